From an optimization exercise on the open Yosys and OpenROAD flow, aimed at small area, a short achievable clock period and few clock cycles per item; shortcuts taken in it are not production practice.
Only simulation tests tie the RTL to the original design; equivalence was not proved.
The runs stand in the order in which they began. Some may have run side by side, so a run need not build on the results above it, and the first need not be the original design.
Some runs may be left out. An edit can pass the tests and still lose a function that they never use.
Power is estimated from default activity; no workload was simulated.

<file path="config.mk">
export PLATFORM = sky130hd
export DESIGN_NAME = indexed_list_engine
export DESIGN_NICKNAME = indexed_list_engine
export VERILOG_FILES = /design/flow/design.v
export SDC_FILE = /design/flow/constraint.sdc
export NUM_CORES = 4
export LEC_CHECK = 0
export CAP_MARGIN = 20
export CORE_MARGIN = 2
export CORE_UTILIZATION = 40
export SLEW_MARGIN = 20
</file>
<file path="constraint.sdc">
create_clock -name core_clock -period 5.0 [get_ports {clk}]
set_input_delay 1.0000 -clock core_clock [delete_from_list [all_inputs] [get_ports {clk}]]
set_output_delay 1.0000 -clock core_clock [all_outputs]
set_load 0.01 [all_outputs]
</file>
<file path="design.v">
package ile_pkg;
    localparam int MAX_ENTRIES_DEF = 64;
    typedef enum logic [2:0] {
        OP_READ     = 3'd0,
        OP_INS_HEAD = 3'd1,
        OP_INS_TAIL = 3'd2,
        OP_INS_POS  = 3'd3,
        OP_DELETE   = 3'd4
    } op_t;
    typedef struct packed {
        logic [2:0]          op;
        logic signed [15:0]  position;
        logic signed [31:0]  value;
    } in_item_t;
    typedef struct packed {
        logic signed [31:0]  read_value;
        logic                found;
        logic                accepted;
        logic [6:0]          length;
    } out_item_t;
    typedef struct packed {
        logic capture;      
        logic mem_read;     
        logic shift_step;   
        logic commit;       
        logic emit;         
    } ctrl_cmd_t;
    typedef struct packed {
        logic modify;       
        logic shift_done;   
        logic out_free;     
    } ctrl_stat_t;
endpackage
module ile_datapath
#(
    parameter int MAX_ENTRIES = ile_pkg::MAX_ENTRIES_DEF
)
(
    input  logic       clk,
    input  logic       rst_n,
    input  ile_pkg::in_item_t   item,
    input  ile_pkg::ctrl_cmd_t  cmd,
    output ile_pkg::ctrl_stat_t stat,
    output logic       result_valid,
    input  logic       result_stall,
    output ile_pkg::out_item_t  result
);
    localparam int IDX_W = $clog2(MAX_ENTRIES);
    localparam int CNT_W = $clog2(MAX_ENTRIES + 1);
    logic [31:0] mem [MAX_ENTRIES];
    logic [CNT_W-1:0] count_reg, count_next;
    logic             pend_reg, pend_next;
    logic             result_valid_reg, result_valid_next;
    logic [2:0]        op_reg;
    logic [31:0]       val_reg;
    logic [IDX_W-1:0]  slot_reg;
    logic              is_ins_reg;
    logic              mod_reg;
    logic              hit_reg;
    logic [CNT_W-1:0]  ptr_reg, ptr_next;
    logic [CNT_W-1:0]  rem_reg, rem_next;
    logic [IDX_W-1:0]  pend_addr_reg, pend_addr_next;
    logic [31:0]       rdata_reg;
    ile_pkg::out_item_t         result_reg;
    logic        pos_neg;
    logic [15:0] pos_u;
    logic [15:0] cnt16;
    logic        in_range;
    logic        full;
    logic [15:0] slot16;
    logic        ins_op;
    logic        ins_ok;
    logic             mem_we;
    logic             mem_re;
    logic [IDX_W-1:0] waddr;
    logic [31:0]      wdata;
    always_comb
    begin
        pos_neg  = item.position[15];
        pos_u    = item.position;
        cnt16    = 16'(count_reg);
        in_range = !pos_neg && (pos_u < cnt16);
        full     = (count_reg == CNT_W'(MAX_ENTRIES));
        ins_op   = (item.op == ile_pkg::OP_INS_HEAD) || (item.op == ile_pkg::OP_INS_TAIL) ||
                   (item.op == ile_pkg::OP_INS_POS);
        case (item.op)
            ile_pkg::OP_INS_HEAD: slot16 = '0;
            ile_pkg::OP_INS_TAIL: slot16 = cnt16;
            ile_pkg::OP_INS_POS:  slot16 = pos_neg ? 16'd0 : pos_u;
            default:     slot16 = '0;
        endcase
        ins_ok = !full && (slot16 <= cnt16);
    end
    always_comb
    begin
        mem_re = cmd.mem_read || (cmd.shift_step && (rem_reg != '0));
        mem_we = (cmd.shift_step && pend_reg) || (cmd.commit && is_ins_reg);
        waddr  = cmd.commit ? slot_reg : pend_addr_reg;
        wdata  = cmd.commit ? val_reg : rdata_reg;
    end
    always_comb
    begin
        ptr_next       = ptr_reg;
        rem_next       = rem_reg;
        pend_next      = pend_reg;
        pend_addr_next = pend_addr_reg;
        count_next     = count_reg;
        if (cmd.capture)
        begin
            pend_next = 1'b0;
            if (item.op == ile_pkg::OP_READ)
            begin
                ptr_next = CNT_W'(pos_u);
            end
            else if (item.op == ile_pkg::OP_DELETE)
            begin
                ptr_next = CNT_W'(pos_u) + CNT_W'(1);
                rem_next = count_reg - CNT_W'(pos_u) - CNT_W'(1);
            end
            else
            begin
                ptr_next = count_reg - CNT_W'(1);
                rem_next = count_reg - CNT_W'(slot16);
            end
        end
        else if (cmd.shift_step)
        begin
            if (rem_reg != '0)
            begin
                pend_next = 1'b1;
                rem_next  = rem_reg - CNT_W'(1);
                if (is_ins_reg)
                begin
                    pend_addr_next = ptr_reg[IDX_W-1:0] + IDX_W'(1);
                    ptr_next       = ptr_reg - CNT_W'(1);
                end
                else
                begin
                    pend_addr_next = ptr_reg[IDX_W-1:0] - IDX_W'(1);
                    ptr_next       = ptr_reg + CNT_W'(1);
                end
            end
            else
            begin
                pend_next = 1'b0;
            end
        end
        else if (cmd.commit)
        begin
            count_next = is_ins_reg ? count_reg + CNT_W'(1) : count_reg - CNT_W'(1);
        end
    end
    always_comb
    begin
        result_valid_next = result_valid_reg;
        if (cmd.emit)
        begin
            result_valid_next = 1'b1;
        end
        else if (!result_stall)
        begin
            result_valid_next = 1'b0;
        end
    end
    always_ff @(posedge clk or negedge rst_n)
    begin
        if (!rst_n)
        begin
            count_reg        <= '0;
            pend_reg         <= 1'b0;
            result_valid_reg <= 1'b0;
        end
        else
        begin
            count_reg        <= count_next;
            pend_reg         <= pend_next;
            result_valid_reg <= result_valid_next;
        end
    end
    always_ff @(posedge clk)
    begin
        if (cmd.capture)
        begin
            op_reg     <= item.op;
            val_reg    <= item.value;
            slot_reg   <= IDX_W'(slot16);
            is_ins_reg <= ins_op;
            mod_reg    <= (ins_op && ins_ok) || ((item.op == ile_pkg::OP_DELETE) && in_range);
            hit_reg    <= (item.op == ile_pkg::OP_READ) && in_range;
        end
        ptr_reg       <= ptr_next;
        rem_reg       <= rem_next;
        pend_addr_reg <= pend_addr_next;
    end
    always_ff @(posedge clk)
    begin
        if (mem_we)
        begin
            mem[waddr] <= wdata;
        end
        if (mem_re)
        begin
            rdata_reg <= mem[ptr_reg[IDX_W-1:0]];
        end
    end
    always_ff @(posedge clk)
    begin
        if (cmd.emit)
        begin
            if (op_reg == ile_pkg::OP_READ)
            begin
                result_reg.read_value <= hit_reg ? rdata_reg : 32'hFFFF_FFFF;
            end
            else
            begin
                result_reg.read_value <= '0;
            end
            result_reg.found    <= hit_reg;
            result_reg.accepted <= mod_reg;
            result_reg.length   <= 7'(count_reg);
        end
    end
    assign stat.modify     = mod_reg;
    assign stat.shift_done = (rem_reg == '0) && !pend_reg;
    assign stat.out_free   = !result_valid_reg || !result_stall;
    assign result_valid = result_valid_reg;
    assign result       = result_reg;
endmodule
module ile_controller
(
    input  logic       clk,
    input  logic       rst_n,
    input  logic       item_valid,
    output logic       item_stall,
    input  ile_pkg::ctrl_stat_t stat,
    output ile_pkg::ctrl_cmd_t  cmd
);
    typedef enum logic [4:0] {
        S_IDLE   = 5'b00001,
        S_DECIDE = 5'b00010,
        S_SHIFT  = 5'b00100,
        S_FINISH = 5'b01000,
        S_OUT    = 5'b10000
    } state_t;
    state_t state_reg, state_next;
    always_comb
    begin
        state_next = state_reg;
        cmd        = '0;
        item_stall = 1'b1;
        case (state_reg)
            S_IDLE:
            begin
                item_stall = 1'b0;
                if (item_valid)
                begin
                    cmd.capture = 1'b1;
                    state_next  = S_DECIDE;
                end
            end
            S_DECIDE:
            begin
                cmd.mem_read = 1'b1;
                state_next   = stat.modify ? S_SHIFT : S_OUT;
            end
            S_SHIFT:
            begin
                if (stat.shift_done)
                begin
                    state_next = S_FINISH;
                end
                else
                begin
                    cmd.shift_step = 1'b1;
                end
            end
            S_FINISH:
            begin
                cmd.commit = 1'b1;
                state_next = S_OUT;
            end
            S_OUT:
            begin
                if (stat.out_free)
                begin
                    cmd.emit   = 1'b1;
                    state_next = S_IDLE;
                end
            end
            default:
            begin
                state_next = S_IDLE;
            end
        endcase
    end
    always_ff @(posedge clk or negedge rst_n)
    begin
        if (!rst_n)
        begin
            state_reg <= S_IDLE;
        end
        else
        begin
            state_reg <= state_next;
        end
    end
endmodule
module indexed_list_engine
#(
    parameter int MAX_ENTRIES = ile_pkg::MAX_ENTRIES_DEF
)
(
    input  logic      clk,
    input  logic      rst_n,
    input  logic      item_valid,
    output logic      item_stall,
    input  logic [50:0] item,
    output logic      result_valid,
    input  logic      result_stall,
    output logic [40:0] result
);
    ile_pkg::in_item_t  item_s;
    ile_pkg::out_item_t result_s;
    assign item_s = item;
    assign result = result_s;
    ile_pkg::ctrl_cmd_t  cmd;
    ile_pkg::ctrl_stat_t stat;
    ile_controller u_ctrl
    (
        .clk        (clk),
        .rst_n      (rst_n),
        .item_valid (item_valid),
        .item_stall (item_stall),
        .stat       (stat),
        .cmd        (cmd)
    );
    ile_datapath #(
        .MAX_ENTRIES (MAX_ENTRIES)
    ) u_dp
    (
        .clk          (clk),
        .rst_n        (rst_n),
        .item         (item_s),
        .cmd          (cmd),
        .stat         (stat),
        .result_valid (result_valid),
        .result_stall (result_stall),
        .result       (result_s)
    );
endmodule
</file>
<file path="run.sh">
#!/bin/bash
# synth_recipe.tcl (not shown) runs the flow's synth.tcl, then flattens the netlist and writes it again
# the make line also repeats each setting of config.mk as NAME=value (left out here)
make -C /OpenROAD-flow-scripts/flow DESIGN_CONFIG=/design/flow/config.mk WORK_HOME=/design/flow/orfs CLKGATE_MAP_FILE= SYNTH_SCRIPT=/design/flow/synth_recipe.tcl finish
</file>
==> results of run 1 <==
==> placed cells by master (no fill, tap or decap), drive strengths merged, types with 11 or more instances in the layout <==
| master | n |
|---|---|
| mux2 | 32 |
| o221ai | 29 |
| a21oi | 122 |
| and3 | 11 |
| edfxtp | 2184 |
| a211oi | 24 |
| a221oi | 48 |
| xnor2 | 32 |
| bufinv | 13 |
| clkdlybuf4s50 | 97 |
| nand4 | 12 |
| buf | 208 |
| and2 | 11 |
| o21ai | 55 |
| a21o | 11 |
| clkbuf | 275 |
| nor2 | 146 |
| o22ai | 50 |
| ha | 40 |
| inv | 77 |
| a22o | 25 |
| dfrtp | 13 |
| nand3 | 19 |
| nand2 | 117 |
| nor3 | 43 |
| mux2i | 111 |
| mux4 | 494 |
| nand2b | 14 |
| a22oi | 14 |
| clkinv | 88 |
==> cell type report <==
type | instances | area share
Multi-Input combinational cell | 1554 | 0.191
Clock buffer | 275 | 0.0570
Antenna cell | 2 | 0.0000511
Tap cell | 2821 | 0.0360
Timing Repair Buffer | 305 | 0.0296
Sequential cell | 2198 | 0.673
Inverter | 73 | 0.00282
Clock inverter | 110 | 0.0104
==> how the worst max path moves through the flow <==
stage	startpoint	end	slack [ns]
after floorplan	result_stall	u_dp.result_reg[0]	1.51
after detailed placement	item[48]	u_dp.rem_reg[6]	1.02
after CTS	u_ctrl.state_reg[4]	u_dp.mem[57][1]	1.02
final	u_ctrl.state_reg[4]	u_dp.mem[57][1]	0.99
after global placement	item[48]	u_dp.rem_reg[6]	0.95
after global routing	u_ctrl.state_reg[4]	u_dp.mem[57][1]	0.74
==> power by group through the flow <==
stage               clock [mW]  combinational (mW)  sequential [mW]
floorplan                    0                9.36             22.9
global placement             0                15.0             23.2
detailed placement           0                15.1             23.2
CTS                       15.6                15.2             22.8
global route              16.3                15.9             22.8
finish                    15.4                15.1             22.8
==> worst max-delay path, stage by stage, from the launching register on <==
cell and delay [ns]:
dfrtp_1 0.39, nor2_1 0.33, nand3_4 0.43, o21ai_0 0.58, nand2_1 0.57, nor2_4 1.00, buf_4 0.36
==> per-stage QoR <==
step / total power [mW] / instance area, sq um
floorplan: 32.2 / 85600
CTS: 53.6 / 97900
finish: 53.3 / 98000
global placement: 38.2 / 91300
global route: 55.0 / 98000
detailed placement: 38.3 / 91300
==> cell families (layout without fill, tap and decap cells) <==
family | Yosys count | in the layout
AOI/OAI and AO/OA | 428 | 428
xor gates and xnor gates | 36 | 36
adders and majority gates | 44 | 44
buffers and inverters | 271 | 763
DFF | 2198 | 2198
muxes | 637 | 637
other | 0 | 2
and+or+nand+nor | 409 | 409
==> metal layers <==
layer | vias to the layer above | GRT usage | part of all wire
li1 | 17458 | - | -
met4 | 0 | 0.0661 | 0.032
met1 | 23148 | 0.286 | 0.41
met5 | - | 0 | 0
met3 | 356 | 0.0347 | 0.072
met2 | 1807 | 0.340 | 0.49
==> impl_metrics.csv, run 1 <==
group,metric,value,unit
run_status,outcome,"complete, no violations",
routing,via_per_inst,5.83,
timing,finalSetupViolCount,0,
clocking,clk_latency,0.87,ns
power,power.share.clock,0.289,
synthesis,synth-adder-area-share,0.00678,
synthesis,synth-simple-area-share,0.0217,
worst_setup_path,reg2reg_slack,0.99,ns
cells_and_area,regArea,0.0659,sq mm
global_routing,antenna_found_initial,1,
cells_and_area,area_growth_syn_to_layout,14.4,%
global_routing,track_usage,0.208,
min_path,hold_path_depth,0,
worst_setup_path,crit_arrival,4.55,ns
clocking,hold_buffers,0,
worst_setup_path,crit_type,"register to register",
clocking,cts_inserted_buffers,211,
synthesis,synth-seq-cells,2198,
min_path,min_from,"u_dp.count_reg[6]",
floorplanning,chipHeight,467,um
synthesis,synth-edff-count,2184,
placed_design,dp.cells,6949,
min_path,holdPathEnd,"u_dp.result_reg[6]",
cells_and_area,finalNetCount,4442,
routing,drc,0,
worst_setup_path,required,5.55,ns
routing,wl_per_cell,31.1,um
timing,fin_tns_setup,0,ns
floorplanning,dieArea,0.218,sq mm
min_path,hp-class,"register to register",
global_routing,grt_pass1_wl,323000,um
synthesis,yosys.area.top_type,"edfxtp_1",
timing,finalWorstSetupSlack,0.992,ns
synthesis,synth_compound_area_frac,0.0334,
clocking,cts_tree,"built",
clocking,ctsHtreeMaxLevel,4,
cells_and_area,fill_cells,17606,
synthesis,synth_common_cells,"2,184 x edfxtp_1, 491 x mux4_2, 146 x nor2_1, 122 x a21oi_1, 117 x nand2_1",
power,leakagePower,31.0,nW
synthesis,synth_top_area_share,0.766,
synthesis,ys.flop_type,"edfxtp_1",
cells_and_area,largest_reg_flops,2048,
synthesis,synth_area_per_cell,21.3,sq um
synthesis,yosys-top-cells-area,"edfxtp_1 77%, mux4_2 13%, mux2i_1 1.3%, a21oi_1 0.71%, nor2_1 0.64%",
synthesis,ys_seq_area_frac,0.770,
floorplanning,core,0.213,sq mm
floorplanning,num_rows,169,
floorplanning,die_w,467,um
placed_design,gp_congestion,0.871,
synthesis,syn-instance-count,4023,
placed_design,io_buffers,97,
synthesis,synth_area,0.0856,sq mm
worst_setup_path,crit_path_end_kind,"register",
power,peakVddDrop,0.615,mV
synthesis,ys.warnings.count,2,
cells_and_area,drive_gt1_frac,0.241,
cells_and_area,multiInputGateArea,0.0187,sq mm
timing,holdWs,0.496,ns
power,p_sw_frac,0.317,
routing,first_pass_iters,5,
placed_design,dp_worst_setup_slack,1.02,ns
worst_setup_path,cp-start-kind,"register",
routing,vias,42769,
clocking,cts.clk_slew.worst_paths,0.06,ns
synthesis,ys_types,67,
clocking,cts_buffer_depth,3,
power,power.internal,36.4,mW
placed_design,detailed_place_hpwl,132000,um
clocking,cts_root_buf,"clkbuf_16",
global_routing,grt_pass1_vias,42913,
timing,fin_crit_sh,0.802,
timing,tightest_slew,1.13,ns
routing,drt-total-wl,228000,um
clocking,post_cts_buffers,0,
timing,slew_violations,0,
worst_setup_path,r2r_end,"u_dp.mem[57][1]",
worst_setup_path,rr_startpoint,"u_ctrl.state_reg[4]",
worst_setup_path,cp_max_fo,30,
power,p_seq_frac,0.427,
synthesis,yosys.area_share.xor_xnor,0.00368,
synthesis,synth_nets,4122,
cells_and_area,instances_no_fill,7338,
floorplanning,num_io_pins,98,
timing,max_freq,0.250,GHz
routing,drt_iter0_markers,5469,
cells_and_area,utilization,0.461,
timing,hold_viol,0,
synthesis,synthArstFlopShare,0.00637,
clocking,clkSinkCount,2198,
timing,finalCriticalPeriod,4.01,ns
timing,grt_setup_unrepaired,"false",
timing,clock_skew,0.0315,ns
synthesis,synth.most_common_cell,"edfxtp_1",
synthesis,synth_mux_area_frac,0.147,
clocking,cts_resized,0,
worst_setup_path,worstRegToRegCells,6,
power,powerDensity,544,mW/mm^2
routing,antenna_left,0,
timing,relSlewSlack,0.249,
global_routing,gr-total-overflow,0,
global_routing,grt_max_degree,109,
synthesis,synth_comb_area_leader,"multiplexers",
floorplanning,start_util,0.403,
job,cap_violations,0,
power,power.switching,16.9,mW
power,power_frac_comb,0.284,
Testbench counts, summed over its fixed seeds: cycles 183,604, items 12,800.
==> inputs of run 2 (changes only) <==
==> design.v (replaced) <==
package ile_pkg;
    localparam int MAX_ENTRIES_DEF = 64;
    localparam logic [2:0] OP_READ     = 3'd0;
    localparam logic [2:0] OP_INS_HEAD = 3'd1;
    localparam logic [2:0] OP_INS_TAIL = 3'd2;
    localparam logic [2:0] OP_INS_POS  = 3'd3;
    localparam logic [2:0] OP_DELETE   = 3'd4;
endpackage
module ile_datapath
(
    input  logic        clk,
    input  logic        rst_n,
    input  logic [50:0] item,
    input  logic        s1_load,
    input  logic        exec,
    input  logic        r0_load,
    input  logic        r0_from_r1,
    input  logic        r1_load,
    output logic [40:0] result
);
    logic [6:0]  cnt;
    logic [5:0]  head, tail;
    logic        do_ins, do_del;
    logic [2:0]  d_op;
    logic [15:0] d_pos;
    logic [5:0]  d_p;
    logic        d_neg, d_far, d_pin;
    logic [3:0]  d_lt;      
    logic [2:0]  d_full;    
    logic        d_read, d_ins, d_tail, d_insp, d_del;
    logic [2:0]  d_okk;     
    logic [2:0]  d_hitk;    
    logic        d_ok, d_hit;
    logic [5:0]  d_x;
    logic [5:0]  d_head;
    logic [6:0]  d_sum;
    logic [5:0]  d_a;
    logic        d_wrap;
    logic [63:0] d_gea, d_oha, d_lth, d_g, d_gt;
    always_comb
    begin
        d_op  = item[50:48];
        d_pos = item[47:32];
        d_p   = d_pos[5:0];
        d_neg = d_pos[15];
        d_far = !d_neg && (d_pos[14:6] != '0);
        d_pin = !d_neg && !d_far;
        d_read = (d_op == ile_pkg::OP_READ);
        d_ins  = (d_op == ile_pkg::OP_INS_HEAD) || (d_op == ile_pkg::OP_INS_TAIL) ||
                 (d_op == ile_pkg::OP_INS_POS);
        d_tail = (d_op == ile_pkg::OP_INS_TAIL);
        d_insp = (d_op == ile_pkg::OP_INS_POS);
        d_del  = (d_op == ile_pkg::OP_DELETE);
        d_lt[0] = (8'(d_p) + 8'd1 < 8'(cnt));
        d_lt[1] = (8'(d_p) < 8'(cnt));
        d_lt[2] = (8'(d_p) < 8'(cnt) + 8'd1);
        d_lt[3] = (8'(d_p) < 8'(cnt) + 8'd2);
        d_full[0] = 1'b0;
        d_full[1] = (cnt == 7'd64);
        d_full[2] = (cnt == 7'd63);
        for (int k = 0; k < 3; k++)
        begin
            d_okk[k]  = (d_ins && !d_full[k] &&
                         (!d_insp || d_neg || (!d_far && d_lt[k+1]))) ||
                        (d_del && d_pin && d_lt[k]);
            d_hitk[k] = d_read && d_pin && d_lt[k];
        end
        d_ok  = do_ins ? d_okk[2] : (do_del ? d_okk[0] : d_okk[1]);
        d_hit = do_ins ? d_hitk[2] : (do_del ? d_hitk[0] : d_hitk[1]);
        d_x    = ((d_op == ile_pkg::OP_INS_HEAD) || (d_insp && d_neg)) ? 6'd0 : d_p;
        d_head = head + 6'(do_del);
        d_sum  = {1'b0, head} + {1'b0, d_x} + 7'(do_del);
        d_a    = d_sum[5:0];
        d_wrap = d_sum[6] && !(head == 6'd63 && do_del);
        for (int j = 0; j < 64; j++)
        begin
            d_gea[j] = (6'(j) >= d_a);
            d_oha[j] = (6'(j) == d_a);
            d_lth[j] = (6'(j) < d_head);
        end
        d_g  = d_wrap ? (d_gea & d_lth) : (d_gea | d_lth);
        d_gt = d_g & ~d_oha;
    end
    logic        q_read, q_ins, q_tail, q_del;
    logic [63:0] q_gt;
    logic [31:0] q_val;
    logic        q_ok, q_hit;
    always_ff @(posedge clk)
    begin
        if (s1_load)
        begin
            q_read <= d_read;
            q_ins  <= d_ins;
            q_tail <= d_tail;
            q_del  <= d_del;
            q_gt   <= d_gt;
            q_val  <= item[31:0];
            q_ok   <= d_ok;
            q_hit  <= d_hit;
        end
    end
    logic        ok, hit;
    logic [63:0] gt, oh, oh_head, oh_tail;
    logic [63:0] ld, dn, hold;
    logic [6:0]  cnt_inc, cnt_dec, cnt_next;
    always_comb
    begin
        ok     = q_ok;
        hit    = q_hit;
        do_ins = exec && q_ins && ok;
        do_del = exec && q_del && ok;
        gt     = q_gt;
        for (int j = 0; j < 64; j++)
        begin
            oh_head[j] = (6'(j) == head);
            oh_tail[j] = (6'(j) == tail);
        end
        for (int j = 0; j < 64; j++)
        begin
            oh[j] = !gt[j] && (gt[(j + 1) % 64] || oh_head[(j + 1) % 64]);
        end
        for (int j = 0; j < 64; j++)
        begin
            ld[j]   = do_ins && (q_tail ? oh_tail[j] : oh[j]);
            dn[j]   = (do_ins && !q_tail && gt[j]) || (do_del && !gt[j] && !oh_head[j]);
            hold[j] = !(ld[j] || dn[j]);
        end
        cnt_inc  = cnt + 7'd1;
        cnt_dec  = cnt - 7'd1;
        cnt_next = do_ins ? cnt_inc : (do_del ? cnt_dec : cnt);
    end
    always_ff @(posedge clk or negedge rst_n)
    begin
        if (!rst_n)
        begin
            cnt  <= '0;
            head <= '0;
            tail <= '0;
        end
        else
        begin
            cnt <= cnt_next;
            if (do_ins)
                tail <= tail + 6'd1;
            if (do_del)
                head <= head + 6'd1;
        end
    end
    logic [31:0] ent [64];
    for (genvar j = 0; j < 64; j++)
    begin : g_ent
        ile_entry u_ent
        (
            .clk  (clk),
            .ld   (ld[j]),
            .dn   (dn[j]),
            .hold (hold[j]),
            .val  (q_val),
            .prev (ent[(j + 63) % 64]),
            .q    (ent[j])
        );
    end
    logic [31:0] rd;
    logic [40:0] res_exec;
    always_comb
    begin
        rd = '0;
        for (int j = 0; j < 64; j++)
        begin
            if (oh[j])
                rd = rd | ent[j];
        end
        res_exec[40:9] = !q_read ? 32'd0 : (hit ? rd : 32'hFFFF_FFFF);
        res_exec[8]    = hit;
        res_exec[7]    = ok && (q_ins || q_del);
        res_exec[6:0]  = cnt_next;
    end
    logic [40:0] r0, r1;
    always_ff @(posedge clk)
    begin
        if (r1_load)
            r1 <= res_exec;
        if (r0_load)
            r0 <= r0_from_r1 ? r1 : res_exec;
    end
    assign result = r0;
endmodule
module ile_entry
(
    input  logic        clk,
    input  logic        ld,
    input  logic        dn,
    input  logic        hold,
    input  logic [31:0] val,
    input  logic [31:0] prev,
    output logic [31:0] q
);
    always_ff @(posedge clk)
    begin
        q <= ({32{ld}} & val) | ({32{dn}} & prev) | ({32{hold}} & q);
    end
endmodule
module ile_controller
(
    input  logic clk,
    input  logic rst_n,
    input  logic item_valid,
    output logic item_stall,
    input  logic result_stall,
    output logic s1_load,       
    output logic exec,          
    output logic r0_load,       
    output logic r0_from_r1,    
    output logic r1_load,       
    output logic result_valid
);
    logic s1_valid, r0_valid, r1_valid;
    logic s1_valid_next, r1_valid_next;
    logic stall_reg;
    logic r0_free;
    assign exec         = s1_valid && !r1_valid;
    assign item_stall   = stall_reg;
    assign s1_load      = !item_stall;
    assign r0_free      = !r0_valid || !result_stall;
    assign r0_load      = r0_free && (r1_valid || exec);
    assign r0_from_r1   = r1_valid;
    assign r1_load      = exec && !r0_free;
    assign result_valid = r0_valid;
    assign s1_valid_next = s1_load ? item_valid : s1_valid;
    assign r1_valid_next = !r0_free && (r1_valid || exec);
    always_ff @(posedge clk or negedge rst_n)
    begin
        if (!rst_n)
        begin
            s1_valid  <= 1'b0;
            r0_valid  <= 1'b0;
            r1_valid  <= 1'b0;
            stall_reg <= 1'b0;
        end
        else
        begin
            s1_valid  <= s1_valid_next;
            r1_valid  <= r1_valid_next;
            stall_reg <= s1_valid_next && r1_valid_next;
            if (r0_free)
                r0_valid <= r1_valid || exec;
        end
    end
endmodule
module indexed_list_engine
(
    input  logic        clk,
    input  logic        rst_n,
    input  logic        item_valid,
    output logic        item_stall,
    input  logic [50:0] item,
    output logic        result_valid,
    input  logic        result_stall,
    output logic [40:0] result
);
    logic s1_load, exec, r0_load, r0_from_r1, r1_load;
    ile_controller u_ctrl
    (
        .clk          (clk),
        .rst_n        (rst_n),
        .item_valid   (item_valid),
        .item_stall   (item_stall),
        .result_stall (result_stall),
        .s1_load      (s1_load),
        .exec         (exec),
        .r0_load      (r0_load),
        .r0_from_r1   (r0_from_r1),
        .r1_load      (r1_load),
        .result_valid (result_valid)
    );
    ile_datapath u_dp
    (
        .clk        (clk),
        .rst_n      (rst_n),
        .item       (item),
        .s1_load    (s1_load),
        .exec       (exec),
        .r0_load    (r0_load),
        .r0_from_r1 (r0_from_r1),
        .r1_load    (r1_load),
        .result     (result)
    );
endmodule
==> flow/run.sh (new file) <==
#!/bin/bash
# Standard layout, with the entry flip-flops of the list array placed in a
# grid before global placement (see preplace.tcl). Each tool's output is in
# the ORFS logs under orfs/logs, and make's own output in standard.log.
set -euo pipefail
W=$(pwd)
export PRE_GLOBAL_PLACE_SKIP_IO_TCL=$W/flow/preplace.tcl
export PRE_GLOBAL_PLACE_TCL=$W/flow/preplace.tcl
export POST_GLOBAL_PLACE_TCL=$W/flow/unfix.tcl
bash standard.sh > $W/standard.log 2>&1
==> flow/preplace.tcl (new file) <==
# Places the 2048 entry flip-flops of the list array in a grid before global
# placement, and fixes them there so global placement builds the rest of the
# logic around them. Entry j's 32 flip-flops form one block (2 columns by 16
# rows); the 64 blocks lie on an 8 x 8 grid in ring order, so that entries
# j and j+1 (and 63 and 0) are neighbours. Flip-flops are put on legal sites,
# clear of the tap cells.
set blk [ord::get_db_block]
set core [$blk getCoreArea]
set cx0 [$core xMin]
set cy0 [$core yMin]
set cx1 [$core xMax]
set cy1 [$core yMax]
set dbu [[ord::get_db_tech] getDbUnitsPerMicron]

set rows [$blk getRows]
set row0 [lindex $rows 0]
set site [$row0 getSite]
set sw [$site getWidth]
set rh [$site getHeight]

# rows by index from the bottom, with their orientation
array set row_orient {}
foreach r $rows {
  set ry [lindex [$r getOrigin] 1]
  set ri [expr { ($ry - $cy0) / $rh }]
  set row_orient($ri) [$r getOrient]
  set row_x0($ri) [lindex [$r getOrigin] 0]
}

# tap cells by row
array set taps {}
set flops {}
foreach inst [$blk getInsts] {
  set m [[$inst getMaster] getName]
  if { [string match "*tapvpwrvgnd*" $m] } {
    set b [$inst getBBox]
    set ri [expr { ([$b yMin] - $cy0) / $rh }]
    lappend taps($ri) [list [$b xMin] [$b xMax]]
    continue
  }
  set n [string map {"\\" ""} [$inst getName]]
  if { [regexp {^u_dp\.g_ent\[(\d+)\]\.u_ent\.q\[(\d+)\]} $n -> e b] } {
    lappend flops [list $e $b $inst]
  }
}
puts "preplace: [llength $flops] entry flip-flops, row height $rh, site $sw"

# ring order over the 8 x 8 grid: column 0 upwards, then a snake over
# columns 1..7 in rows 7..1, then back along row 0
set cells {}
for { set r 0 } { $r < 8 } { incr r } { lappend cells [list 0 $r] }
for { set c 1 } { $c < 8 } { incr c } {
  if { $c % 2 } {
    for { set r 7 } { $r >= 1 } { incr r -1 } { lappend cells [list $c $r] }
  } else {
    for { set r 1 } { $r <= 7 } { incr r } { lappend cells [list $c $r] }
  }
}
for { set c 7 } { $c >= 1 } { incr c -1 } { lappend cells [list $c 0] }

# geometry (um): slot pitch, block pitch in x, rows per block pitch
set slot_um 15.0
set bgap_um 6.0
set brows 24
set slot [expr { int($slot_um * $dbu / $sw) * $sw }]
set bpitch [expr { 2 * $slot + int($bgap_um * $dbu / $sw) * $sw }]
set arr_w [expr { 8 * $bpitch }]
set arr_h [expr { 8 * $brows * $rh }]
set ax0 [expr { $cx0 + (($cx1 - $cx0 - $arr_w) / 2 / $sw) * $sw }]
set ar0 [expr { (($cy1 - $cy0) / $rh - 8 * $brows) / 2 }]
if { $ax0 < $cx0 } { set ax0 $cx0 }
if { $ar0 < 0 } { set ar0 0 }
puts "preplace: array [expr {$arr_w / double($dbu)}] x [expr {$arr_h / double($dbu)}] um"

proc clear_of_taps { ri x w } {
  global taps sw
  if { ![info exists taps($ri)] } { return $x }
  set moved 1
  while { $moved } {
    set moved 0
    foreach t $taps($ri) {
      lassign $t t0 t1
      if { $x < $t1 && $x + $w > $t0 } {
        set x $t1
        set moved 1
      }
    }
  }
  return $x
}

foreach f $flops {
  lassign $f e b inst
  lassign [lindex $cells $e] gc gr
  set col [expr { $b % 2 }]
  set rin [expr { $b / 2 }]
  # 16 flip-flop rows spread over the block's rows, one free row in three
  set ri [expr { $ar0 + $gr * $brows + $rin + $rin / 2 }]
  set x [expr { $ax0 + $gc * $bpitch + $col * $slot }]
  set x [expr { $row_x0($ri) + (($x - $row_x0($ri)) / $sw) * $sw }]
  set w [[$inst getMaster] getWidth]
  set x [clear_of_taps $ri $x $w]
  $inst setOrient $row_orient($ri)
  $inst setLocation $x [expr { $cy0 + $ri * $rh }]
  $inst setPlacementStatus FIRM
}
==> flow/unfix.tcl (new file) <==
# Releases the entry flip-flops placed by preplace.tcl, so that detailed
# placement may legalise them with the rest.
set blk [ord::get_db_block]
set k 0
foreach inst [$blk getInsts] {
  set n [string map {"\\" ""} [$inst getName]]
  if { [regexp {^u_dp\.g_ent\[\d+\]\.u_ent\.q\[\d+\]} $n] } {
    $inst setPlacementStatus PLACED
    incr k
  }
}
puts "unfix: released $k entry flip-flops"
==> standard.sh (new file) <==
#!/bin/bash
# synth_recipe.tcl (not shown) runs the flow's synth.tcl, then flattens the netlist and writes it again
# the make line also repeats each setting of config.mk as NAME=value (left out here)
make -C /OpenROAD-flow-scripts/flow DESIGN_CONFIG=/design/flow/config.mk WORK_HOME=/design/flow/orfs CLKGATE_MAP_FILE= SYNTH_SCRIPT=/design/flow/synth_recipe.tcl "${@:-finish}"
--- a/config.mk
+++ b/config.mk
@@ -9,3 +9,10 @@
 export CORE_MARGIN = 2
-export CORE_UTILIZATION = 40
+export CORE_UTILIZATION = 35
+export CTS_CLUSTER_DIAMETER = 100
+export CTS_CLUSTER_SIZE = 30
+export PLACE_DENSITY = 0.65
+export SETUP_SLACK_MARGIN = 2.4
 export SLEW_MARGIN = 20
+export SYNTH_HIERARCHICAL = 1
+export SYNTH_MINIMUM_KEEP_SIZE = 0
+export TNS_END_PERCENT = 5
removed: run.sh
==> impl_metrics.csv, run 2 <==
group,metric,value,unit
synthesis,synth_nets,11960,
synthesis,synth_area,0.112,sq mm
synthesis,syn-instance-count,11860,
placed_design,dp_worst_setup_slack,-0.0418,ns
synthesis,yosys-top-cells-area,"dfxtp_1 37%, a222oi_1 19%, inv_1 7.0%, a22oi_1 7.0%, edfxtp_1 4.9%",
floorplanning,chipHeight,569,um
synthesis,ys.warnings.count,10,
global_routing,track_usage,1.24,
synthesis,synth-simple-area-share,0.0976,
clocking,hold_buffers,0,
synthesis,synth_area_per_cell,9.44,sq um
synthesis,synth-edff-count,184,
run_status,last-stage-reached,"5_1_grt",
synthesis,ys_seq_area_frac,0.421,
run_status,outcome,"stopped before the end",
clocking,cts_buffer_depth,4,
placed_design,dp.cells,17703,
global_routing,grt_pass1_vias,187972,
synthesis,synth_common_cells,"2,097 x a222oi_1, 2,091 x inv_1, 2,048 x dfxtp_1, 1,037 x a22oi_1, 438 x clkbuf_1",
global_routing,grt_pass1_wl,2620000,um
placed_design,detailed_place_hpwl,1580000,um
placed_design,dpl-instance-area,0.140,sq mm
floorplanning,start_util,0.352,
global_routing,grt_max_degree,66,
floorplanning,num_io_pins,98,
floorplanning,num_rows,207,
synthesis,synth.most_common_cell,"a222oi_1",
synthesis,ys_types,84,
synthesis,ys.flop_type,"dfxtp_1",
clocking,cts_inserted_buffers,103,
synthesis,synth_comb_area_leader,"compound AO/OA/AOI/OAI gates",
run_status,firstError,"[ERROR GRT-0116] Global routing finished with congestion. Check the congestion regions in the DRC Viewer.",
clocking,cts_root_buf,"clkbuf_16",
placed_design,io_buffers,97,
synthesis,synthArstFlopShare,0.0102,
clocking,ctsHtreeMaxLevel,3,
synthesis,synth_top_area_share,0.366,
synthesis,yosys.area.top_type,"dfxtp_1",
synthesis,synth_compound_area_frac,0.337,
synthesis,synth_mux_area_frac,0.00277,
synthesis,synth-seq-cells,2255,
clocking,clkSinkCount,2255,
global_routing,gr-total-overflow,71927,
synthesis,yosys.area_share.xor_xnor,0.00282,
floorplanning,die_w,569,um
synthesis,synth-adder-area-share,0.00704,
==> run 2: cell types whose count changed after synthesis, sizes merged, moves of 565 or more <==
cell    before   now
a222oi       0  2097
dfxtp        0  2048
inv         71  2091
edfxtp    2184   184
a22oi       14  1037
buf        119   684
==> run 2: power by group through the flow <==
stage / logic [mW] / clock network [mW] / registers [mW]
floorplan: 13.7 / 0 / 31.1
global placement: 56.3 / 0 / 54.1
detailed placement: 55.1 / 0 / 53.0
CTS: 57.0 / 10.7 / 52.4
==> run 2: through the flow <==
step	TNS (ns)	util	hold WS, ns
after CTS	0	0.464	0.0453
after detailed placement	-0.0418	0.441	0.448
after global placement	-0.116	0.440	0.448
after floorplan	0	-	0.448
==> run 2: repair_timing <==
item / in CTS
gates cloned: 4
pin swaps: 79
resized for setup: 385
endpoints found under the setup margin: 2228
setup buffers: 216
==> run 2: worst min path at each step <==
stage	start	endpoint	slack [ns]	cells past startpoint
after floorplan	u_dp.g_ent[21].u_ent.q[30]	u_dp.g_ent[22].u_ent.q[30]	0.45	2
after global placement	u_dp.g_ent[14].u_ent.q[16]	u_dp.g_ent[14].u_ent.q[16]	0.45	2
after detailed placement	u_dp.g_ent[51].u_ent.q[24]	u_dp.g_ent[51].u_ent.q[24]	0.45	2
after CTS	rst_n	u_dp.head[4]	0.05	1
==> run 2: cells by family after synthesis <==
family,after synthesis
buffers and inverters,3214
xor gates and xnor gates,36
muxes,28
DFF,2255
and+or+nand+nor,1894
AOI/OAI and AO/OA,4367
adders and majority gates,66
==> run 2: modules after synthesis (local to each module, per instance), excerpt <==
module	flip-flops and latches	area, sq um	times used	cells inside
ile_datapath	203	37800	1	5123
ile_controller	4	170	1	17
ile_entry	32	1160	64	105
==> run 2: per-layer routing <==
metal / GRT usage / GRT overflow
met1: 1.15 / 16176
met2: 1.57 / 39748
met3: 1.07 / 8686
met4: 1.13 / 6316
met5: 0.971 / 1001
Testbench counts for the RTL of run 2, summed over its fixed seeds: cycles 12,816, items 12,800.
==> inputs of run 3 (changes only) <==
--- a/design.v
+++ b/design.v
@@ -34,3 +34,2 @@
     logic [5:0]  d_x;
-    logic [5:0]  d_head;
     logic [6:0]  d_sum;
@@ -38,3 +37,3 @@
     logic        d_wrap;
-    logic [63:0] d_gea, d_oha, d_lth, d_g, d_gt;
+    logic [63:0] d_gea, d_oha, d_lth, d_g, d_gt, d_oh;
     always_comb
@@ -70,6 +69,5 @@
         d_x    = ((d_op == ile_pkg::OP_INS_HEAD) || (d_insp && d_neg)) ? 6'd0 : d_p;
-        d_head = head + 6'(do_del);
-        d_sum  = {1'b0, head} + {1'b0, d_x} + 7'(do_del);
+        d_sum  = {1'b0, head} + {1'b0, d_x};
         d_a    = d_sum[5:0];
-        d_wrap = d_sum[6] && !(head == 6'd63 && do_del);
+        d_wrap = d_sum[6];
         for (int j = 0; j < 64; j++)
@@ -78,3 +76,3 @@
             d_oha[j] = (6'(j) == d_a);
-            d_lth[j] = (6'(j) < d_head);
+            d_lth[j] = (6'(j) < head);
         end
@@ -82,5 +80,11 @@
         d_gt = d_g & ~d_oha;
+        d_oh = d_oha;
+        if (do_del)
+        begin
+            d_gt = {d_gt[62:0], d_gt[63]};
+            d_oh = {d_oh[62:0], d_oh[63]};
+        end
     end
     logic        q_read, q_ins, q_tail, q_del;
-    logic [63:0] q_gt;
+    logic [63:0] q_gt, q_oh;
     logic [31:0] q_val;
@@ -96,2 +100,3 @@
             q_gt   <= d_gt;
+            q_oh   <= d_oh;
             q_val  <= item[31:0];
@@ -117,6 +122,3 @@
         end
-        for (int j = 0; j < 64; j++)
-        begin
-            oh[j] = !gt[j] && (gt[(j + 1) % 64] || oh_head[(j + 1) % 64]);
-        end
+        oh     = q_oh;
         for (int j = 0; j < 64; j++)
@@ -162,12 +164,17 @@
     end
-    logic [31:0] rd;
-    logic [40:0] res_exec;
+    logic [31:0]   rd;
+    logic [2047:0] ent_flat;
+    logic [40:0]   res_exec;
+    for (genvar j = 0; j < 64; j++)
+    begin : g_flat
+        assign ent_flat[32*j +: 32] = ent[j];
+    end
+    ile_readmux u_rd
+    (
+        .sel  (oh),
+        .data (ent_flat),
+        .rd   (rd)
+    );
     always_comb
     begin
-        rd = '0;
-        for (int j = 0; j < 64; j++)
-        begin
-            if (oh[j])
-                rd = rd | ent[j];
-        end
         res_exec[40:9] = !q_read ? 32'd0 : (hit ? rd : 32'hFFFF_FFFF);
@@ -200,2 +207,17 @@
         q <= ({32{ld}} & val) | ({32{dn}} & prev) | ({32{hold}} & q);
+    end
+endmodule
+module ile_readmux
+(
+    input  logic [63:0]   sel,
+    input  logic [2047:0] data,
+    output logic [31:0]   rd
+);
+    always_comb
+    begin
+        rd = '0;
+        for (int j = 0; j < 64; j++)
+        begin
+            rd = rd | ({32{sel[j]}} & data[32*j +: 32]);
+        end
     end
--- a/flow/preplace.tcl
+++ b/flow/preplace.tcl
@@ -1,4 +1,4 @@
-# Places the 2048 entry flip-flops of the list array in a grid before global
-# placement, and fixes them there so global placement builds the rest of the
-# logic around them. Entry j's 32 flip-flops form one block (2 columns by 16
+# Places the 2048 entry flip-flops of the list array, each with the two gates
+# that drive its D input, in a grid before global placement, and fixes them
+# there so global placement builds the rest of the logic around them. Entry j's 32 flip-flops form one block (2 columns by 16
 # rows); the 64 blocks lie on an 8 x 8 grid in ring order, so that entries
@@ -91,2 +91,20 @@
 
+# the single-load cell driving a pin, or ""
+proc driver_of { inst pin } {
+  set it [$inst findITerm $pin]
+  if { $it eq "NULL" || $it eq "" } { return "" }
+  set net [$it getNet]
+  if { $net eq "NULL" || $net eq "" } { return "" }
+  set drv ""
+  set loads 0
+  foreach t [$net getITerms] {
+    if { [$t isOutputSignal] } { set drv [$t getInst] } else { incr loads }
+  }
+  if { $drv eq "" || $loads != 1 } { return "" }
+  set m [$drv getMaster]
+  if { [$m isSequential] || [string match "*tap*" [$m getName]] } { return "" }
+  return $drv
+}
+
+set ::preplaced {}
 foreach f $flops {
@@ -100,7 +118,27 @@
   set x [expr { $row_x0($ri) + (($x - $row_x0($ri)) / $sw) * $sw }]
-  set w [[$inst getMaster] getWidth]
+  # the flip-flop, then the gate driving D, then the gate driving that
+  set group [list $inst]
+  set d1 [driver_of $inst D]
+  if { $d1 ne "" } {
+    lappend group $d1
+    set a [lindex [$d1 getITerms] 0]
+    foreach t [$d1 getITerms] {
+      if { [$t isInputSignal] } {
+        set d2 [driver_of $d1 [[$t getMTerm] getName]]
+        if { $d2 ne "" } { lappend group $d2 }
+        break
+      }
+    }
+  }
+  set w 0
+  foreach c $group { incr w [[$c getMaster] getWidth] }
   set x [clear_of_taps $ri $x $w]
-  $inst setOrient $row_orient($ri)
-  $inst setLocation $x [expr { $cy0 + $ri * $rh }]
-  $inst setPlacementStatus FIRM
+  foreach c $group {
+    $c setOrient $row_orient($ri)
+    $c setLocation $x [expr { $cy0 + $ri * $rh }]
+    $c setPlacementStatus FIRM
+    lappend ::preplaced $c
+    incr x [[$c getMaster] getWidth]
+  }
 }
+puts "preplace: placed [llength $::preplaced] cells"
==> flow/unfix.tcl (replaced) <==
# Releases the cells placed by preplace.tcl (run earlier in the same step),
# so that detailed placement may legalise them with the rest.
foreach c $::preplaced {
  $c setPlacementStatus PLACED
}
puts "unfix: released [llength $::preplaced] cells"
--- a/config.mk
+++ b/config.mk
@@ -12,3 +12,4 @@
 export CTS_CLUSTER_SIZE = 30
-export PLACE_DENSITY = 0.65
+export GPL_ROUTABILITY_DRIVEN = 0
+export PLACE_DENSITY = 0.6
 export SETUP_SLACK_MARGIN = 2.4
==> impl_metrics.csv, run 3 <==
group,metric,value,unit
clocking,ctsHtreeMaxLevel,3,
global_routing,grt_pass1_vias,126585,
synthesis,synth_top_area_share,0.405,
floorplanning,num_rows,197,
synthesis,synth_common_cells,"2,068 x inv_1, 2,048 x a222oi_1, 2,048 x dfxtp_1, 576 x a22o_1, 516 x a221oi_1",
synthesis,synth-edff-count,248,
synthesis,yosys-top-cells-area,"dfxtp_1 41%, a222oi_1 20%, inv_1 7.7%, edfxtp_1 7.4%, a22o_1 5.0%",
synthesis,synth_area_per_cell,10.4,sq um
global_routing,grt_pass1_wl,1660000,um
placed_design,dpl-instance-area,0.104,sq mm
synthesis,ys_types,82,
placed_design,dp.cells,13115,
synthesis,ys_seq_area_frac,0.484,
synthesis,synth-seq-cells,2319,
synthesis,yosys.area.top_type,"dfxtp_1",
run_status,firstError,"[ERROR GRT-0116] Global routing finished with congestion. Check the congestion regions in the DRC Viewer.",
clocking,clkSinkCount,2319,
clocking,cts_buffer_depth,3,
synthesis,syn-instance-count,9752,
clocking,cts_inserted_buffers,89,
synthesis,synth.most_common_cell,"inv_1",
clocking,hold_buffers,0,
run_status,last-stage-reached,"5_1_grt",
floorplanning,chipHeight,542,um
placed_design,io_buffers,97,
synthesis,synth_nets,9849,
floorplanning,num_io_pins,98,
synthesis,synthArstFlopShare,0.00992,
global_routing,track_usage,0.840,
clocking,cts_root_buf,"clkbuf_16",
placed_design,detailed_place_hpwl,595000,um
synthesis,ys.flop_type,"dfxtp_1",
placed_design,dp_worst_setup_slack,-0.00580,ns
synthesis,synth_area,0.101,sq mm
run_status,outcome,"stopped before the end",
synthesis,ys.warnings.count,11,
floorplanning,die_w,542,um
global_routing,grt_max_degree,113,
global_routing,gr-total-overflow,8360,
floorplanning,start_util,0.351,
## run 3: changes by cell type after synthesis, sizes merged, moves of 234 or more
cell	change
a22oi	-1027
clkbuf	-234
and3	-311
a22o	+336
a221oi	+354
## run 3: worst max path at each step
stage                            start            end  slack, ns  cells after the start
after CTS                 u_dp.q_oh[1]    u_dp.r0[31]       1.69                      7
after detailed placement      item[47]  u_dp.q_gt[32]     -0.006                     13
after global placement        item[47]  u_dp.q_gt[32]       0.06                     13
after floorplan               item[47]  u_dp.q_gt[47]       1.29                     13
## run 3: kinds of logic after synthesis
group / after synthesis / share of synthesized area
and+or+nand+nor: 732 / 0.0350
adders and majority gates: 57 / 0.00678
xor gates and xnor gates: 32 / 0.00277
muxes: 73 / 0.00773
AOI/OAI and AO/OA: 3589 / 0.325
DFF: 2319 / 0.484
buffers and inverters: 2950 / 0.139
## run 3: layer usage
layer,GRT overflow,GRT usage
met5,120,0.682
met4,1353,0.758
met3,996,0.777
met2,4207,0.956
met1,1684,0.828
## run 3: what timing repair did
item | in CTS
pin swaps | 119
endpoints found under the setup margin | 2286
setup buffers | 161
cloned | 36
resized for setup | 539
## run 3: power groups by stage
stage	combinational (mW)	clock (mW)	sequential, mW
floorplan	11.5	0	30.4
global placement	17.0	0	46.0
detailed placement	17.1	0	46.0
CTS	18.5	9.34	45.4
## run 3: modules after synthesis, one instance, submodules excluded, a selection
module | flip-flops and latches | cells inside | copies in the design | area [sq um]
ile_datapath | 267 | 1639 | 1 | 16000
ile_controller | 4 | 17 | 1 | 170
ile_readmux | 0 | 1376 | 1 | 11000
ile_entry | 32 | 105 | 64 | 1160
Testbench counts for the RTL of run 3, summed over its fixed seeds: cycles 12,816, items 12,800.
==> inputs of run 4 (changes only) <==
--- a/design.v
+++ b/design.v
@@ -38,2 +38,4 @@
     logic [63:0] d_gea, d_oha, d_lth, d_g, d_gt, d_oh;
+    logic [63:0] d_ohh, d_oht, d_pos1h, d_mv;
+    logic        d_insok, d_delok;
     always_comb
@@ -81,10 +83,24 @@
         d_oh = d_oha;
-        if (do_del)
+        for (int j = 0; j < 64; j++)
         begin
-            d_gt = {d_gt[62:0], d_gt[63]};
-            d_oh = {d_oh[62:0], d_oh[63]};
+            d_ohh[j] = (6'(j) == head);
+            d_oht[j] = (6'(j) == tail);
         end
-    end
-    logic        q_read, q_ins, q_tail, q_del;
-    logic [63:0] q_gt, q_oh;
+        if (do_del)
+        begin
+            d_gt  = {d_gt[62:0], d_gt[63]};
+            d_oh  = {d_oh[62:0], d_oh[63]};
+            d_ohh = {d_ohh[62:0], d_ohh[63]};
+        end
+        if (do_ins)
+            d_oht = {d_oht[62:0], d_oht[63]};
+        d_insok = d_ins && d_ok;
+        d_delok = d_del && d_ok;
+        d_pos1h = d_tail ? d_oht : d_oh;
+        d_mv    = d_insok ? (d_tail ? 64'd0 : d_gt) :
+                  (d_delok ? (~d_gt & ~d_ohh) : 64'd0);
+    end
+    logic        q_read, q_ins, q_del;
+    logic [63:0] q_oh, q_mv;
+    logic        q_insok, q_delok;
     logic [31:0] q_val;
@@ -97,6 +113,7 @@
             q_ins  <= d_ins;
-            q_tail <= d_tail;
             q_del  <= d_del;
-            q_gt   <= d_gt;
-            q_oh   <= d_oh;
+            q_oh    <= d_pos1h;
+            q_mv    <= d_mv;
+            q_insok <= d_insok;
+            q_delok <= d_delok;
             q_val  <= item[31:0];
@@ -107,3 +124,3 @@
     logic        ok, hit;
-    logic [63:0] gt, oh, oh_head, oh_tail;
+    logic [63:0] oh;
     logic [63:0] ld, dn, hold;
@@ -114,10 +131,4 @@
         hit    = q_hit;
-        do_ins = exec && q_ins && ok;
-        do_del = exec && q_del && ok;
-        gt     = q_gt;
-        for (int j = 0; j < 64; j++)
-        begin
-            oh_head[j] = (6'(j) == head);
-            oh_tail[j] = (6'(j) == tail);
-        end
+        do_ins = exec && q_insok;
+        do_del = exec && q_delok;
         oh     = q_oh;
@@ -125,4 +136,4 @@
         begin
-            ld[j]   = do_ins && (q_tail ? oh_tail[j] : oh[j]);
-            dn[j]   = (do_ins && !q_tail && gt[j]) || (do_del && !gt[j] && !oh_head[j]);
+            ld[j]   = do_ins && oh[j];
+            dn[j]   = exec && q_mv[j];
             hold[j] = !(ld[j] || dn[j]);
@@ -215,2 +226,12 @@
 );
+    logic [511:0] part;
+    for (genvar g = 0; g < 16; g++)
+    begin : g_grp
+        ile_readgrp u_grp
+        (
+            .sel  (sel[4*g +: 4]),
+            .data (data[128*g +: 128]),
+            .rd   (part[32*g +: 32])
+        );
+    end
     always_comb
@@ -218,3 +239,18 @@
         rd = '0;
-        for (int j = 0; j < 64; j++)
+        for (int g = 0; g < 16; g++)
+        begin
+            rd = rd | part[32*g +: 32];
+        end
+    end
+endmodule
+module ile_readgrp
+(
+    input  logic [3:0]   sel,
+    input  logic [127:0] data,
+    output logic [31:0]  rd
+);
+    always_comb
+    begin
+        rd = '0;
+        for (int j = 0; j < 4; j++)
         begin
==> flow/run.sh (replaced) <==
#!/bin/bash
# Standard synthesis, then the standard layout with two changes: the entry
# flip-flops of the list array, with the gates driving them, are placed in a
# grid before global placement (see preplace.tcl), and timing repair may
# resize cells to other footprints (MATCH_CELL_FOOTPRINT=0), and the ports
# are buffered with buf_4 cells. Each tool's
# output is in the ORFS logs under orfs/logs, and make's own output in
# synth.log and layout.log.
set -euo pipefail
W=$(pwd)
export PRE_GLOBAL_PLACE_SKIP_IO_TCL=$W/flow/preplace.tcl
export PRE_GLOBAL_PLACE_TCL=$W/flow/preplace.tcl
export POST_GLOBAL_PLACE_TCL=$W/flow/unfix.tcl
export BUFFER_PORTS_ARGS="-buffer_cell sky130_fd_sc_hd__buf_4"
bash standard.sh synth > $W/synth.log 2>&1
sed 's/"\${@:-finish}"/MATCH_CELL_FOOTPRINT=0 "${@:-finish}"/' standard.sh > $W/layout.sh
grep -q 'MATCH_CELL_FOOTPRINT=0' $W/layout.sh
bash $W/layout.sh > $W/layout.log 2>&1
--- a/flow/preplace.tcl
+++ b/flow/preplace.tcl
@@ -47,28 +47,16 @@
 
-# ring order over the 8 x 8 grid: column 0 upwards, then a snake over
-# columns 1..7 in rows 7..1, then back along row 0
-set cells {}
-for { set r 0 } { $r < 8 } { incr r } { lappend cells [list 0 $r] }
-for { set c 1 } { $c < 8 } { incr c } {
-  if { $c % 2 } {
-    for { set r 7 } { $r >= 1 } { incr r -1 } { lappend cells [list $c $r] }
-  } else {
-    for { set r 1 } { $r <= 7 } { incr r } { lappend cells [list $c $r] }
-  }
-}
-for { set c 7 } { $c >= 1 } { incr c -1 } { lappend cells [list $c 0] }
-
-# geometry (um): slot pitch, block pitch in x, rows per block pitch
-set slot_um 15.0
-set bgap_um 6.0
-set brows 24
-set slot [expr { int($slot_um * $dbu / $sw) * $sw }]
-set bpitch [expr { 2 * $slot + int($bgap_um * $dbu / $sw) * $sw }]
-set arr_w [expr { 8 * $bpitch }]
-set arr_h [expr { 8 * $brows * $rh }]
+# Geometry: the array is 4 bands of 16 columns. Column c of a band holds one
+# entry, bit b in row b of the band; bands run left to right and right to
+# left in turn, so that entry j+1 sits next to entry j, bit for bit. A free
+# row follows every 8 bit rows.
+set colw_um 24.0
+set bgap_rows 4
+set colw [expr { int($colw_um * $dbu / $sw) * $sw }]
+set arr_w [expr { 16 * $colw }]
+set arr_rows [expr { 4 * 36 + 3 * $bgap_rows }]
 set ax0 [expr { $cx0 + (($cx1 - $cx0 - $arr_w) / 2 / $sw) * $sw }]
-set ar0 [expr { (($cy1 - $cy0) / $rh - 8 * $brows) / 2 }]
+set ar0 [expr { (($cy1 - $cy0) / $rh - $arr_rows) / 2 }]
 if { $ax0 < $cx0 } { set ax0 $cx0 }
 if { $ar0 < 0 } { set ar0 0 }
-puts "preplace: array [expr {$arr_w / double($dbu)}] x [expr {$arr_h / double($dbu)}] um"
+puts "preplace: array [expr {$arr_w / double($dbu)}] x [expr {$arr_rows * $rh / double($dbu)}] um"
 
@@ -111,8 +99,8 @@
   lassign $f e b inst
-  lassign [lindex $cells $e] gc gr
-  set col [expr { $b % 2 }]
-  set rin [expr { $b / 2 }]
-  # 16 flip-flop rows spread over the block's rows, one free row in three
-  set ri [expr { $ar0 + $gr * $brows + $rin + $rin / 2 }]
-  set x [expr { $ax0 + $gc * $bpitch + $col * $slot }]
+  set band [expr { $e / 16 }]
+  set c [expr { $e % 16 }]
+  if { $band % 2 } { set c [expr { 15 - $c }] }
+  # bit b in row b of the band, with a free row after every 8 bits
+  set ri [expr { $ar0 + $band * (36 + $bgap_rows) + $b + $b / 8 }]
+  set x [expr { $ax0 + $c * $colw }]
   set x [expr { $row_x0($ri) + (($x - $row_x0($ri)) / $sw) * $sw }]
@@ -132,3 +120,4 @@
   }
-  set w 0
+  # one free site between the cells of a group, for pin access
+  set w [expr { ([llength $group] - 1) * $sw }]
   foreach c $group { incr w [[$c getMaster] getWidth] }
@@ -140,3 +129,3 @@
     lappend ::preplaced $c
-    incr x [[$c getMaster] getWidth]
+    incr x [expr { [[$c getMaster] getWidth] + $sw }]
   }
--- a/config.mk
+++ b/config.mk
@@ -9,3 +9,3 @@
 export CORE_MARGIN = 2
-export CORE_UTILIZATION = 35
+export CORE_UTILIZATION = 30
 export CTS_CLUSTER_DIAMETER = 100
@@ -13,3 +13,4 @@
 export GPL_ROUTABILITY_DRIVEN = 0
-export PLACE_DENSITY = 0.6
+export MIN_ROUTING_LAYER = met2
+export PLACE_DENSITY = 0.7
 export SETUP_SLACK_MARGIN = 2.4
@@ -18,2 +19,2 @@
 export SYNTH_MINIMUM_KEEP_SIZE = 0
-export TNS_END_PERCENT = 5
+export TNS_END_PERCENT = 10
==> impl_metrics.csv, run 4 <==
group,metric,value,unit
synthesis,ys_types,84,
clocking,ctsHtreeMaxLevel,3,
floorplanning,start_util,0.302,
synthesis,synth_area,0.104,sq mm
placed_design,dpl-instance-area,0.108,sq mm
synthesis,synth_common_cells,"2,074 x inv_1, 2,048 x a222oi_1, 2,048 x dfxtp_1, 1,031 x a22oi_1, 678 x nand2_1",
synthesis,ys.warnings.count,12,
clocking,clkSinkCount,2320,
synthesis,synth.most_common_cell,"inv_1",
synthesis,ys_seq_area_frac,0.473,
floorplanning,num_io_pins,98,
clocking,cts_inserted_buffers,90,
global_routing,gr-total-overflow,4476,
synthesis,synth_top_area_share,0.396,
global_routing,grt_pass1_wl,999000,um
run_status,outcome,"stopped before the end",
synthesis,synthArstFlopShare,0.00991,
synthesis,yosys.area.top_type,"dfxtp_1",
synthesis,synth-seq-cells,2320,
placed_design,io_buffers,97,
clocking,cts_root_buf,"clkbuf_16",
global_routing,grt_max_degree,98,
run_status,firstError,"[ERROR GRT-0116] Global routing finished with congestion. Check the congestion regions in the DRC Viewer.",
clocking,cts_buffer_depth,3,
synthesis,syn-instance-count,10502,
run_status,last-stage-reached,"5_1_grt",
floorplanning,chipHeight,592,um
synthesis,ys.flop_type,"dfxtp_1",
clocking,hold_buffers,0,
global_routing,grt_pass1_vias,147181,
synthesis,synth_nets,10599,
synthesis,yosys-top-cells-area,"dfxtp_1 40%, a222oi_1 20%, inv_1 7.5%, a22oi_1 7.5%, edfxtp_1 7.2%",
floorplanning,die_w,592,um
synthesis,synth_area_per_cell,9.87,sq um
placed_design,dp.cells,14670,
global_routing,track_usage,0.623,
floorplanning,num_rows,215,
synthesis,synth-edff-count,249,
placed_design,detailed_place_hpwl,322000,um
[run 4: modules after synthesis (local to each module, per instance), a selection]
module,copies in the design,cells
ile_readmux,1,160
ile_controller,1,17
ile_readgrp,16,108
ile_datapath,1,1877
ile_entry,64,105
[run 4: worst max path at each step]
stage                   from            end  slack [ns]  cells after the start
CTS                 item[50]  u_dp.q_mv[20]        1.67                     15
detailed placement  item[49]   u_dp.q_mv[6]        0.35                     13
floorplan           item[48]  u_dp.q_mv[42]        1.27                     15
global placement    item[49]   u_dp.q_mv[8]        0.42                     15
[run 4: repair_timing]
item,in CTS
setup endpoints to repair,1236
gates cloned,28
hold endpoints to repair,0
gates resized for setup,615
pin swaps,198
setup buffers,202
[run 4: stage by stage]
step           hold slack, ns  setup slack (ns)
2_1_floorplan           0.426              1.27
3_3_place_gp            0.431             0.424
4_1_cts                0.0688              1.67
3_5_place_dp            0.441             0.348
[run 4: routing by layer]
metal	track usage	GRT overflow
met1	-	-
met2	0.645	1006
met3	0.700	2741
met4	0.472	482
met5	0.515	247
[run 4: logic make-up after synthesis]
logic type      share of synthesized area
compound gates                      0.302
xor+xnor                          0.00262
fa+ha+maj                         0.00593
buf+inv                             0.140
flops                               0.473
mux                                0.0123
simple gates                       0.0632
[run 4: power groups by stage]
stage | clock network [mW] | logic [mW] | registers [mW]
3_3_place_gp | 0 | 23.8 | 36.2
2_1_floorplan | 0 | 14.8 | 32.2
3_5_place_dp | 0 | 23.9 | 36.2
4_1_cts | 9.34 | 27.1 | 35.5
Testbench counts for the RTL of run 4, summed over its fixed seeds: cycles 12,816, items 12,800.
==> inputs of run 5 (changes only) <==
--- a/design.v
+++ b/design.v
@@ -125,3 +125,3 @@
     logic [63:0] oh;
-    logic [63:0] ld, dn, hold;
+    logic [63:0] ld, dn;
     logic [6:0]  cnt_inc, cnt_dec, cnt_next;
@@ -138,3 +138,2 @@
             dn[j]   = exec && q_mv[j];
-            hold[j] = !(ld[j] || dn[j]);
         end
@@ -169,4 +168,3 @@
             .dn   (dn[j]),
-            .hold (hold[j]),
-            .val  (q_val),
+            .val  ((j % 2) ? q_val : ~q_val),
             .prev (ent[(j + 63) % 64]),
@@ -210,3 +208,2 @@
     input  logic        dn,
-    input  logic        hold,
     input  logic [31:0] val,
@@ -217,3 +214,4 @@
     begin
-        q <= ({32{ld}} & val) | ({32{dn}} & prev) | ({32{hold}} & q);
+        if (ld || dn)
+            q <= ~(ld ? val : prev);
     end
@@ -256,3 +254,3 @@
         begin
-            rd = rd | ({32{sel[j]}} & data[32*j +: 32]);
+            rd = rd | ({32{sel[j]}} & ((j % 2) ? ~data[32*j +: 32] : data[32*j +: 32]));
         end
==> run.sh (new file) <==
#!/bin/bash
# synth_recipe.tcl (not shown) runs the flow's synth.tcl, then flattens the netlist and writes it again
# the make line also repeats each setting of config.mk as NAME=value (left out here)
make -C /OpenROAD-flow-scripts/flow DESIGN_CONFIG=/design/flow/config.mk WORK_HOME=/design/flow/orfs CLKGATE_MAP_FILE= SYNTH_SCRIPT=/design/flow/synth_recipe.tcl finish
--- a/config.mk
+++ b/config.mk
@@ -9,8 +9,3 @@
 export CORE_MARGIN = 2
-export CORE_UTILIZATION = 30
-export CTS_CLUSTER_DIAMETER = 100
-export CTS_CLUSTER_SIZE = 30
-export GPL_ROUTABILITY_DRIVEN = 0
-export MIN_ROUTING_LAYER = met2
-export PLACE_DENSITY = 0.7
+export CORE_UTILIZATION = 35
 export SETUP_SLACK_MARGIN = 2.4
removed: flow/run.sh
removed: flow/preplace.tcl
removed: flow/unfix.tcl
removed: standard.sh
==> impl_metrics.csv, run 5 <==
group,metric,value,unit
run_status,outcome,"complete, no violations",
cells_and_area,utilization,0.426,
clocking,clk_latency,0.95,ns
synthesis,ys.warnings.count,12,
timing,holdWs,0.149,ns
floorplanning,dieArea,0.343,sq mm
synthesis,synth_top_area_share,0.582,
floorplanning,die_w,586,um
synthesis,synth-adder-area-share,0.00597,
cells_and_area,layout_commonest_cell,"edfxtp_1",
clocking,cts_inserted_buffers,266,
timing,finalCriticalPeriod,3.37,ns
timing,max_freq,0.297,GHz
power,leakagePower,44.3,nW
synthesis,synth.most_common_cell,"edfxtp_1",
power,power_frac_comb,0.302,
global_routing,grt_pass1_wl,735000,um
synthesis,yosys.area.top_type,"edfxtp_1",
synthesis,synth-simple-area-share,0.101,
timing,fin_tns_setup,0,ns
timing,fin_crit_sh,0.673,
timing,finalSetupViolCount,0,
floorplanning,start_util,0.352,
cells_and_area,drive_gt1_frac,0.236,
clocking,cts.clk_slew.worst_paths,0.06,ns
floorplanning,core,0.337,sq mm
power,p_seq_frac,0.387,
placed_design,gp_congestion,0.965,
routing,antenna_left,0,
timing,finalWorstSetupSlack,1.63,ns
cells_and_area,area_growth_syn_to_layout,21.1,%
power,p_sw_frac,0.354,
synthesis,yosys-top-cells-area,"edfxtp_1 58%, mux2i_1 18%, nand2_1 3.8%, o2111ai_1 3.1%, nand2b_1 2.8%",
floorplanning,num_rows,213,
timing,clock_skew,0.0365,ns
routing,drc,0,
timing,relSlewSlack,0.128,
clocking,cts_root_buf,"clkbuf_16",
placed_design,io_buffers,97,
synthesis,synth_compound_area_frac,0.0713,
cells_and_area,regMostFlops,"u_dp.g_ent.u_ent.q",
global_routing,gr-total-overflow,0,
floorplanning,num_io_pins,98,
timing,hold_viol,0,
worst_setup_path,crit_type,"input pin to register",
synthesis,synth_mux_area_frac,0.183,
cells_and_area,layout_common_cells,"2,297 x edfxtp_1, 2,115 x mux2i_1, 1,127 x nand2_1",
worst_setup_path,cp-start-kind,"input pin",
timing,tightest_slew,1.30,ns
synthesis,ys.flop_type,"edfxtp_1",
synthesis,yosys.area_share.xor_xnor,0.00214,
placed_design,detailed_place_hpwl,337000,um
global_routing,track_usage,0.308,
power,power.share.clock,0.311,
synthesis,synth-edff-count,2297,
timing,grt_setup_unrepaired,"true",
clocking,clkSinkCount,2320,
timing,slew_violations,0,
power,powerDensity,448,mW/mm^2
power,power.switching,22.8,mW
clocking,cts_tree,"built",
placed_design,dp_worst_setup_slack,0.0133,ns
routing,first_pass_iters,7,
synthesis,synth_nets,8825,
synthesis,syn-instance-count,8728,
global_routing,antenna_found_initial,50,
clocking,ctsHtreeMaxLevel,5,
worst_setup_path,cp_max_fo,5,
worst_setup_path,worstRegToRegCells,14,
cells_and_area,finalNetCount,9532,
worst_setup_path,required,5.65,ns
synthesis,synth_area,0.119,sq mm
cells_and_area,largest_reg_flops,2048,
power,power.internal,41.5,mW
clocking,hold_buffers,0,
floorplanning,chipHeight,586,um
worst_setup_path,crit_path_end_kind,"register",
synthesis,ys_types,95,
synthesis,synth_comb_area_leader,"multiplexers",
min_path,hp-class,"input pin to asynchronous set/reset pin",
job,cap_violations,0,
routing,drt-total-wl,546000,um
routing,drt_iter0_markers,12813,
synthesis,synth_area_per_cell,13.6,sq um
global_routing,grt_max_degree,83,
routing,wl_per_cell,38.5,um
power,peakVddDrop,0.270,mV
global_routing,grt_pass1_vias,85958,
synthesis,synthArstFlopShare,0.00991,
clocking,cts_buffer_depth,4,
synthesis,synth-seq-cells,2320,
routing,vias,89211,
synthesis,synth_common_cells,"2,297 x edfxtp_1, 2,123 x mux2i_1, 1,188 x nand2_1, 529 x nand2b_1, 417 x o2111ai_1",
worst_setup_path,crit_arrival,4.02,ns
synthesis,ys_seq_area_frac,0.587,
routing,via_per_inst,6.29,
run 5: cell type report:
class | instances | area, sq um
repair buffers | 1034 | 11100
flip-flops and latches | 2320 | 69600
inverters | 74 | 567
repair inverters | 9 | 93.8
well taps | 4515 | 5650
diodes | 21 | 52.6
clock inverters | 132 | 1370
fillers | 30610 | 193000
multi-input cells | 5730 | 48100
clock buffers | 337 | 7130
run 5: cells by family (layout without fill, tap and decap cells):
kind of cell,Yosys count,in the layout
AND/OR/NAND/NOR,2453,2460
flip-flops,2320,2320
multiplexers,2164,2164
AO/OA/AOI/OAI,1018,1018
buffers and inverters,685,1586
adder cells (fa/ha/maj),59,59
XOR/XNOR,29,29
other,0,21
run 5: what timing repair did:
item | CTS | global route
gates cloned | 47 | 7
gates resized for setup | 1063 | 229
pin swaps | 318 | 83
endpoints found under the setup margin | 3861 | 3682
setup buffers | 293 | 56
run 5: per-module statistics from Yosys (local to each module, per instance), excerpt:
module	cell area [sq um]	cells
ile_datapath	17900	1879
ile_entry	1340	69
ile_readmux	1000	160
ile_readgrp	846	141
ile_controller	170	17
run 5: power groups by stage:
stage          combinational, mW  sequential (mW)  clock [mW]
6_report                    19.4             24.9        20.0
5_1_grt                     19.6             24.9        20.7
4_1_cts                     18.1             24.8        20.1
3_5_place_dp                14.4             25.4           0
3_3_place_gp                14.3             25.4           0
2_1_floorplan               6.94             24.7           0
run 5: critical path: stages:
cell and delay, ns:
buf_6 0.09, nand2b_4 0.14, nand2_4 0.09, and2_4 0.15, ha_4 0.13, inv_2 0.04
fa_2 0.41, buf_6 0.16, nor2b_4 0.14, o21a_4 0.19, mux2i_4 0.26, o211a_4 0.27
buf_6 0.13, nor3_2 0.04, o311a_1 0.40, mux2i_1 0.25, mux2i_1 0.12
run 5: per-stage QoR:
step	cells	area [sq um]	total power, mW
final	14172	144000	64.3
after CTS	14086	142000	63.0
after detailed placement	13277	125000	39.9
after global placement	13274	124000	39.7
after global routing	14152	144000	65.2
after floorplan	8728	119000	31.6
run 5: layer usage:
metal / wire (um) / GRT usage / vias to the layer above / part of all wire
met2: 230000 / 0.452 / 6760 / 0.42
met5: 303 / 0 / - / 0.00055
met1: 199000 / 0.387 / 45826 / 0.37
met4: 46700 / 0.212 / 40 / 0.086
li1: - / - / 34992 / -
met3: 69600 / 0.0958 / 1593 / 0.13
run 5: final timing paths:
| check | startpoint | endpoint | slack, ns |
|---|---|---|---|
| min in group core_clock | item[48] | u_dp.q_read | 0.51 |
| worst max-delay path | item[47] | u_dp.q_mv[41] | 1.63 |
| worst min-delay path | rst_n | u_dp.head[4] | 0.15 |
| worst min register to register | u_ctrl.s1_valid | u_ctrl.s1_valid | 0.53 |
| worst max register to register | u_dp.cnt[1] | u_dp.q_mv[59] | 1.68 |
| max in group asynchronous | rst_n | u_ctrl.r1_valid | 4.23 |
Testbench counts for the RTL of run 5, summed over its fixed seeds: cycles 12,816, items 12,800.
==> inputs of run 6 (changes only) <==
--- a/config.mk
+++ b/config.mk
@@ -9,4 +9,3 @@
 export CORE_MARGIN = 2
-export CORE_UTILIZATION = 35
-export SETUP_SLACK_MARGIN = 2.4
+export CORE_UTILIZATION = 40
 export SLEW_MARGIN = 20
@@ -14,2 +13 @@
 export SYNTH_MINIMUM_KEEP_SIZE = 0
-export TNS_END_PERCENT = 10
==> impl_metrics.csv, run 6 <==
group,metric,value,unit
timing,hold_viol,0,
synthesis,synth.most_common_cell,"edfxtp_1",
global_routing,antenna_found_initial,54,
clocking,cts_resized,0,
min_path,hp-class,"input pin to asynchronous set/reset pin",
worst_setup_path,r2r_end,"u_dp.r0[10]",
clocking,cts_inserted_buffers,268,
worst_setup_path,crit_path_end_kind,"register",
power,p_total,59.9,mW
synthesis,synth-seq-cells,2320,
routing,antenna_left,0,
synthesis,synth_area,0.119,sq mm
worst_setup_path,cp_top_family,"compound AO/OA/AOI/OAI gates",
power,power.internal,39.0,mW
run_status,outcome,"complete, no violations",
floorplanning,num_rows,199,
floorplanning,die_w,548,um
synthesis,ys.warnings.count,12,
synthesis,synth_top_area_share,0.582,
routing,drt-total-wl,524000,um
cells_and_area,largest_reg_flops,2048,
timing,finalCriticalPeriod,4.13,ns
power,power.switching,20.9,mW
worst_setup_path,crit_type,"input pin to register",
worst_setup_path,path_cells,"clkdlybuf4s50_1 > nand2b_1 > nand2_1 > buf_4 > nand2_1 > buf_4 > fa_1 > nand2b_2 > buf_4 > a21oi_4 > a21o_2 > buf_4 > nand3_1 > o21ai_0 > o21ai_0 > o21ai_0 > mux2i_1",
floorplanning,core,0.294,sq mm
timing,tightest_slew,1.28,ns
power,leakagePower,40.4,nW
routing,wl_per_cell,39.5,um
routing,drt_iter0_markers,13641,
timing,fin_crit_sh,0.825,
placed_design,detailed_place_hpwl,346000,um
cells_and_area,instances_no_fill,13262,
clocking,cts_buffer_depth,4,
worst_setup_path,reg2reg_slack,1.04,ns
global_routing,grt_max_degree,97,
global_routing,gr-total-overflow,0,
synthesis,yosys.area.top_type,"edfxtp_1",
placed_design,dp_worst_setup_slack,-0.0543,ns
worst_setup_path,slowest_stage,"fa_1",
worst_setup_path,path_buf_inv,5,
global_routing,track_usage,0.338,
cells_and_area,area_growth_syn_to_layout,11.9,%
placed_design,dp.cells,12769,
routing,drc,0,
timing,holdWs,0.121,ns
synthesis,synth_nets,8825,
routing,vias,86572,
floorplanning,dieArea,0.301,sq mm
synthesis,synth_common_cells,"2,297 x edfxtp_1, 2,123 x mux2i_1, 1,188 x nand2_1, 529 x nand2b_1, 417 x o2111ai_1",
clocking,ctsHtreeMaxLevel,5,
worst_setup_path,required,5.65,ns
timing,slew_violations,0,
timing,grt_setup_unrepaired,"false",
global_routing,grt_pass1_wl,707000,um
synthesis,ys.flop_type,"edfxtp_1",
placed_design,io_buffers,97,
power,p_seq_frac,0.420,
timing,finalSetupViolCount,0,
power,power_frac_comb,0.254,
timing,clock_skew,0.0603,ns
worst_setup_path,cp_max_fo,12,
worst_setup_path,rr_startpoint,"u_dp.q_oh[18]",
synthesis,ys_types,95,
synthesis,synth-edff-count,2297,
routing,first_pass_iters,8,
clocking,cts_root_buf,"clkbuf_16",
worst_setup_path,crit_arrival,4.78,ns
synthesis,yosys-top-cells-area,"edfxtp_1 58%, mux2i_1 18%, nand2_1 3.8%, o2111ai_1 3.1%, nand2b_1 2.8%",
synthesis,ys_seq_area_frac,0.587,
synthesis,syn-instance-count,8728,
global_routing,grt_pass1_vias,82554,
worst_setup_path,cp-start-kind,"input pin",
cells_and_area,layout_common_cells,"2,297 x edfxtp_1, 2,122 x mux2i_1, 1,187 x nand2_1",
clocking,clkSinkCount,2320,
clocking,post_cts_buffers,0,
cells_and_area,utilization,0.451,
floorplanning,chipHeight,548,um
routing,via_per_inst,6.53,
clocking,cts.clk_slew.worst_paths,0.05,ns
cells_and_area,finalNetCount,9218,
cells_and_area,drive_gt1_frac,0.151,
clocking,clk_latency,0.95,ns
cells_and_area,layout_commonest_cell,"edfxtp_1",
power,p_sw_frac,0.349,
floorplanning,start_util,0.403,
floorplanning,num_io_pins,98,
power,powerDensity,451,mW/mm^2
worst_setup_path,worstRegToRegCells,7,
synthesis,synthArstFlopShare,0.00991,
placed_design,gp_congestion,0.969,
power,peakVddDrop,0.337,mV
timing,relSlewSlack,0.145,
cells_and_area,regMostFlops,"u_dp.g_ent.u_ent.q",
clocking,cts_tree,"built",
clocking,hold_buffers,0,
timing,max_freq,0.242,GHz
worst_setup_path,cp_common_cell,"buf_4",
power,power.share.clock,0.327,
synthesis,synth_area_per_cell,13.6,sq um
timing,finalWorstSetupSlack,0.874,ns
job,cap_violations,0,
worst_setup_path,slowest_delay,0.48,ns
run 6: worst reg2reg max path, cell delays in order (launching register included):
cell,delay (ns)
edfxtp_1,0.86
buf_4,0.45
nand2_1,0.13
o2111ai_2,0.15
nor4_1,1.08
nand4_1,0.45
o21a_1,0.31
mux2_2,0.27
run 6: Yosys stat by module, one instance, submodules excluded, a selection:
module,flip-flops and latches,times used
ile_controller,4,1
ile_readgrp,0,16
ile_readmux,0,1
ile_entry,32,64
ile_datapath,268,1
run 6: worst max-delay path by stage:
stage / from / to / slack, ns / cells after the start
2_1_floorplan: result_stall / u_dp.r1[0] / 0.60 / 2
3_3_place_gp: item[47] / u_dp.q_mv[14] / -0.1 / 16
3_5_place_dp: item[47] / u_dp.q_mv[14] / -0.05 / 16
4_1_cts: item[47] / u_dp.q_mv[14] / 0.91 / 16
5_1_grt: item[47] / u_dp.q_mv[1] / 0.62 / 17
6_report: item[47] / u_dp.q_mv[1] / 0.87 / 17
run 6: power groups by stage:
stage / combinational [mW] / sequential (mW) / clock, mW
2_1_floorplan: 6.88 / 24.7 / 0
5_1_grt: 15.4 / 25.2 / 20.3
4_1_cts: 14.6 / 25.0 / 19.6
6_report: 15.2 / 25.1 / 19.6
3_5_place_dp: 14.6 / 25.4 / 0
3_3_place_gp: 14.5 / 25.4 / 0
run 6: layout make-up:
type	count	area [sq um]
diodes	23	57.6
inverters	74	285
multi-input cells	5723	43500
flip-flops and latches	2320	69600
well taps	3919	4900
repair buffers	734	6100
fillers	26566	162000
clock buffers	344	7110
clock inverters	125	1180
run 6: layer usage:
metal / track usage / part of all wire / up-vias
met3: 0.0901 / 0.12 / 1284
met4: 0.206 / 0.073 / 22
met5: 0 / 0.00030 / -
met2: 0.500 / 0.43 / 6506
met1: 0.442 / 0.38 / 44435
li1: - / - / 34325
run 6: cell families (layout without fill, tap and decap cells):
family | count (synthesis) | in the layout | share of synthesized area
AND/OR/NAND/NOR | 2453 | 2453 | 0.101
flip-flops | 2320 | 2320 | 0.587
multiplexers | 2164 | 2164 | 0.183
AO/OA/AOI/OAI | 1018 | 1018 | 0.0713
buffers and inverters | 685 | 1277 | 0.0500
adder cells (fa/ha/maj) | 59 | 59 | 0.00597
XOR/XNOR | 29 | 29 | 0.00214
other | 0 | 23 | 0
run 6: metrics by stage:
step	cell area, sq um	TNS, ns
floorplan	119000	0
global placement	124000	-0.284
detailed placement	124000	-0.0756
CTS	133000	0
global route	133000	0
finish	133000	0
==> inputs of run 7 (changes only) <==
--- a/config.mk
+++ b/config.mk
@@ -9,3 +9,4 @@
 export CORE_MARGIN = 2
-export CORE_UTILIZATION = 40
+export CORE_UTILIZATION = 45
+export SETUP_SLACK_MARGIN = 2.4
 export SLEW_MARGIN = 20
@@ -13 +14,2 @@
 export SYNTH_MINIMUM_KEEP_SIZE = 0
+export TNS_END_PERCENT = 10
==> impl_metrics.csv, run 7 <==
group,metric,value,unit
synthesis,ys_seq_area_frac,0.587,
synthesis,synth-adder-area-share,0.00597,
global_routing,grt_max_degree,90,
worst_setup_path,required,5.71,ns
timing,clock_skew,0.0741,ns
routing,first_pass_iters,6,
synthesis,syn-instance-count,8728,
global_routing,grt_pass1_wl,718000,um
global_routing,track_usage,0.388,
floorplanning,start_util,0.452,
timing,finalCriticalPeriod,3.43,ns
worst_setup_path,cp-start-kind,"input pin",
synthesis,synth_area,0.119,sq mm
global_routing,grt_pass1_vias,85376,
synthesis,synth_common_cells,"2,297 x edfxtp_1, 2,123 x mux2i_1, 1,188 x nand2_1, 529 x nand2b_1, 417 x o2111ai_1",
floorplanning,core,0.262,sq mm
worst_setup_path,cp_top_family,"compound AO/OA/AOI/OAI gates",
timing,slew_violations,0,
power,power_frac_comb,0.307,
timing,hold_viol,0,
clocking,cts_buffer_depth,4,
min_path,hp-class,"input pin to asynchronous set/reset pin",
clocking,clk_latency,0.91,ns
cells_and_area,regMostFlops,"u_dp.g_ent.u_ent.q",
placed_design,gp_congestion,1.01,
cells_and_area,drive_gt1_frac,0.240,
worst_setup_path,crit_type,"input pin to register",
power,p_sw_frac,0.349,
routing,vias,89285,
floorplanning,die_w,517,um
clocking,cts_inserted_buffers,271,
worst_setup_path,slowest_delay,0.37,ns
run_status,outcome,"complete, no violations",
synthesis,ys.warnings.count,12,
power,leakagePower,44.4,nW
routing,drt-total-wl,531000,um
timing,finalSetupViolCount,0,
power,peakVddDrop,0.351,mV
clocking,cts_tree,"built",
timing,fin_crit_sh,0.686,
routing,antenna_left,0,
cells_and_area,layout_commonest_cell,"edfxtp_1",
worst_setup_path,path_buf_inv,6,
placed_design,detailed_place_hpwl,337000,um
cells_and_area,fill_cells,21833,
cells_and_area,layout_common_cells,"2,297 x edfxtp_1, 2,100 x mux2i_1, 1,151 x nand2_1",
synthesis,synth_top_area_share,0.582,
timing,fin_tns_setup,0,ns
power,power.share.clock,0.307,
synthesis,synthArstFlopShare,0.00991,
routing,via_per_inst,6.72,
cells_and_area,regArea,0.0696,sq mm
global_routing,gr-total-overflow,0,
synthesis,synth_compound_area_frac,0.0713,
clocking,ctsHtreeMaxLevel,5,
synthesis,synth_mux_area_frac,0.183,
global_routing,antenna_found_initial,42,
power,p_total,64.1,mW
floorplanning,num_rows,188,
routing,wl_per_cell,40.0,um
worst_setup_path,cp_max_fo,10,
routing,drt_iter0_markers,13142,
worst_setup_path,crit_path_end_kind,"register",
floorplanning,chipHeight,517,um
cells_and_area,area_growth_syn_to_layout,20.0,%
timing,tightest_slew,1.29,ns
power,power.internal,41.8,mW
synthesis,synth_comb_area_leader,"multiplexers",
synthesis,yosys.area_share.xor_xnor,0.00214,
synthesis,synth_area_per_cell,13.6,sq um
clocking,clkSinkCount,2320,
power,power.switching,22.3,mW
synthesis,yosys-top-cells-area,"edfxtp_1 58%, mux2i_1 18%, nand2_1 3.8%, o2111ai_1 3.1%, nand2b_1 2.8%",
cells_and_area,finalNetCount,9644,
power,powerDensity,450,mW/mm^2
worst_setup_path,path_cells,"buf_8 > nor2b_4 > nand2_8 > nand2_1 > inv_1 > ha_4 > buf_4 > a211o_4 > a21boi_4 > o211a_4 > buf_12 > buf_8 > o21ai_0 > a31oi_1 > a221oi_4 > buf_6 > a22oi_1 > mux2i_1",
floorplanning,num_io_pins,98,
timing,max_freq,0.291,GHz
synthesis,yosys.area.top_type,"edfxtp_1",
power,p_seq_frac,0.386,
cells_and_area,largest_reg_flops,2048,
synthesis,synth_nets,8825,
synthesis,ys_types,95,
clocking,cts.clk_slew.worst_paths,0.05,ns
timing,relSlewSlack,0.138,
worst_setup_path,cp_common_cell,"buf_8",
placed_design,io_buffers,97,
synthesis,synth-edff-count,2297,
worst_setup_path,crit_arrival,4.14,ns
synthesis,synth-seq-cells,2320,
routing,drc,0,
synthesis,synth-simple-area-share,0.101,
synthesis,ys.flop_type,"edfxtp_1",
timing,grt_setup_unrepaired,"true",
clocking,cts_root_buf,"clkbuf_16",
floorplanning,dieArea,0.268,sq mm
cells_and_area,multiInputGateArea,0.0477,sq mm
job,cap_violations,0,
worst_setup_path,slowest_stage,"a211o_4",
synthesis,synth.most_common_cell,"edfxtp_1",
## run 7: power by group through the flow
stage          combinational (mW)  clock [mW]  sequential (mW)
3_5_place_dp                 14.6           0             25.3
6_report                     19.7        19.7             24.8
5_1_grt                      19.8        20.4             24.8
4_1_cts                      17.8        19.7             24.7
3_3_place_gp                 14.5           0             25.4
2_1_floorplan                6.94           0             24.7
## run 7: path summary, 6_finish.rpt
check                        startpoint  cells after the start              end  slack (ns)
setup / recovery               item[50]                     18    u_dp.q_mv[35]        1.57
hold / removal                    rst_n                      1  u_ctrl.s1_valid        0.20
setup reg to reg           u_dp.head[1]                     14    u_dp.q_mv[35]        1.60
hold reg to reg              u_dp.q_hit                      0       u_dp.r1[8]        0.41
max in group asynchronous         rst_n                      1     u_dp.head[3]        4.21
min in group core_clock      u_dp.q_hit                      0       u_dp.r1[8]        0.41
## run 7: modules after synthesis (local to each module, per instance), a selection
module          flip-flops and latches  cells inside
ile_datapath                       268          1879
ile_entry                           32            69
ile_readmux                          0           160
ile_readgrp                          0           141
ile_controller                       4            17
## run 7: cell type report
cell class,instances,share of cell area
flip-flops and latches,2320,0.489
well taps,3515,0.0309
repair buffers,1144,0.0817
clock inverters,124,0.00774
inverters,74,0.00376
diodes,23,0.000404
clock buffers,344,0.0514
repair inverters,3,0.000149
multi-input cells,5733,0.335
## run 7: cells by family after synthesis
family,count (synthesis)
adders and majority gates,59
DFF,2320
and+or+nand+nor,2453
AOI/OAI and AO/OA,1018
buffers and inverters,685
xor gates and xnor gates,29
muxes,2164
## run 7: what timing repair did
action                                  in CTS  in global routing
endpoints found under the setup margin    4238               2410
pin swaps                                  210                157
hold buffers                                 0                  0
gates resized for setup                    837                330
setup buffers                              281                117
cloned                                      30                  4
## run 7: metal layers
metal  track usage  part of all wire
met5             0           0.00036
met4         0.238             0.075
met3         0.109              0.12
met2         0.564              0.42
met1         0.512              0.38
## run 7: metrics by stage
step	instances	instance area (sq um)	hold slack (ns)	setup WS (ns)	util
after floorplan	8728	119000	0.426	1.14	-
after global placement	12351	124000	0.432	-0.109	0.472
after detailed placement	12355	124000	0.438	-0.0807	0.472
after CTS	13134	140000	0.184	1.64	0.533
after global routing	13258	142000	0.225	1.50	0.542
final	13280	142000	0.202	1.57	0.543
==> inputs of run 8 (changes only) <==
--- a/config.mk
+++ b/config.mk
@@ -9,3 +9,5 @@
 export CORE_MARGIN = 2
-export CORE_UTILIZATION = 45
+export CORE_UTILIZATION = 40
+export CTS_CLUSTER_DIAMETER = 70
+export CTS_CLUSTER_SIZE = 20
 export SETUP_SLACK_MARGIN = 2.4
==> impl_metrics.csv, run 8 <==
group,metric,value,unit
cells_and_area,layout_common_cells,"2,297 x edfxtp_1, 2,112 x mux2i_1, 1,153 x nand2_1",
routing,vias,88578,
power,leakagePower,42.6,nW
timing,fin_crit_sh,0.681,
synthesis,syn-instance-count,8728,
placed_design,gp_congestion,0.981,
worst_setup_path,cp-start-kind,"input pin",
job,cap_violations,0,
cells_and_area,area_growth_syn_to_layout,17.2,%
synthesis,ys_types,95,
floorplanning,num_rows,199,
synthesis,yosys-top-cells-area,"edfxtp_1 58%, mux2i_1 18%, nand2_1 3.8%, o2111ai_1 3.1%, nand2b_1 2.8%",
cells_and_area,drive_gt1_frac,0.221,
floorplanning,num_io_pins,98,
timing,finalWorstSetupSlack,1.59,ns
cells_and_area,fill_cells,25879,
routing,via_per_inst,6.61,
clocking,hold_buffers,0,
run_status,outcome,"complete, no violations",
clocking,cts_buffer_depth,4,
worst_setup_path,required,5.74,ns
synthesis,synth-seq-cells,2320,
worst_setup_path,reg2reg_slack,1.60,ns
clocking,clk_latency,0.94,ns
synthesis,synth_area,0.119,sq mm
global_routing,antenna_found_initial,54,
floorplanning,dieArea,0.301,sq mm
worst_setup_path,cp_max_fo,6,
global_routing,grt_pass1_vias,83833,
placed_design,dp_worst_setup_slack,0.0603,ns
power,p_total,59.2,mW
routing,drt_iter0_markers,13883,
cells_and_area,largest_reg_flops,2048,
synthesis,synth-edff-count,2297,
worst_setup_path,crit_path_end_kind,"register",
timing,grt_setup_unrepaired,"true",
synthesis,synth_nets,8825,
floorplanning,core,0.294,sq mm
power,peakVddDrop,0.269,mV
global_routing,gr-usage-met1,0.434,
cells_and_area,layout_commonest_cell,"edfxtp_1",
synthesis,ys.warnings.count,12,
routing,drt-total-wl,534000,um
worst_setup_path,worstRegToRegCells,15,
timing,relSlewSlack,0.172,
synthesis,synth.most_common_cell,"edfxtp_1",
timing,holdWs,0.172,ns
synthesis,synthArstFlopShare,0.00991,
global_routing,grt_busiest_layer,"met2",
floorplanning,start_util,0.403,
worst_setup_path,crit_arrival,4.15,ns
routing,drc,0,
clocking,cts_root_buf,"clkbuf_16",
cells_and_area,regArea,0.0696,sq mm
cells_and_area,regMostFlops,"u_dp.g_ent.u_ent.q",
timing,clock_skew,0.0627,ns
timing,slew_violations,0,
global_routing,grt_use_met2,0.512,
timing,hold_viol,0,
global_routing,gr-total-overflow,0,
worst_setup_path,crit_type,"input pin to register",
global_routing,grt_max_degree,108,
placed_design,io_buffers,97,
global_routing,grt_pass1_wl,716000,um
timing,tightest_slew,1.24,ns
synthesis,synth_area_per_cell,13.6,sq um
synthesis,ys_seq_area_frac,0.587,
routing,wl_per_cell,39.8,um
routing,first_pass_iters,8,
placed_design,detailed_place_hpwl,332000,um
clocking,cts.clk_slew.worst_paths,0.07,ns
synthesis,ys.flop_type,"edfxtp_1",
floorplanning,die_w,548,um
clocking,ctsHtreeMaxLevel,4,
routing,antenna_left,0,
synthesis,synth_top_area_share,0.582,
worst_setup_path,r2r_end,"u_dp.q_mv[6]",
global_routing,use_met3,0.0943,
clocking,cts_inserted_buffers,171,
global_routing,track_usage,0.341,
synthesis,yosys.area.top_type,"edfxtp_1",
placed_design,dpl-instance-area,0.124,sq mm
clocking,cts_tree,"built",
cells_and_area,multiInputGateArea,0.0474,sq mm
timing,fin_tns_setup,0,ns
worst_setup_path,rr_startpoint,"u_dp.cnt[1]",
synthesis,synth_common_cells,"2,297 x edfxtp_1, 2,123 x mux2i_1, 1,188 x nand2_1, 529 x nand2b_1, 417 x o2111ai_1",
power,powerDensity,426,mW/mm^2
cells_and_area,final_cell_area,0.139,sq mm
clocking,clkSinkCount,2320,
floorplanning,chipHeight,548,um
min_path,hp-class,"input pin to asynchronous set/reset pin",
cells_and_area,finalNetCount,9446,
timing,finalCriticalPeriod,3.41,ns
timing,finalSetupViolCount,0,
timing,max_freq,0.294,GHz
-- run 8: through the flow --
stage,std cells,utilization
after floorplan,8728,-
after global placement,12688,0.421
after detailed placement,12694,0.421
after CTS,13299,0.465
after global routing,13386,0.472
final,13406,0.472
-- run 8: cell type report --
cell class / count / area share
Tap cell: 3919 / 0.0353
Clock inverter: 108 / 0.00927
Clock buffer: 182 / 0.0313
Antenna cell: 21 / 0.000378
Timing Repair Buffer: 1036 / 0.0774
Sequential cell: 2320 / 0.501
Inverter: 74 / 0.00412
Multi-Input combinational cell: 5739 / 0.341
Timing Repair inverter: 7 / 0.000495
-- run 8: per-module statistics from Yosys, one instance, submodules excluded, excerpt --
| module | times used | flops+latches | cell area (sq um) | cells inside |
|---|---|---|---|---|
| ile_readgrp | 16 | 0 | 846 | 141 |
| ile_entry | 64 | 32 | 1340 | 69 |
| ile_datapath | 1 | 268 | 17900 | 1879 |
| ile_controller | 1 | 4 | 170 | 17 |
| ile_readmux | 1 | 0 | 1000 | 160 |
-- run 8: critical path, stage by stage --
cell and delay [ns]:
buf_6 0.09, nor2b_4 0.12, buf_6 0.11, nand2_4 0.07
and2_4 0.15, ha_4 0.12, inv_2 0.04, fa_2 0.36
buf_6 0.16, nor4b_4 0.13, a31o_4 0.23, o31ai_2 0.47
a21oi_1 0.23, o21ai_0 0.23, buf_4 0.14, nand2b_1 0.07
o21ai_0 0.21, mux2i_1 0.21
-- run 8: repair_timing --
| action | in CTS | in global routing |
|---|---|---|
| pin swaps | 238 | 87 |
| cloned | 42 | 13 |
| setup buffers | 273 | 71 |
| resized for setup | 848 | 235 |
| setup endpoints to repair | 4023 | 3350 |
-- run 8: logic make-up after synthesis --
| logic type | after synthesis | share of synthesized area |
|---|---|---|
| AO/OA/AOI/OAI | 1018 | 0.0713 |
| AND/OR/NAND/NOR | 2453 | 0.101 |
| XOR/XNOR | 29 | 0.00214 |
| multiplexers | 2164 | 0.183 |
| adder cells (fa/ha/maj) | 59 | 0.00597 |
| buffers and inverters | 685 | 0.0500 |
| flip-flops | 2320 | 0.587 |
-- run 8: layer usage --
layer  vias to the layer above  part of all wire  wire length [um]
met1                     45654              0.37            196000
met5                         -           0.00052               276
li1                      34755                 -                 -
met3                      1409              0.12             65500
met4                        42             0.078             41500
met2                      6718              0.43            231000
-- run 8: worst max path at each step --
| stage | endpoint | cells past startpoint | startpoint | slack, ns |
|---|---|---|---|---|
| 2_1_floorplan | u_dp.q_mv[48] | 17 | item[48] | 1.14 |
| 3_3_place_gp | u_dp.q_mv[0] | 20 | item[48] | 0.04 |
| 3_5_place_dp | u_dp.q_mv[41] | 17 | item[47] | 0.06 |
| 4_1_cts | u_dp.q_mv[46] | 19 | item[48] | 1.69 |
| 5_1_grt | u_dp.q_mv[62] | 16 | u_dp.cnt[1] | 1.49 |
| 6_report | u_dp.q_mv[18] | 18 | item[48] | 1.59 |
-- run 8: where the power goes --
group	switching, mW	internal (mW)	leakage, nW
registers	1.28	23.6	21.6
clock network	7.95	7.27	2.73
logic	12.5	6.59	18.3

## what the ideal ports hide
Ports are ideal in the flow. The routed layouts listed here were re-timed in OpenROAD.
Step 1 assumes that a clkbuf_16 drives the clock port and a buf_2 every other input.
Step 2 times the ports against the registers' clock, not the clock port: input delays grow and output delays shrink by t, the midpoint of the rising clock arrivals with the driver on.
Three values: ideal, step 1, step 2; two values: the first two.
run	t, ns	slack for setup (ns)	worst setup path at the end	latest minus earliest clock arrival (ns)	worst slew at a driven data input, ns
run 1	0.943	0.992 / 0.992 / 0.906	input to register	0.039 / 0.040	0.09
run 5	1.036	1.635 / 1.682 / 0.678	input to register	0.040 / 0.040	0.07
run 6	1.022	0.874 / 0.955 / -0.067	input to register	0.066 / 0.066	0.06
run 7	0.990	1.568 / 1.598 / 0.651	input to register	0.077 / 0.077	0.07
run 8	1.018	1.593 / 1.602 / 0.649	input to register	0.067 / 0.067	0.05
With both steps, setup timing fails in run 6, where it was met with ideal ports. The setup slack of run 5, which loses most, moves by +0.047 ns with the drivers and by -0.957 ns with both steps.
